What follows belongs to an exercise in optimizing a design on an open flow for small area and a short achievable clock period; a production flow would make more cautious choices. At most, simulation tests tie the RTL to the original design; equivalence was not proved. Order is by start time. A run may have started before the one above it ended, and the first run may already hold edits. The series may have gaps, and a smaller design here may also do less where the tests do not look. No functional check of the RTL was part of run 2. No activity file was given, so power comes from the tool's default toggle rates.

## flow/config.mk

```make
export PLATFORM = sky130hd
export DESIGN_NAME = alu_pipeline_top
export DESIGN_NICKNAME = alu_pipeline_top
export VERILOG_FILES = /design/flow/design.v
export SDC_FILE = /design/flow/constraint.sdc
export NUM_CORES = 4
export LEC_CHECK = 0
export CAP_MARGIN = 20
export CORE_MARGIN = 2
export CORE_UTILIZATION = 40
export SLEW_MARGIN = 20
```

## flow/constraint.sdc

```tcl
create_clock -name core_clock -period 6.0 [get_ports {i_clk}]
set_input_delay 1.2000 -clock core_clock [delete_from_list [all_inputs] [get_ports {i_clk}]]
set_output_delay 1.2000 -clock core_clock [all_outputs]
set_load 0.01 [all_outputs]
```

## flow/design.v

```verilog
`default_nettype none
package cpu_pkg;
    localparam int XLEN       = 32;
    localparam int REG_ADDR_W = 5;
    localparam int NUM_REGS   = 32;
    localparam int SHAMT_W    = 5;
    typedef logic [XLEN-1:0]       word_t;
    typedef logic [REG_ADDR_W-1:0] reg_addr_t;
    localparam logic [6:0] OPC_OP     = 7'b0110011;
    localparam logic [6:0] OPC_OP_IMM = 7'b0010011;
    localparam logic [2:0] F3_ADD_SUB = 3'b000;
    localparam logic [2:0] F3_SLL     = 3'b001;
    localparam logic [2:0] F3_SLT     = 3'b010;
    localparam logic [2:0] F3_SLTU    = 3'b011;
    localparam logic [2:0] F3_XOR     = 3'b100;
    localparam logic [2:0] F3_SRL_SRA = 3'b101;
    localparam logic [2:0] F3_OR      = 3'b110;
    localparam logic [2:0] F3_AND     = 3'b111;
    typedef enum logic [3:0] {
        ALU_ADD,
        ALU_SUB,
        ALU_SLL,
        ALU_SLT,
        ALU_SLTU,
        ALU_XOR,
        ALU_SRL,
        ALU_SRA,
        ALU_OR,
        ALU_AND
    } alu_op_e;
    typedef enum logic [1:0] {
        FWD_NONE,
        FWD_MEM,
        FWD_WB
    } fwd_sel_e;
endpackage
`default_nettype wire
`timescale 1ns/1ps
`default_nettype none
module alu (
    input  cpu_pkg::alu_op_e i_op,
    input  cpu_pkg::word_t   i_a,
    input  cpu_pkg::word_t   i_b,
    output cpu_pkg::word_t   o_result
);
    logic [cpu_pkg::SHAMT_W-1:0] shamt;
    logic               lt_signed;
    logic               lt_unsigned;
    assign shamt       = i_b[cpu_pkg::SHAMT_W-1:0];
    assign lt_signed   = $signed(i_a) < $signed(i_b);
    assign lt_unsigned = i_a < i_b;
    always_comb begin
        case (i_op)
            cpu_pkg::ALU_ADD:  o_result = i_a + i_b;
            cpu_pkg::ALU_SUB:  o_result = i_a - i_b;
            cpu_pkg::ALU_SLL:  o_result = i_a << shamt;
            cpu_pkg::ALU_SLT:  o_result = {{(cpu_pkg::XLEN-1){1'b0}}, lt_signed};
            cpu_pkg::ALU_SLTU: o_result = {{(cpu_pkg::XLEN-1){1'b0}}, lt_unsigned};
            cpu_pkg::ALU_XOR:  o_result = i_a ^ i_b;
            cpu_pkg::ALU_SRL:  o_result = i_a >> shamt;
            cpu_pkg::ALU_SRA:  o_result = $signed(i_a) >>> shamt;
            cpu_pkg::ALU_OR:   o_result = i_a | i_b;
            cpu_pkg::ALU_AND:  o_result = i_a & i_b;
            default:  o_result = '0;
        endcase
    end
endmodule
`default_nettype wire
`timescale 1ns/1ps
`default_nettype none
module ctrl_unit (
    input  cpu_pkg::word_t   i_instr,
    input  logic    i_instr_vld,
    output logic    o_vld,
    output cpu_pkg::alu_op_e o_alu_op,
    output logic    o_imm_sel
);
    logic [6:0] opcode;
    logic [2:0] funct3;
    logic       bit30;
    cpu_pkg::reg_addr_t  rd;
    logic       is_op;
    logic       is_op_imm;
    assign opcode    = i_instr[6:0];
    assign funct3    = i_instr[14:12];
    assign bit30     = i_instr[30];
    assign rd        = i_instr[11:7];
    assign is_op     = (opcode == cpu_pkg::OPC_OP);
    assign is_op_imm = (opcode == cpu_pkg::OPC_OP_IMM);
    assign o_vld     = i_instr_vld && (is_op || is_op_imm) && (rd != '0);
    assign o_imm_sel = is_op_imm;
    always_comb begin
        o_alu_op = cpu_pkg::ALU_ADD;
        case (funct3)
            cpu_pkg::F3_ADD_SUB: o_alu_op = (is_op && bit30) ? cpu_pkg::ALU_SUB : cpu_pkg::ALU_ADD;
            cpu_pkg::F3_SLL:     o_alu_op = cpu_pkg::ALU_SLL;
            cpu_pkg::F3_SLT:     o_alu_op = cpu_pkg::ALU_SLT;
            cpu_pkg::F3_SLTU:    o_alu_op = cpu_pkg::ALU_SLTU;
            cpu_pkg::F3_XOR:     o_alu_op = cpu_pkg::ALU_XOR;
            cpu_pkg::F3_SRL_SRA: o_alu_op = bit30 ? cpu_pkg::ALU_SRA : cpu_pkg::ALU_SRL;
            cpu_pkg::F3_OR:      o_alu_op = cpu_pkg::ALU_OR;
            cpu_pkg::F3_AND:     o_alu_op = cpu_pkg::ALU_AND;
            default:    o_alu_op = cpu_pkg::ALU_ADD;
        endcase
    end
endmodule
`default_nettype wire
`timescale 1ns/1ps
`default_nettype none
module reg_file (
    input  logic      i_clk,
    input  logic      i_rst,
    input  logic      i_wr_en,
    input  cpu_pkg::reg_addr_t i_wr_addr,
    input  cpu_pkg::word_t     i_wr_data,
    input  cpu_pkg::reg_addr_t i_rs1_addr,
    input  cpu_pkg::reg_addr_t i_rs2_addr,
    output cpu_pkg::word_t     o_rs1_data,
    output cpu_pkg::word_t     o_rs2_data
);
    cpu_pkg::word_t regs [1:cpu_pkg::NUM_REGS-1];
    always_ff @(posedge i_clk or posedge i_rst) begin
        if (i_rst) begin
            for (int i = 1; i < cpu_pkg::NUM_REGS; i++) begin
                regs[i] <= '0;
            end
        end else if (i_wr_en && i_wr_addr != '0) begin
            regs[i_wr_addr] <= i_wr_data;
        end
    end
    function automatic cpu_pkg::word_t read_port(input cpu_pkg::reg_addr_t addr);
        if (addr == '0) begin
            read_port = '0;
        end else if (i_wr_en && i_wr_addr == addr) begin
            read_port = i_wr_data;
        end else begin
            read_port = regs[addr];
        end
    endfunction
    assign o_rs1_data = read_port(i_rs1_addr);
    assign o_rs2_data = read_port(i_rs2_addr);
endmodule
`default_nettype wire
`timescale 1ns/1ps
`default_nettype none
module decode_stage (
    input  logic      i_clk,
    input  logic      i_rst,
    input  logic      i_instr_vld,
    input  cpu_pkg::word_t     i_instr,
    input  logic      i_wb_vld,
    input  cpu_pkg::reg_addr_t i_wb_rd,
    input  cpu_pkg::word_t     i_wb_data,
    output logic      o_ex_vld,
    output cpu_pkg::reg_addr_t o_ex_rd,
    output cpu_pkg::reg_addr_t o_ex_rs1,
    output cpu_pkg::reg_addr_t o_ex_rs2,
    output cpu_pkg::word_t     o_ex_rs1_data,
    output cpu_pkg::word_t     o_ex_rs2_data,
    output cpu_pkg::word_t     o_ex_imm,
    output cpu_pkg::alu_op_e   o_ex_alu_op,
    output logic      o_ex_imm_sel
);
    logic       if_vld;
    cpu_pkg::word_t      if_instr;
    cpu_pkg::reg_addr_t  id_rs1;
    cpu_pkg::reg_addr_t  id_rs2;
    cpu_pkg::reg_addr_t  id_rd;
    logic [2:0] id_funct3;
    cpu_pkg::word_t      id_rs1_data;
    cpu_pkg::word_t      id_rs2_data;
    cpu_pkg::word_t      id_imm;
    logic       id_vld;
    cpu_pkg::alu_op_e    id_alu_op;
    logic       id_imm_sel;
    always_ff @(posedge i_clk or posedge i_rst) begin
        if (i_rst) begin
            if_vld   <= 1'b0;
            if_instr <= '0;
        end else begin
            if_vld   <= i_instr_vld;
            if_instr <= i_instr;
        end
    end
    assign id_rs1    = if_instr[19:15];
    assign id_rs2    = if_instr[24:20];
    assign id_rd     = if_instr[11:7];
    assign id_funct3 = if_instr[14:12];
    always_comb begin
        if (id_funct3 == cpu_pkg::F3_SLL || id_funct3 == cpu_pkg::F3_SRL_SRA) begin
            id_imm = {{(cpu_pkg::XLEN-cpu_pkg::SHAMT_W){1'b0}}, if_instr[20 +: cpu_pkg::SHAMT_W]};
        end else begin
            id_imm = {{(cpu_pkg::XLEN-12){if_instr[31]}}, if_instr[31:20]};
        end
    end
    ctrl_unit u_ctrl (
        .i_instr     (if_instr),
        .i_instr_vld (if_vld),
        .o_vld       (id_vld),
        .o_alu_op    (id_alu_op),
        .o_imm_sel   (id_imm_sel)
    );
    reg_file u_regs (
        .i_clk       (i_clk),
        .i_rst       (i_rst),
        .i_wr_en     (i_wb_vld),
        .i_wr_addr   (i_wb_rd),
        .i_wr_data   (i_wb_data),
        .i_rs1_addr  (id_rs1),
        .i_rs2_addr  (id_rs2),
        .o_rs1_data  (id_rs1_data),
        .o_rs2_data  (id_rs2_data)
    );
    always_ff @(posedge i_clk or posedge i_rst) begin
        if (i_rst) begin
            o_ex_vld      <= 1'b0;
            o_ex_rd       <= '0;
            o_ex_rs1      <= '0;
            o_ex_rs2      <= '0;
            o_ex_rs1_data <= '0;
            o_ex_rs2_data <= '0;
            o_ex_imm      <= '0;
            o_ex_alu_op   <= cpu_pkg::ALU_ADD;
            o_ex_imm_sel  <= 1'b0;
        end else begin
            o_ex_vld      <= id_vld;
            o_ex_rd       <= id_rd;
            o_ex_rs1      <= id_rs1;
            o_ex_rs2      <= id_rs2;
            o_ex_rs1_data <= id_rs1_data;
            o_ex_rs2_data <= id_rs2_data;
            o_ex_imm      <= id_imm;
            o_ex_alu_op   <= id_alu_op;
            o_ex_imm_sel  <= id_imm_sel;
        end
    end
endmodule
`default_nettype wire
`timescale 1ns/1ps
`default_nettype none
module execute_stage (
    input  logic      i_clk,
    input  logic      i_rst,
    input  logic      i_ex_vld,
    input  cpu_pkg::reg_addr_t i_ex_rd,
    input  cpu_pkg::reg_addr_t i_ex_rs1,
    input  cpu_pkg::reg_addr_t i_ex_rs2,
    input  cpu_pkg::word_t     i_ex_rs1_data,
    input  cpu_pkg::word_t     i_ex_rs2_data,
    input  cpu_pkg::word_t     i_ex_imm,
    input  cpu_pkg::alu_op_e   i_ex_alu_op,
    input  logic      i_ex_imm_sel,
    output logic      o_wb_vld,
    output cpu_pkg::reg_addr_t o_wb_rd,
    output cpu_pkg::word_t     o_wb_data
);
    logic      mem_vld;
    cpu_pkg::reg_addr_t mem_rd;
    cpu_pkg::word_t     mem_data;
    cpu_pkg::fwd_sel_e  fwd_a;
    cpu_pkg::fwd_sel_e  fwd_b;
    cpu_pkg::word_t     op_a;
    cpu_pkg::word_t     rs2_val;
    cpu_pkg::word_t     op_b;
    cpu_pkg::word_t     alu_result;
    function automatic cpu_pkg::fwd_sel_e pick_src(
        input cpu_pkg::reg_addr_t rs,
        input logic      m_vld,
        input cpu_pkg::reg_addr_t m_rd,
        input logic      w_vld,
        input cpu_pkg::reg_addr_t w_rd
    );
        if (m_vld && m_rd == rs) begin
            pick_src = cpu_pkg::FWD_MEM;
        end else if (w_vld && w_rd == rs) begin
            pick_src = cpu_pkg::FWD_WB;
        end else begin
            pick_src = cpu_pkg::FWD_NONE;
        end
    endfunction
    function automatic cpu_pkg::word_t fwd_mux(
        input cpu_pkg::fwd_sel_e sel,
        input cpu_pkg::word_t    reg_val,
        input cpu_pkg::word_t    mem_val,
        input cpu_pkg::word_t    wb_val
    );
        case (sel)
            cpu_pkg::FWD_MEM: fwd_mux = mem_val;
            cpu_pkg::FWD_WB:  fwd_mux = wb_val;
            default: fwd_mux = reg_val;
        endcase
    endfunction
    assign fwd_a = pick_src(i_ex_rs1, mem_vld, mem_rd, o_wb_vld, o_wb_rd);
    assign fwd_b = pick_src(i_ex_rs2, mem_vld, mem_rd, o_wb_vld, o_wb_rd);
    assign op_a    = fwd_mux(fwd_a, i_ex_rs1_data, mem_data, o_wb_data);
    assign rs2_val = fwd_mux(fwd_b, i_ex_rs2_data, mem_data, o_wb_data);
    assign op_b    = i_ex_imm_sel ? i_ex_imm : rs2_val;
    alu u_alu (
        .i_op     (i_ex_alu_op),
        .i_a      (op_a),
        .i_b      (op_b),
        .o_result (alu_result)
    );
    always_ff @(posedge i_clk or posedge i_rst) begin
        if (i_rst) begin
            mem_vld  <= 1'b0;
            mem_rd   <= '0;
            mem_data <= '0;
        end else begin
            mem_vld  <= i_ex_vld;
            mem_rd   <= i_ex_rd;
            mem_data <= alu_result;
        end
    end
    always_ff @(posedge i_clk or posedge i_rst) begin
        if (i_rst) begin
            o_wb_vld  <= 1'b0;
            o_wb_rd   <= '0;
            o_wb_data <= '0;
        end else begin
            o_wb_vld  <= mem_vld;
            o_wb_rd   <= mem_rd;
            o_wb_data <= mem_data;
        end
    end
endmodule
`default_nettype wire
`timescale 1ns/1ps
`default_nettype none
module alu_pipeline_top (
    input  logic      i_clk,
    input  logic      i_rst,
    input  logic      i_instr_vld,
    input  cpu_pkg::word_t     i_instr,
    output logic      o_wb_vld,
    output cpu_pkg::reg_addr_t o_wb_rd,
    output cpu_pkg::word_t     o_wb_data
);
    logic      ex_vld;
    cpu_pkg::reg_addr_t ex_rd;
    cpu_pkg::reg_addr_t ex_rs1;
    cpu_pkg::reg_addr_t ex_rs2;
    cpu_pkg::word_t     ex_rs1_data;
    cpu_pkg::word_t     ex_rs2_data;
    cpu_pkg::word_t     ex_imm;
    cpu_pkg::alu_op_e   ex_alu_op;
    logic      ex_imm_sel;
    decode_stage u_decode (
        .i_clk          (i_clk),
        .i_rst          (i_rst),
        .i_instr_vld    (i_instr_vld),
        .i_instr        (i_instr),
        .i_wb_vld       (o_wb_vld),
        .i_wb_rd        (o_wb_rd),
        .i_wb_data      (o_wb_data),
        .o_ex_vld       (ex_vld),
        .o_ex_rd        (ex_rd),
        .o_ex_rs1       (ex_rs1),
        .o_ex_rs2       (ex_rs2),
        .o_ex_rs1_data  (ex_rs1_data),
        .o_ex_rs2_data  (ex_rs2_data),
        .o_ex_imm       (ex_imm),
        .o_ex_alu_op    (ex_alu_op),
        .o_ex_imm_sel   (ex_imm_sel)
    );
    execute_stage u_execute (
        .i_clk          (i_clk),
        .i_rst          (i_rst),
        .i_ex_vld       (ex_vld),
        .i_ex_rd        (ex_rd),
        .i_ex_rs1       (ex_rs1),
        .i_ex_rs2       (ex_rs2),
        .i_ex_rs1_data  (ex_rs1_data),
        .i_ex_rs2_data  (ex_rs2_data),
        .i_ex_imm       (ex_imm),
        .i_ex_alu_op    (ex_alu_op),
        .i_ex_imm_sel   (ex_imm_sel),
        .o_wb_vld       (o_wb_vld),
        .o_wb_rd        (o_wb_rd),
        .o_wb_data      (o_wb_data)
    );
endmodule
`default_nettype wire
```

## flow/run.sh

```bash
#!/bin/bash
# synth_recipe.tcl (not shown) runs the flow's synth.tcl, then flattens the netlist and writes it again
# the make line also repeats each setting of config.mk as NAME=value (left out here)
make -C /OpenROAD-flow-scripts/flow DESIGN_CONFIG=/design/flow/config.mk WORK_HOME=/design/flow/orfs CLKGATE_MAP_FILE= SYNTH_SCRIPT=/design/flow/synth_recipe.tcl finish
```

==> results of run 1 <==
-- layout by cell type (no fill, tap or decap), types with 13 or more instances in the layout --
master / Yosys / final
a222oi_1: 67 / 67
a21o_1: 13 / 13
o21ai_0: 149 / 149
ha_1: 100 / 100
o21bai_1: 30 / 30
buf_4: 12 / 262
o22ai_1: 36 / 36
o211ai_1: 26 / 26
clkinv_2: 0 / 22
nand2_1: 169 / 158
inv_1: 95 / 94
dfrtp_1: 1193 / 1191
clkbuf_1: 461 / 24
a22o_1: 118 / 118
a221o_1: 14 / 14
mux2i_1: 119 / 119
clkbuf_16: 0 / 135
a31oi_1: 55 / 53
clkbuf_8: 0 / 32
nand4_1: 183 / 183
nor2_1: 330 / 258
mux2_2: 1001 / 1001
nand2b_1: 22 / 22
a21oi_1: 162 / 162
a221oi_1: 200 / 200
and2_1: 18 / 18
nor2b_1: 17 / 17
nor2_4: 0 / 72
a211oi_1: 17 / 17
nor3_1: 95 / 90
nor4_1: 60 / 49
xnor2_1: 26 / 26
o221ai_1: 24 / 24
clkdlybuf4s50_1: 0 / 72
a22oi_1: 608 / 608
buf_12: 0 / 24
nand3_1: 154 / 148
o31ai_1: 64 / 63
nand2_2: 3 / 14
-- sequential cells by signal, summed over array words and instances, names as in the netlist --
signal                  count
u_decode.u_regs.regs      992
u_execute.o_wb_data        32
u_execute.o_wb_vld          1
u_execute.mem_data         32
u_decode.o_ex_rs1           5
u_decode.o_ex_vld           1
u_decode.o_ex_imm          12
u_execute.mem_rd            5
u_decode.if_instr          32
u_decode.if_vld             1
u_decode.o_ex_rs2_data     32
u_decode.o_ex_rs1_data     32
u_execute.mem_vld           1
u_decode.o_ex_imm_sel       1
u_decode.o_ex_alu_op        4
u_execute.o_wb_rd           5
u_decode.o_ex_rd            5
-- how the worst max path moves through the flow --
stage,end,cells after the start,from,slack (ps)
2_1_floorplan,u_decode.if_instr[0],1,i_rst,-11680
3_3_place_gp,u_execute.mem_data[30],18,u_execute.mem_rd[4],410
3_5_place_dp,u_execute.mem_data[30],18,u_execute.mem_rd[4],330
4_1_cts,u_execute.mem_data[30],18,u_execute.mem_rd[4],280
5_1_grt,u_execute.mem_data[30],17,u_execute.o_wb_rd[2],50
6_report,u_execute.mem_data[0],19,u_execute.o_wb_rd[2],290
-- routing by layer --
layer	vias to the layer above	wire (um)	global-route usage (%)
met3	1378	51600	16.9
li1	22840	-	-
met5	-	217	0
met1	30522	126000	52.1
met4	19	22700	22.3
met2	5704	126000	50.7
-- where the power goes --
group          internal, W  switching, W  total [W]
Clock              0.00503       0.00371    0.00874
Combinational     0.000430       0.00137    0.00180
Sequential         0.00816      0.000184    0.00835
Total               0.0136       0.00527     0.0189
-- worst max-delay path, delay by kind of cell (launching register included) --
family | cells | cell delay, ps
buf+inv | 3 | 450
simple gates | 6 | 1610
compound gates | 8 | 2310
flops | 1 | 650
fa+ha+maj | 2 | 630
-- kinds of logic (layout without fill, tap and decap cells) --
family | Yosys count | in the layout | synth area share [%]
buf+inv | 703 | 704 | 4.23
xor+xnor | 36 | 36 | 0.486
fa+ha+maj | 102 | 102 | 1.99
mux | 1122 | 1122 | 19.3
other cells | 0 | 8 | 0
compound gates | 1697 | 1697 | 19.5
flops | 1193 | 1193 | 46.0
simple gates | 1115 | 1115 | 8.45
-- layout make-up --
type	count	area, um2	share of cell area (%)
antenna	8	20.0	0.0271
clock buffer	191	3910	5.29
clock inverter	51	746	1.01
inverter	98	374	0.506
multi-input combinational	4072	33000	44.7
sequential	1193	29900	40.4
tap	2160	2700	3.66
timing repair buffer	364	3300	4.47
-- stage by stage --
stage | instance area [um2] | worst slack, ps | cells | utilization [%]
global route | 73900 | 49.4 | 8131 | 46.0
floorplan | 64800 | -11680 | 5968 | -
global placement | 68900 | 407 | 7875 | 42.9
CTS | 73700 | 279 | 8119 | 45.8
finish | 73900 | 290 | 8137 | 46.0
detailed placement | 69000 | 334 | 7877 | 42.9
==> results.tsv, run 1 <==
metric	value	unit
wire per inst	40.2	um
vias per cell	7.43	
startpoint types	register	
global-route wire length before repair	452000	um
post-CTS sizing	0	
Final period util	95.2	%
Slew @ Worst Pin	1440	ps
# IOs	73	
worst r2r dst	u_execute.mem_data[0]	
path depth of the worst reg2reg path	19	
Worst-path clk slew	60	ps
hold path start	u_decode.if_instr[11]	
clock sink total	1193	
RSZ-0062 raised after global routing	no	
Vias	60463	
CP max FO	14	
die width	407	um
area share of the largest cell type after synthesis	46.0	%
# setup viols final	0	
Critical R2R Launch	u_execute.o_wb_rd[2]	
DIE AREA	0.165	mm2
nets	6000	
initial antenna violation count	15	
CP required	6710	ps
total power	0.0189	W
Overflow after GRT	0	
cell taking the most area after synthesis	dfrtp_1	
power density cells	256	mW/mm2
clock skew	53.9	ps
Crit-path slowest cell	dfrtp_1	
Layout area overhead	14.0	%
placed wire-length estimate	198000	um
Cell Rows	147	
Setup CP Type	reg -> reg	
Leakage	33.2	nW
TritonRoute pass-1 iters	10	
CTS tree	done	
R2R setup slack	290	ps
count leader, synth	dfrtp_1	
vias in the first global route	56690	
GR Util All Layers	38.6	%
ys async rst share	100	%
peak supply drop	233	uV
Hold Vio Cnt, Final	0	
TNS Setup	0	ps
Syn Nets	6105	
Synth Area per Inst	10.9	um2
hold_ws	370	ps
CTS max path bufs	3	
highest clock rate	175	MHz
Skew-Pair Late Insertion Delay	800	ps
hold depth	0	
Primary FF master, synth	dfrtp_1	
CP Cell Sequence	nor2b_1 -> or3_1 -> o31ai_1 -> a31oi_1 -> inv_1 -> ha_1 -> inv_1 -> fa_1 -> a21oi_1 -> o211ai_1 -> a311oi_1 -> buf_4 -> o211ai_1 -> nand4_1 -> nand3_1 -> a21boi_0 -> nor4_1 -> nor4_2 -> a2111o_1	
Clock Tree Root	clkbuf_16	
minimum clock period	5710	ps
antenna-violating nets left	0	
# hold bufs at CTS	0	
Slew Viols, Final	0	
CP Data Arrival Time	6420	ps
status	complete, no violations	
die height	407	um
gpl congestion	1.00	
Rel. slew slack	3.11	%
pin count of the biggest net entering global routing	166	
crit path capture type	register	
post-synthesis cell type count	84	
buffer count from post-CTS setup fixing	0	
share of cells above drive strength 1	27.8	%
Filler Cell Count	14822	
yosys warns	6	
worst stage delay on the critical path	650	ps
number of flops mapped to enable cells by yosys	0	
CORE AREA	0.161	mm2
Hold/Removal Path Class	reg -> reg	
register bit count reported by yosys	1193	
Residual DRC	0	
Seq/Total Area, Yosys	46.0	%
routed wire length	327000	um
cts bufs inserted	134	
# port buffers	72	
htree depth	4	
number of max-cap violations	0	
initial DRC count	12610	
Synth Cell Area	0.0648	mm2
Post-Synthesis Cells	5968	
Initial Utilization	40.3	%
Synth area leaders	dfrtp_1 (46%), mux2_2 (17%), a22oi_1 (7.0%)	
hold endpoint	u_decode.o_ex_rd[4]	
Post-synth top cells	dfrtp_1 (1193), mux2_2 (1001), a22oi_1 (608)	
==> inputs of run 2 (changes only) <==
==> flow/design.v (replaced) <==
`default_nettype none
package cpu_pkg;
    localparam int XLEN       = 32;
    localparam int REG_ADDR_W = 5;
    localparam int NUM_REGS   = 32;
    localparam int SHAMT_W    = 5;
    typedef logic [XLEN-1:0]       word_t;
    typedef logic [REG_ADDR_W-1:0] reg_addr_t;
    localparam logic [6:0] OPC_OP     = 7'b0110011;
    localparam logic [6:0] OPC_OP_IMM = 7'b0010011;
endpackage
`default_nettype wire
`timescale 1ns/1ps
`default_nettype none
module alu (
    input  logic [7:0]     i_sel,
    input  logic           i_sub,
    input  logic           i_sra,
    input  cpu_pkg::word_t i_a,
    input  cpu_pkg::word_t i_b,
    input  logic           i_mask_a,    
    input  logic           i_mask_b,    
    output cpu_pkg::word_t o_result,
    output cpu_pkg::word_t o_fwd_a,     
    output cpu_pkg::word_t o_fwd_b      
);
    cpu_pkg::word_t bx;
    cpu_pkg::word_t p;
    cpu_pkg::word_t g;
    logic [32*6-1:0] gp;    
    logic [32*6-1:0] pp;    
    logic [32:0]    carry;
    cpu_pkg::word_t sum;
    logic           lt_signed;
    logic           lt_unsigned;
    cpu_pkg::word_t a_rev;
    cpu_pkg::word_t sh_in;
    cpu_pkg::word_t sh_out;
    cpu_pkg::word_t sh_rev;
    logic           fill;
    assign bx = i_b ^ {32{i_sub}};
    assign p  = i_a ^ bx;
    assign g  = i_a & bx;
    always_comb begin
        gp[31:0] = g;
        pp[31:0] = p;
        for (int l = 0; l < 5; l++) begin
            for (int i = 0; i < 32; i++) begin
                if (((i >> l) & 1) == 1) begin
                    gp[(l+1)*32 + i] = gp[l*32 + i] |
                                       (pp[l*32 + i] & gp[l*32 + ((i >> l) << l) - 1]);
                    pp[(l+1)*32 + i] = pp[l*32 + i] & pp[l*32 + ((i >> l) << l) - 1];
                end else begin
                    gp[(l+1)*32 + i] = gp[l*32 + i];
                    pp[(l+1)*32 + i] = pp[l*32 + i];
                end
            end
        end
    end
    assign carry[0] = i_sub;
    for (genvar i = 0; i < 32; i++) begin : g_carry
        assign carry[i+1] = gp[5*32 + i] | (pp[5*32 + i] & i_sub);
    end
    assign sum = p ^ carry[31:0];
    assign lt_unsigned = ~carry[32];
    assign lt_signed   = (i_a[31] ^ i_b[31]) ? i_a[31] : sum[31];
    always_comb begin
        for (int i = 0; i < 32; i++) begin
            a_rev[i] = i_a[31-i];
        end
    end
    assign sh_in  = i_sel[1] ? a_rev : i_a;
    assign fill   = i_sra & i_a[31] & i_sel[5];
    assign sh_out = cpu_pkg::word_t'($signed({fill, sh_in}) >>> i_b[4:0]);
    always_comb begin
        for (int i = 0; i < 32; i++) begin
            sh_rev[i] = sh_out[31-i];
        end
    end
    assign o_result = ({32{i_sel[0]}} & sum)
                    | ({32{i_sel[1]}} & sh_rev)
                    | {31'd0, (i_sel[2] & lt_signed) | (i_sel[3] & lt_unsigned)}
                    | ({32{i_sel[4]}} & p)
                    | ({32{i_sel[5]}} & sh_out)
                    | ({32{i_sel[6]}} & (p | g))
                    | ({32{i_sel[7]}} & g);
    assign o_fwd_a  = o_result & {32{i_mask_a}};
    assign o_fwd_b  = o_result & {32{i_mask_b}};
endmodule
`default_nettype wire
`timescale 1ns/1ps
`default_nettype none
module ctrl_unit (
    input  cpu_pkg::word_t i_instr,       
    input  logic           i_instr_vld,
    output logic           o_wen,         
    output logic           o_imm_sel,     
    input  logic [31:12]   i_id_instr,    
    input  logic           i_id_imm_sel,
    output logic           o_sub,         
    output cpu_pkg::word_t o_imm
);
    logic [6:0] opcode;
    logic       is_op;
    logic       is_op_imm;
    logic [2:0] funct3;
    assign opcode    = i_instr[6:0];
    assign is_op     = (opcode == cpu_pkg::OPC_OP);
    assign is_op_imm = (opcode == cpu_pkg::OPC_OP_IMM);
    assign o_wen     = i_instr_vld && (is_op || is_op_imm) && (i_instr[11:7] != 5'd0);
    assign o_imm_sel = is_op_imm;
    assign funct3 = i_id_instr[14:12];
    assign o_sub  = (funct3 == 3'b000 && !i_id_imm_sel && i_id_instr[30]) ||
                    (funct3 == 3'b010) || (funct3 == 3'b011);
    assign o_imm = (funct3 == 3'b001 || funct3 == 3'b101) ?
                   {27'd0, i_id_instr[24:20]} :
                   {{20{i_id_instr[31]}}, i_id_instr[31:20]};
endmodule
`default_nettype wire
`timescale 1ns/1ps
`default_nettype none
module reg_file (
    input  logic           i_clk,
    input  logic           i_rst,
    input  logic           i_wr_en,
    input  logic [4:0]     i_wr_addr,
    input  cpu_pkg::word_t i_wr_data,
    output logic [31:1]    o_valid,      
    input  logic [31:1]    i_sel1,
    input  logic [31:1]    i_sel2,
    input  logic           i_byp1,       
    input  logic           i_byp2,       
    input  cpu_pkg::word_t i_byp_data,
    output cpu_pkg::word_t o_rs1_data,
    output cpu_pkg::word_t o_rs2_data
);
    cpu_pkg::word_t regs [1:31];
    logic [31:1]    valid;
    for (genvar i = 1; i < 32; i++) begin : g_reg
        logic we;
        assign we = i_wr_en && (i_wr_addr == i);
        always_ff @(posedge i_clk or posedge i_rst) begin
            if (i_rst) begin
                valid[i] <= 1'b0;
            end else if (we) begin
                valid[i] <= 1'b1;
            end
        end
        always_ff @(posedge i_clk) begin
            if (we) begin
                regs[i] <= i_wr_data;
            end
        end
        assign o_valid[i] = valid[i] | we;
    end
    always_comb begin
        o_rs1_data = {32{i_byp1}} & i_byp_data;
        o_rs2_data = {32{i_byp2}} & i_byp_data;
        for (int i = 1; i < 32; i++) begin
            o_rs1_data = o_rs1_data | ({32{i_sel1[i]}} & regs[i]);
            o_rs2_data = o_rs2_data | ({32{i_sel2[i]}} & regs[i]);
        end
    end
endmodule
`default_nettype wire
`timescale 1ns/1ps
`default_nettype none
module decode_stage (
    input  logic           i_clk,
    input  logic           i_rst,
    input  logic           i_instr_vld,
    input  cpu_pkg::word_t i_instr,
    input  logic           i_mem_vld,
    input  logic [4:0]     i_mem_rd,
    input  cpu_pkg::word_t i_mem_data,
    output logic           o_ex_vld,
    output logic [4:0]     o_ex_rd,
    output logic           o_fwd_a,     
    output logic           o_fwd_b,     
    output cpu_pkg::word_t o_ex_a,
    output cpu_pkg::word_t o_ex_b,
    output logic [2:0]     o_ex_f3,
    output logic           o_ex_sub,
    output logic           o_ex_sra
);
    logic [4:0]     pre_rs1;
    logic [4:0]     pre_rs2;
    logic           pre_wen;
    logic           pre_imm_sel;
    logic           pre_fwd_a;
    logic           pre_fwd_b;
    logic           pre_byp1;
    logic           pre_byp2;
    logic [31:1]    pre_sel1;
    logic [31:1]    pre_sel2;
    logic [31:1]    valid_next;
    logic           if_wen;
    logic           if_imm_sel;
    logic [31:7]    if_instr;
    logic           if_byp1;
    logic           if_byp2;
    logic [31:1]    if_sel1;
    logic [31:1]    if_sel2;
    logic           id_sub;
    cpu_pkg::word_t id_imm;
    cpu_pkg::word_t id_rs1_data;
    cpu_pkg::word_t id_rs2_data;
    ctrl_unit u_ctrl (
        .i_instr      (i_instr),
        .i_instr_vld  (i_instr_vld),
        .o_wen        (pre_wen),
        .o_imm_sel    (pre_imm_sel),
        .i_id_instr   (if_instr[31:12]),
        .i_id_imm_sel (if_imm_sel),
        .o_sub        (id_sub),
        .o_imm        (id_imm)
    );
    assign pre_rs1   = i_instr[19:15];
    assign pre_rs2   = i_instr[24:20];
    assign pre_fwd_a = if_wen && (if_instr[11:7] == pre_rs1);
    assign pre_fwd_b = if_wen && (if_instr[11:7] == pre_rs2) && !pre_imm_sel;
    assign pre_byp1  = o_ex_vld && (o_ex_rd == pre_rs1) && !pre_fwd_a;
    assign pre_byp2  = o_ex_vld && (o_ex_rd == pre_rs2) && !pre_fwd_b && !pre_imm_sel;
    always_comb begin
        for (int i = 1; i < 32; i++) begin
            pre_sel1[i] = (pre_rs1 == i[4:0]) && valid_next[i] && !pre_fwd_a && !pre_byp1;
            pre_sel2[i] = (pre_rs2 == i[4:0]) && valid_next[i] && !pre_fwd_b && !pre_byp2 &&
                          !pre_imm_sel;
        end
    end
    always_ff @(posedge i_clk or posedge i_rst) begin
        if (i_rst) begin
            if_wen <= 1'b0;
        end else begin
            if_wen <= pre_wen;
        end
    end
    always_ff @(posedge i_clk) begin
        if_imm_sel <= pre_imm_sel;
        if_instr   <= i_instr[31:7];
        o_fwd_a    <= pre_fwd_a;
        o_fwd_b    <= pre_fwd_b;
        if_byp1    <= pre_byp1;
        if_byp2    <= pre_byp2;
        if_sel1    <= pre_sel1;
        if_sel2    <= pre_sel2;
    end
    reg_file u_regs (
        .i_clk       (i_clk),
        .i_rst       (i_rst),
        .i_wr_en     (i_mem_vld),
        .i_wr_addr   (i_mem_rd),
        .i_wr_data   (i_mem_data),
        .o_valid     (valid_next),
        .i_sel1      (if_sel1),
        .i_sel2      (if_sel2),
        .i_byp1      (if_byp1),
        .i_byp2      (if_byp2),
        .i_byp_data  (i_mem_data),
        .o_rs1_data  (id_rs1_data),
        .o_rs2_data  (id_rs2_data)
    );
    always_ff @(posedge i_clk or posedge i_rst) begin
        if (i_rst) begin
            o_ex_vld <= 1'b0;
        end else begin
            o_ex_vld <= if_wen;
        end
    end
    always_ff @(posedge i_clk) begin
        o_ex_rd  <= if_instr[11:7];
        o_ex_a   <= id_rs1_data;
        o_ex_b   <= id_rs2_data | ({32{if_imm_sel}} & id_imm);
        o_ex_f3  <= if_instr[14:12];
        o_ex_sub <= id_sub;
        o_ex_sra <= if_instr[30];
    end
endmodule
`default_nettype wire
`timescale 1ns/1ps
`default_nettype none
module execute_stage (
    input  logic           i_clk,
    input  logic           i_rst,
    input  logic           i_ex_vld,
    input  logic [4:0]     i_ex_rd,
    input  logic           i_fwd_a,     
    input  logic           i_fwd_b,     
    input  cpu_pkg::word_t i_ex_a,
    input  cpu_pkg::word_t i_ex_b,
    input  logic [2:0]     i_ex_f3,
    input  logic           i_ex_sub,
    input  logic           i_ex_sra,
    output logic           o_mem_vld,
    output logic [4:0]     o_mem_rd,
    output cpu_pkg::word_t o_mem_data,
    output logic           o_wb_vld,
    output logic [4:0]     o_wb_rd,
    output cpu_pkg::word_t o_wb_data
);
    cpu_pkg::word_t op_a;
    cpu_pkg::word_t op_b;
    cpu_pkg::word_t alu_result;
    cpu_pkg::word_t alu_fwd_a;
    cpu_pkg::word_t alu_fwd_b;
    cpu_pkg::word_t fwd_a_data;
    cpu_pkg::word_t fwd_b_data;
    assign op_a = i_ex_a | fwd_a_data;
    assign op_b = i_ex_b | fwd_b_data;
    alu u_alu (
        .i_sel    (8'd1 << i_ex_f3),
        .i_sub    (i_ex_sub),
        .i_sra    (i_ex_sra),
        .i_a      (op_a),
        .i_b      (op_b),
        .i_mask_a (i_fwd_a),
        .i_mask_b (i_fwd_b),
        .o_result (alu_result),
        .o_fwd_a  (alu_fwd_a),
        .o_fwd_b  (alu_fwd_b)
    );
    always_ff @(posedge i_clk or posedge i_rst) begin
        if (i_rst) begin
            o_mem_vld <= 1'b0;
            o_wb_vld  <= 1'b0;
        end else begin
            o_mem_vld <= i_ex_vld;
            o_wb_vld  <= o_mem_vld;
        end
    end
    always_ff @(posedge i_clk) begin
        o_mem_rd   <= i_ex_rd;
        o_mem_data <= alu_result;
        fwd_a_data <= alu_fwd_a;
        fwd_b_data <= alu_fwd_b;
        o_wb_rd    <= o_mem_rd;
        o_wb_data  <= o_mem_data;
    end
endmodule
`default_nettype wire
`timescale 1ns/1ps
`default_nettype none
module alu_pipeline_top (
    input  logic               i_clk,
    input  logic               i_rst,
    input  logic               i_instr_vld,
    input  cpu_pkg::word_t     i_instr,
    output logic               o_wb_vld,
    output cpu_pkg::reg_addr_t o_wb_rd,
    output cpu_pkg::word_t     o_wb_data
);
    logic           ex_vld;
    logic [4:0]     ex_rd;
    logic           fwd_a;
    logic           fwd_b;
    cpu_pkg::word_t ex_a;
    cpu_pkg::word_t ex_b;
    logic [2:0]     ex_f3;
    logic           ex_sub;
    logic           ex_sra;
    logic           mem_vld;
    logic [4:0]     mem_rd;
    cpu_pkg::word_t mem_data;
    decode_stage u_decode (
        .i_clk       (i_clk),
        .i_rst       (i_rst),
        .i_instr_vld (i_instr_vld),
        .i_instr     (i_instr),
        .i_mem_vld   (mem_vld),
        .i_mem_rd    (mem_rd),
        .i_mem_data  (mem_data),
        .o_ex_vld    (ex_vld),
        .o_ex_rd     (ex_rd),
        .o_fwd_a     (fwd_a),
        .o_fwd_b     (fwd_b),
        .o_ex_a      (ex_a),
        .o_ex_b      (ex_b),
        .o_ex_f3     (ex_f3),
        .o_ex_sub    (ex_sub),
        .o_ex_sra    (ex_sra)
    );
    execute_stage u_execute (
        .i_clk       (i_clk),
        .i_rst       (i_rst),
        .i_ex_vld    (ex_vld),
        .i_ex_rd     (ex_rd),
        .i_fwd_a     (fwd_a),
        .i_fwd_b     (fwd_b),
        .i_ex_a      (ex_a),
        .i_ex_b      (ex_b),
        .i_ex_f3     (ex_f3),
        .i_ex_sub    (ex_sub),
        .i_ex_sra    (ex_sra),
        .o_mem_vld   (mem_vld),
        .o_mem_rd    (mem_rd),
        .o_mem_data  (mem_data),
        .o_wb_vld    (o_wb_vld),
        .o_wb_rd     (o_wb_rd),
        .o_wb_data   (o_wb_data)
    );
endmodule
`default_nettype wire
--- a/flow/config.mk
+++ b/flow/config.mk
@@ -7,5 +7,9 @@
 export LEC_CHECK = 0
 export CAP_MARGIN = 20
 export CORE_MARGIN = 2
-export CORE_UTILIZATION = 40
+export CORE_UTILIZATION = 55
+export CTS_BUF_LIST = sky130_fd_sc_hd__clkbuf_16
+export CTS_CLUSTER_DIAMETER = 100
+export CTS_CLUSTER_SIZE = 30
+export SETUP_SLACK_MARGIN = 2.8
 export SLEW_MARGIN = 20
==> run 2 against run 1 <==
Sequential cell count rose by 133. Sequential power rose by about 20%. Hold slack got worse by 9.8 ps. Sequential share of layout area rose by 19 points. Die area fell by 37%. Synthesized cell count fell by 31%. Clock-buffer cell count fell by 139. Core utilization rose by 15 points. Maximum frequency rose by 64%.
==> results.tsv, run 2 <==
metric	value	unit	change
status	complete, no violations		
initial DRC count	11998		-4.9%
placed insts	5421		-31%
RSZ-0062 raised after global routing	yes		
Cell Rows	117		-20%
post-route non-filler standard cell count	5598		-31%
Seq/Total Area, Yosys	65.5	%	+19 points
Synth Cell Area	0.0560	mm2	-14%
Post-Synthesis Cells	4128		-31%
power density cells	244	mW/mm2	-4.5%
TritonRoute pass-1 iters	12		+2
Slew @ Worst Pin	1330	ps	-113 ps
count leader, synth	edfxtp_1		
TNS Setup	0	ps	unchanged
placed wire-length estimate	142000	um	-28%
area of the multi-input gates	0.0189	mm2	-43%
register bit count reported by yosys	1326		+11%
share of cells above drive strength 1	14.9	%	-13 points
global-route wire length before repair	349000	um	-23%
Reg area	0.0368	mm2	+23%
Initial Utilization	55.3	%	+15 points
CORE AREA	0.101	mm2	-37%
crit path capture type	register		
# IOs	73		unchanged
CP Data Arrival Time	4080	ps	-2340 ps
Worst-path clk slew	110	ps	+50 ps
area share of the largest cell type after synthesis	53.2	%	+7.2 points
total power	0.0152	W	-20%
clock skew	101	ps	+47.5 ps
Overflow after GRT	0		unchanged
die height	323	um	-21%
number of max-cap violations	0		unchanged
highest clock rate	287	MHz	+64%
peak supply drop	302	uV	+29%
startpoint types	register		
Post-synth top cells	edfxtp_1 (992), a22oi_1 (754), dfxtp_1 (299)		
Clock Tree Root	clkbuf_16		
Synth area leaders	edfxtp_1 (53%), dfxtp_1 (11%), a22oi_1 (10%)		
initial antenna violation count	16		+1
Rel. slew slack	11.3	%	+8.2 points
gpl congestion	1.04		+4.2%
number of flops mapped to enable cells by yosys	992		+992
Layout area overhead	11.0	%	
cell taking the most area after synthesis	edfxtp_1		
# setup viols final	0		unchanged
Final Worst Setup Slack	2520	ps	+2230 ps
Filler Cell Count	7791		-47%
GR Util All Layers	49.3	%	+11 points
routed wire length	263000	um	-20%
DIE AREA	0.104	mm2	-37%
die width	323	um	-21%
Primary FF master, synth	edfxtp_1		
Syn Nets	4227		-31%
nets	4283		-29%
antenna-violating nets left	0		unchanged
Slew Viols, Final	0		unchanged
vias per cell	8.35		+12%
Setup WS pre-CTS	1940	ps	+1610 ps
clock sink total	1326		+11%
CTS max path bufs	3		unchanged
post-synthesis cell type count	89		+6.0%
cts bufs inserted	52		-61%
largest reg by FF count	u_decode.u_regs.regs		
CP required	6600	ps	-110 ps
Synth Area per Inst	13.6	um2	+25%
hold_ws	361	ps	-9.78 ps
Setup CP Type	reg -> reg		
number of flip-flops in the largest register	992		unchanged
yosys warns	5		-1
CP max FO	6		-8
Hold/Removal Path Class	reg -> reg		
CTS tree	done		
Skew-Pair Late Insertion Delay	760	ps	-40 ps
Vias	46731		-23%
htree depth	2		-2
commonest non-fill, non-tap cell in the layout	edfxtp_1		
Final period util	58.0	%	-37 points
vias in the first global route	43137		-24%
Leakage	22.4	nW	-33%
# port buffers	72		unchanged
pin count of the biggest net entering global routing	49		-70%
Residual DRC	0		unchanged
Hold Vio Cnt, Final	0		unchanged
minimum clock period	3480	ps	-2230 ps
ys async rst share	2.64	%	-97 points
wire per inst	47.0	um	+17%
most frequent cells in the layout	edfxtp_1 (992), a22oi_1 (754), dfxtp_1 (209)		
-- run 2: cell types whose count changed in the layout (fill, tap and decap cells not counted), sizes merged, moves of 139 or more --
cell | previous run | this run
a22oi | 608 | 754
dfrtp | 1193 | 35
dfxtp | 0 | 299
edfxtp | 0 | 992
mux2 | 1001 | 9
nor2 | 330 | 191
-- run 2: stage by stage --
step / cell area, um2 / utilization [%]
detailed placement: 58700 / 58.0
floorplan: 56100 / -
global placement: 58700 / 57.9
finish: 62100 / 61.3
CTS: 61000 / 60.2
global route: 62100 / 61.3
-- run 2: metal layers --
layer,GRT usage [%],wire (um)
met5,1.30,376
met4,28.6,21800
met3,25.6,51900
met2,67.9,104000
met1,61.8,84400
-- run 2: final timing paths --
check / startpoint / to / slack [ps] / cells past startpoint
setup / recovery: u_decode.o_ex_sub / u_execute.fwd_b_data[20] / 2520 / 14
hold / removal: u_decode.if_instr[8] / u_decode.o_ex_rd[1] / 360 / 0
max in group asynchronous: i_rst / u_execute.o_mem_vld / 4780 / 3
hold reg to reg: u_decode.if_instr[8] / u_decode.o_ex_rd[1] / 360 / 0
min in group asynchronous: i_rst / u_decode.if_wen / 860 / 3
setup reg to reg: u_decode.o_ex_sub / u_execute.fwd_b_data[20] / 2520 / 14
-- run 2: power breakdown --
| part | internal [W] | switching [W] | total, W |
|---|---|---|---|
| clock | 0.00164 | 0.00293 | 0.00457 |
| combinational | 0.000209 | 0.000375 | 0.000583 |
| sequential | 0.00992 | 0.000101 | 0.0100 |
| total | 0.0118 | 0.00340 | 0.0152 |
-- run 2: cells by family (layout without fill, tap and decap cells) --
group | count (synthesis) | after routing | share of synthesized area, %
buffers and inverters | 401 | 498 | 2.83
and+or+nand+nor | 865 | 865 | 8.10
muxes | 102 | 102 | 3.30
xor gates and xnor gates | 68 | 68 | 1.06
other | 0 | 5 | 0
adders and majority gates | 64 | 64 | 1.43
DFF | 1326 | 1326 | 65.5
AOI/OAI and AO/OA | 1302 | 1302 | 17.8
-- run 2: cell type report --
class                   count  area share (%)
flip-flops and latches   1326            59.2
clock buffers              52            2.09
clock inverters            43           0.445
repair buffers            279            4.30
well taps                1368            2.75
multi-input cells        2401            30.4
inverters                 124           0.749
diodes                      5          0.0201
-- run 2: worst max-delay path, stage by stage, from the launching register on --
cell      delay (ps)
dfxtp_4          390
buf_12           150
xnor2_4          160
ha_4             230
a21o_1           190
or4_4            440
o221ai_4         210
buf_12           150
nand3b_4          90
buf_6            130
buf_12           120
a221o_1          340
a21o_1           180
a211o_1          340
and2_1           180
-- run 2: timing repair --
| action | 4_1_cts | 5_1_grt |
|---|---|---|
| hold buffers | 0 | 0 |
| resized for setup | 86 | 142 |
| cloned | 3 | 2 |
| setup buffers | 33 | 38 |
| pin swaps | 23 | 62 |
| hold endpoints to repair | 0 | 0 |
| setup endpoints to repair | 96 | 107 |
==> inputs of run 3 (changes only) <==
==> flow/design.v (replaced) <==
`default_nettype none
package cpu_pkg;
    localparam int XLEN       = 32;
    localparam int REG_ADDR_W = 5;
    localparam int NUM_REGS   = 32;
    localparam int SHAMT_W    = 5;
    typedef logic [XLEN-1:0]       word_t;
    typedef logic [REG_ADDR_W-1:0] reg_addr_t;
    localparam logic [6:0] OPC_OP     = 7'b0110011;
    localparam logic [6:0] OPC_OP_IMM = 7'b0010011;
endpackage
`default_nettype wire
`timescale 1ns/1ps
`default_nettype none
module alu (
    input  logic [7:0]     i_sel,
    input  logic           i_sub,
    input  logic           i_sra,
    input  cpu_pkg::word_t i_a,         
    input  cpu_pkg::word_t i_bx,
    input  logic [3:0]     i_sh_lo,     
    input  logic [3:0]     i_sh_mid,    
    input  logic           i_sh_hi,     
    output cpu_pkg::word_t o_result
);
    cpu_pkg::word_t p;
    cpu_pkg::word_t g;
    logic [32*6-1:0] gp;    
    logic [32*6-1:0] pp;    
    logic [32:0]    carry;
    logic           lt_signed;
    logic           lt_unsigned;
    cpu_pkg::word_t rest;
    cpu_pkg::word_t res_c0;
    cpu_pkg::word_t res_c1;
    cpu_pkg::word_t sh1;
    cpu_pkg::word_t sh2;
    cpu_pkg::word_t sh_out;
    cpu_pkg::word_t sh_rev;
    logic           fill;
    assign p  = i_a ^ i_bx;
    assign g  = i_a & i_bx;
    always_comb begin
        gp[31:0] = {g[31:1], g[0] | (p[0] & i_sub)};
        pp[31:0] = p;
        for (int l = 0; l < 5; l++) begin
            for (int i = 0; i < 32; i++) begin
                if (((i >> l) & 1) == 1) begin
                    gp[(l+1)*32 + i] = gp[l*32 + i] |
                                       (pp[l*32 + i] & gp[l*32 + ((i >> l) << l) - 1]);
                    pp[(l+1)*32 + i] = pp[l*32 + i] & pp[l*32 + ((i >> l) << l) - 1];
                end else begin
                    gp[(l+1)*32 + i] = gp[l*32 + i];
                    pp[(l+1)*32 + i] = pp[l*32 + i];
                end
            end
        end
    end
    assign carry = {gp[6*32-1:5*32], i_sub};
    assign lt_unsigned = ~carry[32];
    assign lt_signed   = (i_a[31] == i_bx[31]) ? i_a[31] : (p[31] ^ carry[31]);
    assign fill   = i_sra & i_a[31] & i_sel[5];
    always_comb begin
        for (int i = 0; i < 32; i++) begin
            sh1[i] = 1'b0;
            for (int k = 0; k < 4; k++) begin
                sh1[i] = sh1[i] | (i_sh_lo[k] & ((i + k < 32) ? i_a[(i + k) % 32] : fill));
            end
        end
        for (int i = 0; i < 32; i++) begin
            sh2[i] = 1'b0;
            for (int k = 0; k < 4; k++) begin
                sh2[i] = sh2[i] | (i_sh_mid[k] & ((i + 4*k < 32) ? sh1[(i + 4*k) % 32] : fill));
            end
        end
        for (int i = 0; i < 32; i++) begin
            sh_out[i] = i_sh_hi ? ((i + 16 < 32) ? sh2[(i + 16) % 32] : fill) : sh2[i];
        end
    end
    always_comb begin
        for (int i = 0; i < 32; i++) begin
            sh_rev[i] = sh_out[31-i];
        end
    end
    assign rest = ({32{i_sel[1]}} & sh_rev)
                | {31'd0, (i_sel[2] & lt_signed) | (i_sel[3] & lt_unsigned)}
                | ({32{i_sel[4]}} & p)
                | ({32{i_sel[5]}} & sh_out)
                | ({32{i_sel[6]}} & (p | g))
                | ({32{i_sel[7]}} & g);
    assign res_c0 = rest | ({32{i_sel[0]}} & p);
    assign res_c1 = rest | ({32{i_sel[0]}} & ~p);
    always_comb begin
        for (int i = 0; i < 32; i++) begin
            o_result[i] = carry[i] ? res_c1[i] : res_c0[i];
        end
    end
endmodule
`default_nettype wire
`timescale 1ns/1ps
`default_nettype none
module ctrl_unit (
    input  cpu_pkg::word_t i_instr,       
    input  logic           i_instr_vld,
    output logic           o_wen,         
    output logic           o_imm_sel,     
    input  logic [31:12]   i_id_instr,    
    input  logic           i_id_imm_sel,
    output logic           o_sub,         
    output cpu_pkg::word_t o_imm
);
    logic [6:0] opcode;
    logic       is_op;
    logic       is_op_imm;
    logic [2:0] funct3;
    assign opcode    = i_instr[6:0];
    assign is_op     = (opcode == cpu_pkg::OPC_OP);
    assign is_op_imm = (opcode == cpu_pkg::OPC_OP_IMM);
    assign o_wen     = i_instr_vld && (is_op || is_op_imm) && (i_instr[11:7] != 5'd0);
    assign o_imm_sel = is_op_imm;
    assign funct3 = i_id_instr[14:12];
    assign o_sub  = (funct3 == 3'b000 && !i_id_imm_sel && i_id_instr[30]) ||
                    (funct3 == 3'b010) || (funct3 == 3'b011);
    assign o_imm = (funct3 == 3'b001 || funct3 == 3'b101) ?
                   {27'd0, i_id_instr[24:20]} :
                   {{20{i_id_instr[31]}}, i_id_instr[31:20]};
endmodule
`default_nettype wire
`timescale 1ns/1ps
`default_nettype none
module reg_file (
    input  logic           i_clk,
    input  logic           i_rst,
    input  logic           i_wr_en,
    input  logic [4:0]     i_wr_addr,
    input  cpu_pkg::word_t i_wr_data,
    output logic [31:1]    o_valid,      
    input  logic [31:1]    i_sel1,
    input  logic [31:1]    i_sel2,
    input  logic           i_byp1,       
    input  logic           i_byp2,       
    input  cpu_pkg::word_t i_byp_data,
    output cpu_pkg::word_t o_rs1_data,
    output cpu_pkg::word_t o_rs2_data
);
    cpu_pkg::word_t regs [1:31];
    logic [31:1]    valid;
    for (genvar i = 1; i < 32; i++) begin : g_reg
        logic we;
        assign we = i_wr_en && (i_wr_addr == i);
        always_ff @(posedge i_clk or posedge i_rst) begin
            if (i_rst) begin
                valid[i] <= 1'b0;
            end else if (we) begin
                valid[i] <= 1'b1;
            end
        end
        always_ff @(posedge i_clk) begin
            if (we) begin
                regs[i] <= i_wr_data;
            end
        end
        assign o_valid[i] = valid[i] | we;
    end
    cpu_pkg::word_t rd1;
    cpu_pkg::word_t rd2;
    always_comb begin
        rd1 = '0;
        rd2 = '0;
        for (int i = 1; i < 32; i++) begin
            rd1 = rd1 | ({32{i_sel1[i]}} & regs[i]);
            rd2 = rd2 | ({32{i_sel2[i]}} & regs[i]);
        end
    end
    assign o_rs1_data = i_byp1 ? i_byp_data : rd1;
    assign o_rs2_data = i_byp2 ? i_byp_data : rd2;
endmodule
`default_nettype wire
`timescale 1ns/1ps
`default_nettype none
module decode_stage (
    input  logic           i_clk,
    input  logic           i_rst,
    input  logic           i_instr_vld,
    input  cpu_pkg::word_t i_instr,
    input  logic           i_wb_vld,
    input  logic [4:0]     i_wb_rd,
    input  cpu_pkg::word_t i_wb_data,
    input  cpu_pkg::word_t i_alu_result,
    output logic           o_ex_vld,
    output logic [4:0]     o_ex_rd,
    output cpu_pkg::word_t o_ex_a,      
    output cpu_pkg::word_t o_ex_b,      
    output logic [3:0]     o_ex_sh_lo,  
    output logic [3:0]     o_ex_sh_mid, 
    output logic           o_ex_sh_hi,  
    output logic [2:0]     o_ex_f3,
    output logic           o_ex_sub,
    output logic           o_ex_sra
);
    logic           s0_wen;
    logic           s0_imm_sel;
    logic [31:7]    s0_instr;
    logic           pre_wen;
    logic           pre_imm_sel;
    logic [4:0]     pre_rs1;
    logic [4:0]     pre_rs2;
    logic           pre_fwd_a;
    logic           pre_fwd_b;
    logic           pre_byp1;
    logic           pre_byp2;
    logic [31:1]    pre_sel1;
    logic [31:1]    pre_sel2;
    logic [31:1]    valid_next;
    logic           if_wen;
    logic           if_imm_sel;
    logic [31:7]    if_instr;
    logic           if_fwd_a;
    logic           if_fwd_b;
    logic           if_byp1;
    logic           if_byp2;
    logic [31:1]    if_sel1;
    logic [31:1]    if_sel2;
    logic           id_sub;
    cpu_pkg::word_t id_imm;
    cpu_pkg::word_t id_rs1_data;
    cpu_pkg::word_t id_rs2_data;
    cpu_pkg::word_t id_a;
    cpu_pkg::word_t id_a_rev;
    cpu_pkg::word_t id_b;
    logic           id_shift;
    ctrl_unit u_ctrl (
        .i_instr      (i_instr),
        .i_instr_vld  (i_instr_vld),
        .o_wen        (pre_wen),
        .o_imm_sel    (pre_imm_sel),
        .i_id_instr   (if_instr[31:12]),
        .i_id_imm_sel (if_imm_sel),
        .o_sub        (id_sub),
        .o_imm        (id_imm)
    );
    always_ff @(posedge i_clk or posedge i_rst) begin
        if (i_rst) begin
            s0_wen   <= 1'b0;
            if_wen   <= 1'b0;
            o_ex_vld <= 1'b0;
        end else begin
            s0_wen   <= pre_wen;
            if_wen   <= s0_wen;
            o_ex_vld <= if_wen;
        end
    end
    always_ff @(posedge i_clk) begin
        s0_imm_sel <= pre_imm_sel;
        s0_instr   <= i_instr[31:7];
    end
    assign pre_rs1   = s0_instr[19:15];
    assign pre_rs2   = s0_instr[24:20];
    assign pre_fwd_a = if_wen && (if_instr[11:7] == pre_rs1);
    assign pre_fwd_b = if_wen && (if_instr[11:7] == pre_rs2) && !s0_imm_sel;
    assign pre_byp1  = o_ex_vld && (o_ex_rd == pre_rs1);
    assign pre_byp2  = o_ex_vld && (o_ex_rd == pre_rs2) && !s0_imm_sel;
    always_comb begin
        for (int i = 1; i < 32; i++) begin
            pre_sel1[i] = (pre_rs1 == i[4:0]) && valid_next[i];
            pre_sel2[i] = (pre_rs2 == i[4:0]) && valid_next[i] && !s0_imm_sel;
        end
    end
    always_ff @(posedge i_clk) begin
        if_imm_sel <= s0_imm_sel;
        if_instr   <= s0_instr;
        if_fwd_a   <= pre_fwd_a;
        if_fwd_b   <= pre_fwd_b;
        if_byp1    <= pre_byp1;
        if_byp2    <= pre_byp2;
        if_sel1    <= pre_sel1;
        if_sel2    <= pre_sel2;
    end
    reg_file u_regs (
        .i_clk       (i_clk),
        .i_rst       (i_rst),
        .i_wr_en     (i_wb_vld),
        .i_wr_addr   (i_wb_rd),
        .i_wr_data   (i_wb_data),
        .o_valid     (valid_next),
        .i_sel1      (if_sel1),
        .i_sel2      (if_sel2),
        .i_byp1      (if_byp1),
        .i_byp2      (if_byp2),
        .i_byp_data  (i_wb_data),
        .o_rs1_data  (id_rs1_data),
        .o_rs2_data  (id_rs2_data)
    );
    assign id_a     = if_fwd_a ? i_alu_result : id_rs1_data;
    assign id_b     = if_fwd_b ? i_alu_result : (id_rs2_data | ({32{if_imm_sel}} & id_imm));
    assign id_shift = (if_instr[13:12] == 2'b01);
    always_comb begin
        for (int i = 0; i < 32; i++) begin
            id_a_rev[i] = id_a[31-i];
        end
    end
    always_ff @(posedge i_clk) begin
        o_ex_rd     <= if_instr[11:7];
        o_ex_a      <= (if_instr[14:12] == 3'b001) ? id_a_rev : id_a;
        o_ex_b      <= id_b ^ {32{id_sub}};
        o_ex_sh_lo  <= id_shift ? (4'd1 << id_b[1:0]) : 4'd0;
        o_ex_sh_mid <= id_shift ? (4'd1 << id_b[3:2]) : 4'd0;
        o_ex_sh_hi  <= id_shift & id_b[4];
        o_ex_f3     <= if_instr[14:12];
        o_ex_sub    <= id_sub;
        o_ex_sra    <= if_instr[30];
    end
endmodule
`default_nettype wire
`timescale 1ns/1ps
`default_nettype none
module execute_stage (
    input  logic           i_clk,
    input  logic           i_rst,
    input  logic           i_ex_vld,
    input  logic [4:0]     i_ex_rd,
    input  cpu_pkg::word_t i_ex_a,
    input  cpu_pkg::word_t i_ex_b,
    input  logic [3:0]     i_ex_sh_lo,
    input  logic [3:0]     i_ex_sh_mid,
    input  logic           i_ex_sh_hi,
    input  logic [2:0]     i_ex_f3,
    input  logic           i_ex_sub,
    input  logic           i_ex_sra,
    output cpu_pkg::word_t o_alu_result,
    output logic           o_wb_vld,
    output logic [4:0]     o_wb_rd,
    output cpu_pkg::word_t o_wb_data
);
    cpu_pkg::word_t alu_result;
    alu u_alu (
        .i_sel    (8'd1 << i_ex_f3),
        .i_sub    (i_ex_sub),
        .i_sra    (i_ex_sra),
        .i_a      (i_ex_a),
        .i_bx     (i_ex_b),
        .i_sh_lo  (i_ex_sh_lo),
        .i_sh_mid (i_ex_sh_mid),
        .i_sh_hi  (i_ex_sh_hi),
        .o_result (alu_result)
    );
    assign o_alu_result = alu_result;
    always_ff @(posedge i_clk or posedge i_rst) begin
        if (i_rst) begin
            o_wb_vld <= 1'b0;
        end else begin
            o_wb_vld <= i_ex_vld;
        end
    end
    always_ff @(posedge i_clk) begin
        o_wb_rd   <= i_ex_rd;
        o_wb_data <= alu_result;
    end
endmodule
`default_nettype wire
`timescale 1ns/1ps
`default_nettype none
module alu_pipeline_top (
    input  logic               i_clk,
    input  logic               i_rst,
    input  logic               i_instr_vld,
    input  cpu_pkg::word_t     i_instr,
    output logic               o_wb_vld,
    output cpu_pkg::reg_addr_t o_wb_rd,
    output cpu_pkg::word_t     o_wb_data
);
    logic           ex_vld;
    logic [4:0]     ex_rd;
    cpu_pkg::word_t ex_a;
    cpu_pkg::word_t ex_b;
    logic [3:0]     ex_sh_lo;
    logic [3:0]     ex_sh_mid;
    logic           ex_sh_hi;
    logic [2:0]     ex_f3;
    logic           ex_sub;
    logic           ex_sra;
    cpu_pkg::word_t alu_result;
    decode_stage u_decode (
        .i_clk        (i_clk),
        .i_rst        (i_rst),
        .i_instr_vld  (i_instr_vld),
        .i_instr      (i_instr),
        .i_wb_vld     (o_wb_vld),
        .i_wb_rd      (o_wb_rd),
        .i_wb_data    (o_wb_data),
        .i_alu_result (alu_result),
        .o_ex_vld     (ex_vld),
        .o_ex_rd      (ex_rd),
        .o_ex_a       (ex_a),
        .o_ex_b       (ex_b),
        .o_ex_sh_lo   (ex_sh_lo),
        .o_ex_sh_mid  (ex_sh_mid),
        .o_ex_sh_hi   (ex_sh_hi),
        .o_ex_f3      (ex_f3),
        .o_ex_sub     (ex_sub),
        .o_ex_sra     (ex_sra)
    );
    execute_stage u_execute (
        .i_clk        (i_clk),
        .i_rst        (i_rst),
        .i_ex_vld     (ex_vld),
        .i_ex_rd      (ex_rd),
        .i_ex_a       (ex_a),
        .i_ex_b       (ex_b),
        .i_ex_sh_lo   (ex_sh_lo),
        .i_ex_sh_mid  (ex_sh_mid),
        .i_ex_sh_hi   (ex_sh_hi),
        .i_ex_f3      (ex_f3),
        .i_ex_sub     (ex_sub),
        .i_ex_sra     (ex_sra),
        .o_alu_result (alu_result),
        .o_wb_vld     (o_wb_vld),
        .o_wb_rd      (o_wb_rd),
        .o_wb_data    (o_wb_data)
    );
endmodule
`default_nettype wire
--- a/flow/config.mk
+++ b/flow/config.mk
@@ -9,7 +9,7 @@
 export CORE_MARGIN = 2
 export CORE_UTILIZATION = 55
 export CTS_BUF_LIST = sky130_fd_sc_hd__clkbuf_16
-export CTS_CLUSTER_DIAMETER = 100
-export CTS_CLUSTER_SIZE = 30
+export CTS_CLUSTER_DIAMETER = 80
+export CTS_CLUSTER_SIZE = 24
 export SETUP_SLACK_MARGIN = 2.8
 export SLEW_MARGIN = 20
==> run 3 against run 2 <==
Routed wire length grew 1.9%. Largest power group unchanged. First-iteration DRC count grew 5.7%. Sequential cell count shrank 66. Design area shrank 3.4%. Synthesized cell count shrank 0.56%. Sequential power shrank 4%. Register-to-register slack gained 40 ps. Critical path depth shrank 6. Critical path type unchanged.
==> results.tsv, run 3 <==
metric	value	unit	change
WP buf/inv	1		-3
# port buffers	72		unchanged
GR Util All Layers	51.2	%	+1.9 points
Final period util	57.3	%	-0.66 points
commonest non-fill, non-tap cell in the layout	edfxtp_1		
Worst-path clk slew	100	ps	about the same
startpoint types	register		
# hold bufs at CTS	0		unchanged
post-synthesis cell type count	88		-1.1%
Syn Nets	4204		-0.54%
RSZ-0062 raised after global routing	yes		
TNS Setup	0	ps	unchanged
area share of the largest cell type after synthesis	55.1	%	+1.8 points
gpl congestion	1.02		-1.8%
Hold/Removal Path Class	reg -> reg		
global-route wire length before repair	356000	um	+1.9%
Skew-Pair Late Insertion Delay	780	ps	+20 ps
initial DRC count	12678		+5.7%
Setup CP Type	reg -> reg		
Cell Rows	115		-1.7%
routed wire length	268000	um	+1.9%
TritonRoute pass-1 iters	22		+10
Clock Tree Root	clkbuf_16		
crit path capture type	register		
largest reg by FF count	u_decode.u_regs.regs		
vias in the first global route	43388		+0.58%
CP max FO	19		+13
Filler Cell Count	7502		-3.7%
share of cells above drive strength 1	13.1	%	-1.8 points
placed wire-length estimate	154000	um	+8.7%
CTS max path bufs	3		unchanged
worst stage delay on the critical path	940	ps	+500 ps
Initial Utilization	55.2	%	about the same
initial antenna violation count	16		unchanged
# IOs	73		unchanged
Primary FF master, synth	edfxtp_1		
count leader, synth	edfxtp_1		
highest clock rate	291	MHz	+1.2%
nets	4262		-0.49%
Overflow after GRT	0		unchanged
clock sink total	1260		-5.0%
register bit count reported by yosys	1260		-5.0%
Layout area overhead	10.9	%	about the same
DIE AREA	0.101	mm2	-3.3%
CP Cell Sequence	buf_4 -> a22o_1 -> a221oi_1 -> nand4_1 -> nor4_1 -> a21oi_1 -> o22ai_1 -> xnor2_1		
Slew Viols, Final	0		unchanged
Rel. slew slack	9.76	%	-1.5 points
cell taking the most area after synthesis	edfxtp_1		
Residual DRC	0		unchanged
htree depth	2		unchanged
CP required	6650	ps	+50 ps
Synth Cell Area	0.0541	mm2	-3.4%
ys async rst share	2.78	%	+0.14 points
antenna-violating nets left	0		unchanged
Post-Synthesis Cells	4105		-0.56%
die height	318	um	-1.7%
Slew @ Worst Pin	1350	ps	+26.4 ps
Crit-path slowest cell	dfxtp_2		
Hold Vio Cnt, Final	0		unchanged
Seq/Total Area, Yosys	65.3	%	-0.17 points
Synth Area per Inst	13.2	um2	-2.8%
most frequent cells in the layout	edfxtp_1 (992), a22oi_1 (521), a22o_1 (249), a221oi_1 (249), buf_4 (184)		
peak supply drop	239	uV	-21%
CORE AREA	0.0980	mm2	-3.3%
cts bufs inserted	61		+17%
Vias	47526		+1.7%
R2R setup slack	2560	ps	+40 ps
number of max-cap violations	0		unchanged
# setup viols final	0		unchanged
die width	318	um	-1.7%
Leakage	21.5	nW	-4.0%
wire per inst	48.6	um	+3.6%
Crit path max-delay family	compound AO/OA/AOI/OAI gates		
yosys warns	5		unchanged
CP Data Arrival Time	4090	ps	about the same
power density cells	251	mW/mm2	+2.8%
clock skew	46.5	ps	-54.9 ps
CTS tree	done		
vias per cell	8.63		+3.4%
minimum clock period	3440	ps	-39.7 ps
pin count of the biggest net entering global routing	47		-4.1%
Post-synth top cells	edfxtp_1 (992), a22oi_1 (526), a221oi_1 (250)		
final core occ	61.2	%	-0.096 points
Synth area leaders	edfxtp_1 (55%), dfxtp_1 (8.6%), a22oi_1 (7.3%)		
status	complete, no violations		
number of flip-flops in the largest register	992		unchanged
number of flops mapped to enable cells by yosys	992		unchanged
-- run 3: cell types whose count changed after synthesis, moves of 29 or more --
cell and delta:
a22oi_1 -228, a22o_1 +106, a221oi_1 +104, a21oi_1 +99, dfxtp_1 -66, mux4_2 -59
or4_1 -57, nor4_1 +43, a222oi_1 +31, or2_2 -31, nand3_1 -29
-- run 3: per-stage QoR --
| stage | hold WS (ps) | worst slack [ps] | total power (W) | area (um2) | instances |
|---|---|---|---|---|---|
| after detailed placement | 312 | 2110 | 0.0104 | 57200 | 5363 |
| after floorplan | 310 | 3180 | 0.0101 | 54100 | 4105 |
| final | 333 | 2560 | 0.0151 | 60000 | 5506 |
| after global routing | 341 | 2730 | 0.0153 | 60000 | 5496 |
| after global placement | 312 | 2130 | 0.0103 | 57100 | 5360 |
| after CTS | 334 | 2750 | 0.0149 | 59500 | 5476 |
-- run 3: layer usage --
metal / vias to the layer above / track usage [%] / share of wire, %
met5: - / 1.65 / 0.15
met4: 29 / 36.0 / 10
met3: 1860 / 25.2 / 19
met2: 5959 / 68.9 / 38
met1: 22763 / 63.9 / 32
li1: 16915 / - / -
-- run 3: where the power goes --
group,internal (W),switching (W),leakage [nW]
combinational,0.000206,0.000413,7.45
sequential,0.00949,0.000109,13.0
clock,0.00194,0.00289,1.01
-- run 3: path summary, 6_finish.rpt --
| check | start | end | cells past startpoint |
|---|---|---|---|
| worst min-delay path | u_decode.s0_instr[9] | u_decode.if_instr[9] | 0 |
| min in group asynchronous | i_rst | u_decode.u_regs.valid[3] | 3 |
| worst max register to register | u_decode.if_sel2[19] | u_decode.o_ex_b[16] | 8 |
| worst min register to register | u_decode.s0_instr[9] | u_decode.if_instr[9] | 0 |
| max in group asynchronous | i_rst | u_decode.o_ex_vld | 3 |
| worst max-delay path | u_decode.if_sel2[19] | u_decode.o_ex_b[16] | 8 |
-- run 3: layout make-up --
cell class / instances / area [um2] / share of cell area [%]
multi-input cells: 2398 / 17800 / 29.7
repair buffers: 286 / 2580 / 4.30
inverters: 156 / 586 / 0.976
clock buffers: 63 / 1580 / 2.63
flip-flops and latches: 1260 / 35500 / 59.2
diodes: 14 / 35.0 / 0.0584
well taps: 1287 / 1610 / 2.68
clock inverters: 42 / 244 / 0.407
-- run 3: timing repair --
item,CTS,global route
setup buffers,8,15
pin swaps,14,16
cloned,0,0
setup endpoints to repair,82,89
gates resized for setup,115,90
-- run 3: cell families (layout without fill, tap and decap cells) --
group | after synthesis | after routing | share of synthesized area, %
xor+xnor | 71 | 71 | 1.15
mux | 33 | 33 | 0.662
compound gates | 1484 | 1484 | 21.3
simple gates | 746 | 746 | 6.97
other cells | 0 | 14 | 0
buf+inv | 447 | 547 | 3.14
fa+ha+maj | 64 | 64 | 1.48
flops | 1260 | 1260 | 65.3
==> inputs of run 4 (changes only) <==
--- a/flow/config.mk
+++ b/flow/config.mk
@@ -11,5 +11,5 @@
 export CTS_BUF_LIST = sky130_fd_sc_hd__clkbuf_16
 export CTS_CLUSTER_DIAMETER = 80
 export CTS_CLUSTER_SIZE = 24
-export SETUP_SLACK_MARGIN = 2.8
+export SETUP_SLACK_MARGIN = 3.3
 export SLEW_MARGIN = 20
==> run 4 against run 3 <==
Core utilization is 4.1 points higher. Non-clock buffer count rose by 178. Synthesized area unchanged. Synthesized cell count is the same. Routed wire length is 4.4% higher. First-iteration DRC count up 5.6%. Combinational power grew 45%. Register-to-register slack better by 190 ps. Largest cell class unchanged. Highest routed layer unchanged.
==> results.tsv, run 4 <==
metric	value	unit	change
status	complete, no violations		
Synth Cell Area	0.0541	mm2	unchanged
Area after DPL	0.0573	mm2	+0.20%
peak supply drop	359	uV	+50%
register bit count reported by yosys	1260		unchanged
gpl congestion	1.03		+0.32%
met2 GRT Util	71.7	%	+2.9 points
yosys warns	5		unchanged
minimum clock period	3250	ps	-188 ps
hold path start	u_decode.s0_instr[29]		
area share of the largest cell type after synthesis	55.1	%	unchanged
hold endpoint	u_decode.if_instr[29]		
Slew Viols, Final	0		unchanged
xor/xnor share of the synthesized area	1.15	%	unchanged
Syn Nets	4204		unchanged
initial antenna violation count	12		-4
main combinational cell family by area after synthesis	compound AO/OA/AOI/OAI gates		
Residual DRC	0		unchanged
crit path from	u_decode.if_sel1[17]		
# IOs	73		unchanged
GR Layer Usage met3	29.3	%	+4.1 points
worst r2r dst	u_decode.o_ex_a[2]		
routed wire length	279000	um	+4.4%
clock skew	37.1	ps	-9.43 ps
TNS Setup	0	ps	unchanged
Final period util	54.2	%	-3.1 points
CP Data Arrival Time	3840	ps	-250 ps
pin count of the biggest net entering global routing	48		+2.1%
R2R setup slack	2750	ps	+190 ps
Skew-Pair Late Insertion Delay	700	ps	-80 ps
wire per inst	49.0	um	+0.70%
number of flip-flops in the largest register	992		unchanged
hold_ws	333	ps	+0.188 ps
commonest non-fill, non-tap cell in the layout	edfxtp_1		
Post-Synthesis Cells	4105		unchanged
# port buffers	72		unchanged
most used routing layer in global routing	met2		
adder-cell area share of the yosys netlist	1.48	%	unchanged
hold depth	0		unchanged
largest reg by FF count	u_decode.u_regs.regs		
post-synthesis simple-gate area fraction	6.97	%	unchanged
Cell Rows	115		unchanged
ys async rst share	2.78	%	unchanged
Leakage	23.1	nW	+7.4%
path depth of the worst reg2reg path	8		unchanged
die width	318	um	unchanged
CORE AREA	0.0980	mm2	unchanged
Slew @ Worst Pin	1440	ps	+87.9 ps
post-synthesis cell type count	88		unchanged
crit path capture type	register		
Hold Vio Cnt, Final	0		unchanged
Synth area leaders	edfxtp_1 (55%), dfxtp_1 (8.6%), a22oi_1 (7.3%)		
# hold bufs at CTS	0		unchanged
Worst-path clk slew	90	ps	about the same
CTS tree	done		
share of cells above drive strength 1	21.9	%	+8.8 points
met1 usage	64.8	%	+0.95 points
CTS max path bufs	3		unchanged
clock sink total	1260		unchanged
Setup CP Type	reg -> reg		
CP required	6590	ps	-60 ps
TritonRoute pass-1 iters	14		-36%
power density cells	244	mW/mm2	-2.7%
highest clock rate	308	MHz	+5.8%
vias in the first global route	45398		+4.6%
antenna-violating nets left	0		unchanged
final core occ	65.3	%	+4.1 points
die height	318	um	unchanged
Seq/Total Area, Yosys	65.3	%	unchanged
Primary FF master, synth	edfxtp_1		
RSZ-0062 raised after global routing	yes		
htree depth	3		+1
vias per cell	8.62		-0.10%
CP max FO	21		+2
Layout area overhead	18.3	%	
number of flops mapped to enable cells by yosys	992		unchanged
Overflow after GRT	0		unchanged
cts bufs inserted	66		+8.2%
initial DRC count	13384		+5.6%
placed wire-length estimate	157000	um	+2.1%
Vias	49202		+3.5%
Initial Utilization	55.2	%	unchanged
post-route cell area	0.0640	mm2	+6.6%
global-route wire length before repair	373000	um	+4.9%
# setup viols final	0		unchanged
GR Util All Layers	53.9	%	+2.7 points
Synth Area per Inst	13.2	um2	unchanged
Rel. slew slack	3.90	%	-5.9 points
complex-gate fraction of the synthesized area	21.3	%	unchanged
Hold/Removal Path Class	reg -> reg		
total power	0.0156	W	+3.7%
DIE AREA	0.101	mm2	unchanged
nets	4445		+4.3%
Post-synth top cells	edfxtp_1 (992), a22oi_1 (526), a221oi_1 (250)		
startpoint types	register		
number of max-cap violations	0		unchanged
Critical R2R Launch	u_decode.if_sel1[17]		
cell taking the most area after synthesis	edfxtp_1		
most frequent cells in the layout	edfxtp_1 (992), a22oi_1 (509), buf_4 (279)		
Clock Tree Root	clkbuf_16		
mux contribution to synthesized area	0.662	%	unchanged
count leader, synth	edfxtp_1		
==> run 4: cell count changes in the layout (fill, tap and decap cells not counted), moves of 16 or more <==
| cell | previous run | this run |
|---|---|---|
| buf_6 | 11 | 47 |
| dfxtp_2 | 77 | 47 |
| buf_4 | 184 | 279 |
| dfxtp_4 | 30 | 89 |
| clkdlybuf4s50_1 | 61 | 34 |
| a21oi_2 | 15 | 33 |
| dfxtp_1 | 126 | 97 |
| diode_2 | 14 | 30 |
| bufbuf_16 | 0 | 17 |
| buf_12 | 12 | 40 |
| a21oi_1 | 148 | 122 |
==> run 4: logic make-up after synthesis <==
logic type / count (synthesis)
AOI/OAI and AO/OA: 1484
DFF: 1260
and+or+nand+nor: 746
buffers and inverters: 447
xor gates and xnor gates: 71
adders and majority gates: 64
muxes: 33
==> run 4: final cells by class <==
type	instances	area, um2
flip-flops and latches	1260	35700
clock buffers	70	1750
fillers	7125	34000
inverters	156	596
clock inverters	41	279
multi-input cells	2398	19100
well taps	1287	1610
diodes	30	75.1
repair buffers	464	4830
==> run 4: worst max-delay path by stage <==
| stage | slack, ps | endpoint |
|---|---|---|
| 6_report | 2750 | u_decode.o_ex_a[2] |
| 5_1_grt | 2810 | u_decode.o_ex_a[4] |
| 4_1_cts | 2880 | u_decode.o_ex_a[4] |
| 3_5_place_dp | 2190 | u_decode.o_ex_b[12] |
| 3_3_place_gp | 2080 | u_decode.o_ex_a[13] |
| 2_1_floorplan | 3250 | u_decode.if_sel1[2] |
==> run 4: what timing repair did <==
item	in CTS	in global routing
pin swaps	86	70
setup endpoints to repair	328	139
setup buffers	126	61
resized for setup	497	164
gates cloned	17	2
==> run 4: metrics by stage <==
step	worst slack (ps)	cells
final	2750	5706
after global routing	2810	5676
after CTS	2880	5613
after detailed placement	2190	5359
after global placement	2080	5357
after floorplan	3250	4105
==> run 4: critical path, cell delays in order, from the launching register on <==
cell and delay [ps]:
dfxtp_2 840, buf_4 720, a22o_1 250, a221oi_1 60, nand3_1 120, nor4_1 80
a211oi_1 770, nor2_1 80, o22ai_1 210
==> run 4: routing by layer <==
layer	wire length [um]	part of all wire (%)	vias up
met5	417	0.15	-
met4	30300	11	23
met3	54400	19	2102
met2	107000	38	6368
met1	87100	31	23393
li1	-	-	17316
==> run 4: power by group <==
group          internal (W)  switching, W
Clock               0.00223       0.00293
Sequential          0.00947     0.0000846
Combinational      0.000355      0.000541
==> inputs of run 5 (changes only) <==
--- a/flow/design.v
+++ b/flow/design.v
@@ -162,18 +162,14 @@
         end
         assign o_valid[i] = valid[i] | we;
     end
-    cpu_pkg::word_t rd1;
-    cpu_pkg::word_t rd2;
     always_comb begin
-        rd1 = '0;
-        rd2 = '0;
+        o_rs1_data = {32{i_byp1}} & i_byp_data;
+        o_rs2_data = {32{i_byp2}} & i_byp_data;
         for (int i = 1; i < 32; i++) begin
-            rd1 = rd1 | ({32{i_sel1[i]}} & regs[i]);
-            rd2 = rd2 | ({32{i_sel2[i]}} & regs[i]);
+            o_rs1_data = o_rs1_data | ({32{i_sel1[i]}} & regs[i]);
+            o_rs2_data = o_rs2_data | ({32{i_sel2[i]}} & regs[i]);
         end
     end
-    assign o_rs1_data = i_byp1 ? i_byp_data : rd1;
-    assign o_rs2_data = i_byp2 ? i_byp_data : rd2;
 endmodule
 `default_nettype wire
 `timescale 1ns/1ps
@@ -258,12 +254,13 @@
     assign pre_rs2   = s0_instr[24:20];
     assign pre_fwd_a = if_wen && (if_instr[11:7] == pre_rs1);
     assign pre_fwd_b = if_wen && (if_instr[11:7] == pre_rs2) && !s0_imm_sel;
-    assign pre_byp1  = o_ex_vld && (o_ex_rd == pre_rs1);
-    assign pre_byp2  = o_ex_vld && (o_ex_rd == pre_rs2) && !s0_imm_sel;
+    assign pre_byp1  = o_ex_vld && (o_ex_rd == pre_rs1) && !pre_fwd_a;
+    assign pre_byp2  = o_ex_vld && (o_ex_rd == pre_rs2) && !pre_fwd_b && !s0_imm_sel;
     always_comb begin
         for (int i = 1; i < 32; i++) begin
-            pre_sel1[i] = (pre_rs1 == i[4:0]) && valid_next[i];
-            pre_sel2[i] = (pre_rs2 == i[4:0]) && valid_next[i] && !s0_imm_sel;
+            pre_sel1[i] = (pre_rs1 == i[4:0]) && valid_next[i] && !pre_fwd_a && !pre_byp1;
+            pre_sel2[i] = (pre_rs2 == i[4:0]) && valid_next[i] && !pre_fwd_b && !pre_byp2 &&
+                          !s0_imm_sel;
         end
     end
     always_ff @(posedge i_clk) begin
@@ -291,8 +288,8 @@
         .o_rs1_data  (id_rs1_data),
         .o_rs2_data  (id_rs2_data)
     );
-    assign id_a     = if_fwd_a ? i_alu_result : id_rs1_data;
-    assign id_b     = if_fwd_b ? i_alu_result : (id_rs2_data | ({32{if_imm_sel}} & id_imm));
+    assign id_a     = id_rs1_data | ({32{if_fwd_a}} & i_alu_result);
+    assign id_b     = id_rs2_data | ({32{if_fwd_b}} & i_alu_result) | ({32{if_imm_sel}} & id_imm);
     assign id_shift = (if_instr[13:12] == 2'b01);
     always_comb begin
         for (int i = 0; i < 32; i++) begin
--- a/flow/config.mk
+++ b/flow/config.mk
@@ -11,5 +11,5 @@
 export CTS_BUF_LIST = sky130_fd_sc_hd__clkbuf_16
 export CTS_CLUSTER_DIAMETER = 80
 export CTS_CLUSTER_SIZE = 24
-export SETUP_SLACK_MARGIN = 3.3
+export SETUP_SLACK_MARGIN = 2.8
 export SLEW_MARGIN = 20
==> run 5 against run 4 <==
Total power shrank 1.8%. Global-route usage shrank 2.5 points. Routed wire length shrank 5.6%. Critical endpoint is now u_decode.o_ex_b[17].
==> results.tsv, run 5 <==
metric	value	unit	change
status	complete, no violations		
post-route non-filler standard cell count	5459		-4.3%
nets	4222		-5.0%
# IOs	73		unchanged
largest reg by FF count	u_decode.u_regs.regs		
Slew Viols, Final	0		unchanged
Post-synth top cells	edfxtp_1 (992), a22oi_1 (781), dfxtp_1 (233)		
post-synthesis simple-gate area fraction	7.29	%	+0.32 points
Synth Area per Inst	13.3	um2	+0.62%
vias per cell	8.70		+0.86%
adder-cell area share of the yosys netlist	1.49	%	+0.0094 points
Worst-path clk slew	100	ps	about the same
xor/xnor share of the synthesized area	1.14	%	-0.0090 points
Primary FF master, synth	edfxtp_1		
placed insts	5276		-1.5%
Initial Utilization	55.6	%	+0.38 points
main combinational cell family by area after synthesis	compound AO/OA/AOI/OAI gates		
Syn Nets	4153		-1.2%
TNS Setup	0	ps	unchanged
post-synthesis cell type count	78		-11%
commonest non-fill, non-tap cell in the layout	edfxtp_1		
DIE AREA	0.100	mm2	-0.63%
wire per inst	48.4	um	-1.3%
initial antenna violation count	10		-2
gpl congestion	1.10		+6.9%
number of flops mapped to enable cells by yosys	992		unchanged
CP max FO	18		-14%
register bit count reported by yosys	1260		unchanged
cts bufs inserted	67		+1.5%
CP required	6550	ps	-40 ps
number of flip-flops in the largest register	992		unchanged
Synth area leaders	edfxtp_1 (55%), a22oi_1 (11%), dfxtp_1 (8.7%)		
htree depth	3		unchanged
Clock Tree Root	clkbuf_16		
# setup viols final	0		unchanged
hold_ws	331	ps	-2.32 ps
CP Cell Sequence	buf_4 -> a22o_1 -> a221oi_1 -> nand3_1 -> nor4_1 -> nand2_1 -> a21oi_1 -> xnor2_1		
Synth Cell Area	0.0538	mm2	-0.63%
routed wire length	264000	um	-5.6%
global-route wire length before repair	350000	um	-6.2%
mux contribution to synthesized area	0.722	%	+0.060 points
ys async rst share	2.78	%	unchanged
placed wire-length estimate	149000	um	-5.2%
power density cells	255	mW/mm2	+4.3%
Slew @ Worst Pin	1360	ps	-83.5 ps
CP Data Arrival Time	3900	ps	+60 ps
Skew-Pair Late Insertion Delay	710	ps	about the same
Filler Cell Count	7389		+3.7%
Crit-path slowest cell	nor4_1		
Vias	47478		-3.5%
yosys warns	5		unchanged
CORE AREA	0.0967	mm2	-1.3%
pin count of the biggest net entering global routing	65		+35%
Setup CP Type	reg -> reg		
worst stage delay on the critical path	1040	ps	+200 ps
GR Util All Layers	51.4	%	-2.5 points
area share of the largest cell type after synthesis	55.4	%	+0.35 points
Leakage	21.4	nW	-7.0%
Seq/Total Area, Yosys	65.7	%	+0.42 points
die height	317	um	-0.31%
antenna-violating nets left	0		unchanged
startpoint types	register		
highest clock rate	299	MHz	-2.8%
Rel. slew slack	8.63	%	+4.7 points
RSZ-0062 raised after global routing	yes		
CTS tree	done		
TritonRoute pass-1 iters	15		+1
complex-gate fraction of the synthesized area	20.8	%	-0.52 points
initial DRC count	12843		-4.0%
peak supply drop	313	uV	-13%
Cell Rows	114		-0.87%
# port buffers	72		unchanged
crit path capture type	register		
most frequent cells in the layout	edfxtp_1 (992), a22oi_1 (771), buf_4 (175)		
Overflow after GRT	0		unchanged
Layout area overhead	12.1	%	
count leader, synth	edfxtp_1		
clock sink total	1260		unchanged
vias in the first global route	43356		-4.5%
Final period util	55.7	%	+1.5 points
Residual DRC	0		unchanged
final core occ	62.3	%	-3.0 points
die width	317	um	-0.31%
minimum clock period	3340	ps	+92.3 ps
share of cells above drive strength 1	14.0	%	-7.8 points
Hold/Removal Path Class	reg -> reg		
cell taking the most area after synthesis	edfxtp_1		
Crit path max-delay family	simple AND/OR/NAND/NOR gates		
# hold bufs at CTS	0		unchanged
number of max-cap violations	0		unchanged
WP buf/inv	1		unchanged
CTS max path bufs	3		unchanged
clock skew	45.3	ps	+8.23 ps
Hold Vio Cnt, Final	0		unchanged
Post-Synthesis Cells	4054		-1.2%
## run 5: final cells by class
| type | count | area [um2] | share of cell area (%) |
|---|---|---|---|
| repair buffers | 278 | 2480 | 4.11 |
| inverters | 129 | 492 | 0.816 |
| well taps | 1276 | 1600 | 2.65 |
| flip-flops and latches | 1260 | 35600 | 59.0 |
| multi-input cells | 2387 | 18100 | 30.0 |
| clock buffers | 70 | 1750 | 2.91 |
| diodes | 14 | 35.0 | 0.0581 |
| clock inverters | 45 | 318 | 0.527 |
## run 5: report_power, final
group          internal (W)  switching [W]
logic              0.000196       0.000395
registers           0.00948      0.0000925
clock network       0.00220        0.00298
total                0.0119        0.00347
## run 5: metal layers
| layer | vias to the layer above | GRT usage (%) | routed length [um] |
|---|---|---|---|
| met2 | 6185 | 67.3 | 99100 |
| met5 | - | 4.64 | 1130 |
| met3 | 2078 | 30.1 | 53400 |
| met4 | 55 | 32.1 | 26000 |
| li1 | 16774 | - | - |
| met1 | 22386 | 64.1 | 84400 |
## run 5: cell families (layout without fill, tap and decap cells)
family	after synthesis	count (layout)
adders and majority gates	64	64
xor gates and xnor gates	70	70
buffers and inverters	407	522
AOI/OAI and AO/OA	1456	1456
muxes	37	37
other	0	14
DFF	1260	1260
and+or+nand+nor	760	760
## run 5: worst paths after layout
path,startpoint,endpoint,slack (ps),cells past startpoint
min in group asynchronous,i_rst,u_decode.u_regs.valid[12],930,3
max in group asynchronous,i_rst,u_decode.u_regs.valid[25],4700,3
hold / removal,u_decode.s0_instr[11],u_decode.if_instr[11],330,0
setup reg to reg,u_decode.if_sel2[21],u_decode.o_ex_b[17],2660,8
setup / recovery,u_decode.if_sel2[21],u_decode.o_ex_b[17],2660,8
hold reg to reg,u_decode.s0_instr[11],u_decode.if_instr[11],330,0
## run 5: what timing repair did
action                                  CTS  global route
resized for setup                       152           115
endpoints found under the setup margin  110            90
gates cloned                              0             0
pin swaps                                21            28
setup buffers                            16            35
## run 5: stage by stage
| stage | setup slack [ps] | total power (W) | cell area (um2) |
|---|---|---|---|
| after global placement | 1120 | 0.0103 | 56500 |
| after global routing | 2740 | 0.0156 | 60200 |
| after floorplan | 2920 | 0.0100 | 53800 |
| after detailed placement | 1980 | 0.0103 | 56600 |
| after CTS | 2710 | 0.0152 | 59400 |
| final | 2660 | 0.0153 | 60300 |
==> inputs of run 6 (changes only) <==
==> flow/flow/run.sh (new file) <==
#!/bin/bash
# The standard layout, except that the input and output ports are
# buffered with buf_2 cells instead of the delay buffers buffer_ports picks
# by default. The whole make run's output goes to standard.log.
set -euo pipefail
export BUFFER_PORTS_ARGS="-buffer_cell sky130_fd_sc_hd__buf_2"
bash standard.sh > standard.log 2>&1
==> flow/standard.sh (new file) <==
#!/bin/bash
# synth_recipe.tcl (not shown) runs the flow's synth.tcl, then flattens the netlist and writes it again
# the make line also repeats each setting of config.mk as NAME=value (left out here)
make -C /OpenROAD-flow-scripts/flow DESIGN_CONFIG=/design/flow/config.mk WORK_HOME=/design/flow/orfs CLKGATE_MAP_FILE= SYNTH_SCRIPT=/design/flow/synth_recipe.tcl "${@:-finish}"
removed: flow/run.sh
==> run 6 against run 5 <==
Still clean on timing, DRC and antenna. Hold slack improved by 3.5 ps. Maximum frequency fell by 3.4%. Via count is 0.34% higher. Sequential share of layout area increased by 0.45 points. Cell count about the same. Combinational power is 8.1% lower. Critical path depth fell by 4. Design area decreased by 0.68%. Largest cell class unchanged.
==> results.tsv, run 6 <==
metric	value	unit	change
die height	317	um	unchanged
met3 routed WL	54700	um	+2.4%
final core occ	61.9	%	-0.43 points
Setup CP Type	reg -> reg		
minimum clock period	3460	ps	+118 ps
Clock Tree Root	clkbuf_16		
Vias	47640		+0.34%
crit path capture type	register		
Post-Synthesis Cells	4054		unchanged
CORE AREA	0.0967	mm2	unchanged
post-synthesis cell type count	78		unchanged
TNS Setup	0	ps	unchanged
R2R setup slack	2540	ps	-120 ps
CTS max path bufs	3		unchanged
cts bufs inserted	61		-9.0%
Slew Viols, Final	0		unchanged
largest reg by FF count	u_decode.u_regs.regs		
Critical R2R Launch	u_execute.o_wb_vld		
DIE AREA	0.100	mm2	unchanged
peak supply drop	259	uV	-17%
area share of the largest cell type after synthesis	55.4	%	unchanged
CP max FO	20		+2
GR Util All Layers	52.2	%	+0.77 points
register bit count reported by yosys	1260		unchanged
Setup WS pre-CTS	1710	ps	-266 ps
vias in the first global route	44059		+1.6%
most frequent cells in the layout	edfxtp_1 (992), a22oi_1 (774), buf_4 (190)		
Skew-Pair Late Insertion Delay	780	ps	+70 ps
share of cells above drive strength 1	15.9	%	+1.8 points
Final period util	57.7	%	+2.0 points
Post-synth top cells	edfxtp_1 (992), a22oi_1 (781), dfxtp_1 (233)		
Final Worst Setup Slack	2540	ps	-118 ps
gpl congestion	1.10		+0.47%
Synth Area per Inst	13.3	um2	unchanged
hold path start	u_decode.s0_instr[10]		
DR WL met2	101000	um	+1.8%
Layout area overhead	11.4	%	
# port buffers	72		unchanged
initial DRC count	12933		+0.70%
hold_ws	335	ps	+3.55 ps
CTS tree	done		
worst stage delay on the critical path	1120	ps	+80 ps
wire per inst	49.0	um	+1.3%
CP Cell Sequence	nor2b_1 -> nand3_1 -> nor2_4 -> buf_4		
TritonRoute pass-1 iters	12		-3
Overflow after GRT	0		unchanged
Cell Rows	114		unchanged
Primary FF master, synth	edfxtp_1		
uppermost layer routed	met5		
Synth area leaders	edfxtp_1 (55%), a22oi_1 (11%), dfxtp_1 (8.7%)		
placed wire-length estimate	149000	um	+0.15%
number of max-cap violations	0		unchanged
Crit-path slowest cell	nor2_4		
# IOs	73		unchanged
Syn Nets	4153		unchanged
clock sink total	1260		unchanged
Residual DRC	0		unchanged
yosys warns	5		unchanged
highest clock rate	289	MHz	-3.4%
Filler Cell Count	7403		+0.19%
global-route wire length before repair	355000	um	+1.4%
met1 WL	85800	um	+1.6%
CP Data Arrival Time	3810	ps	-90 ps
status	complete, no violations		
htree depth	2		-1
crit path from	u_execute.o_wb_vld		
ys async rst share	2.78	%	unchanged
CP required	6350	ps	-200 ps
Worst-path clk slew	100	ps	about the same
Hold/Removal Path Class	reg -> reg		
startpoint types	register		
clock skew	90.4	ps	+45.0 ps
Synth Cell Area	0.0538	mm2	unchanged
routed wire length	268000	um	+1.4%
commonest non-fill, non-tap cell in the layout	edfxtp_1		
antenna-violating nets left	0		unchanged
vias per cell	8.72		+0.27%
nets	4218		-0.095%
pin count of the biggest net entering global routing	57		-12%
Seq/Total Area, Yosys	65.7	%	unchanged
cell taking the most area after synthesis	edfxtp_1		
initial antenna violation count	5		-5
Initial Utilization	55.6	%	unchanged
Hold Vio Cnt, Final	0		unchanged
power density cells	252	mW/mm2	-1.0%
Slew @ Worst Pin	1340	ps	-14.4 ps
Rel. slew slack	10.4	%	+1.8 points
RSZ-0062 raised after global routing	yes		
# setup viols final	0		unchanged
count leader, synth	edfxtp_1		
die width	317	um	unchanged
number of flip-flops in the largest register	992		unchanged
Leakage	21.4	nW	about the same
number of flops mapped to enable cells by yosys	992		unchanged
-- run 6: cell type report --
cell class              instances  area, um2  share of cell area, %
clock inverters                53        357                  0.596
well taps                    1276       1600                   2.67
repair buffers                280       2110                   3.53
inverters                     129        488                  0.815
diodes                         16       40.0                 0.0669
flip-flops and latches       1260      35600                   59.4
multi-input cells            2387      18100                   30.3
clock buffers                  62       1550                   2.59
-- run 6: path summary, 6_finish.rpt --
check                                          endpoint  cells after the start
max in group asynchronous     u_decode.u_regs.valid[21]                      3
min in group asynchronous            u_execute.o_wb_vld                      3
hold reg to reg                   u_decode.if_instr[10]                      0
setup / recovery           u_decode.u_regs.regs[11][22]                      4
hold / removal                    u_decode.if_instr[10]                      0
setup reg to reg           u_decode.u_regs.regs[11][22]                      4
-- run 6: stage by stage --
stage | total power, W | cell area [um2] | instances
after floorplan | 0.0100 | 53800 | 4054
after global placement | 0.0103 | 56100 | 5262
after detailed placement | 0.0103 | 56200 | 5266
after CTS | 0.0150 | 59000 | 5402
after global routing | 0.0153 | 59800 | 5447
final | 0.0151 | 59900 | 5463
-- run 6: metal layers --
metal  track usage (%)  vias up
li1                  -    16759
met1              65.3    22586
met2              67.8     6287
met3              30.3     1963
met4              33.5       45
met5              3.93        -
-- run 6: what timing repair did --
action	4_1_cts	5_1_grt
cloned	0	0
setup buffers	21	42
pin swaps	25	44
endpoints found under the setup margin	102	73
gates resized for setup	165	105
hold buffers	0	0
-- run 6: cells by family (layout without fill, tap and decap cells) --
family	Yosys count	after routing	synth area share [%]
xor+xnor	70	70	1.14
buf+inv	407	524	2.87
flops	1260	1260	65.7
mux	37	37	0.722
compound gates	1456	1456	20.8
simple gates	760	760	7.29
other cells	0	16	0
fa+ha+maj	64	64	1.49
-- run 6: critical path: cells and delay by family (launching register included) --
family                 cells  cell delay [ps]
AND/OR/NAND/NOR            3             1810
buffers and inverters      1              690
flip-flops                 1              470
-- run 6: power by group --
part	internal [W]	total, W	switching [W]
Sequential	0.00948	0.00959	0.000110
Combinational	0.000163	0.000543	0.000379
Clock	0.00201	0.00495	0.00293
Total	0.0117	0.0151	0.00342
==> inputs of run 7 (changes only) <==
==> flow/run.sh (new file) <==
#!/bin/bash
# synth_recipe.tcl (not shown) runs the flow's synth.tcl, then flattens the netlist and writes it again
# the make line also repeats each setting of config.mk as NAME=value (left out here)
make -C /OpenROAD-flow-scripts/flow DESIGN_CONFIG=/design/flow/config.mk WORK_HOME=/design/flow/orfs CLKGATE_MAP_FILE= SYNTH_SCRIPT=/design/flow/synth_recipe.tcl finish
--- a/flow/config.mk
+++ b/flow/config.mk
@@ -5,11 +5,11 @@
 export SDC_FILE = /design/flow/constraint.sdc
 export NUM_CORES = 4
 export LEC_CHECK = 0
-export CAP_MARGIN = 20
+export CAP_MARGIN = 50
 export CORE_MARGIN = 2
 export CORE_UTILIZATION = 55
 export CTS_BUF_LIST = sky130_fd_sc_hd__clkbuf_16
 export CTS_CLUSTER_DIAMETER = 80
 export CTS_CLUSTER_SIZE = 24
 export SETUP_SLACK_MARGIN = 2.8
-export SLEW_MARGIN = 20
+export SLEW_MARGIN = 50
removed: flow/flow/run.sh
removed: flow/standard.sh
==> run 7 against run 6 <==
Synthesized cell count is the same. Routed wire length shrank 1.4%. Sequential share of layout area decreased by 0.97 points. Register-to-register slack better by 240 ps. Non-clock buffer count up 15. Design area rose by 1.7%. Via count is 0.64% lower. Clock skew decreased by 30 ps. Clock-buffer cell count is 7 higher. Sequential power is essentially flat. Sequential cell count unchanged. Critical endpoint is now u_decode.o_ex_b[9].
==> results.tsv, run 7 <==
metric	value	unit	change
status	complete, no violations		
Synth area leaders	edfxtp_1 (55%), a22oi_1 (11%), dfxtp_1 (8.7%)		
Vias	47335		-0.64%
Crit path max-delay family	compound AO/OA/AOI/OAI gates		
number of max-cap violations	0		unchanged
# setup viols final	0		unchanged
Hold Vio Cnt, Final	0		unchanged
clock sink total	1260		unchanged
Seq/Total Area, Yosys	65.7	%	unchanged
htree depth	3		+1
area share of the largest cell type after synthesis	55.4	%	unchanged
Skew-Pair Late Insertion Delay	710	ps	-70 ps
# port buffers	72		unchanged
number of flops mapped to enable cells by yosys	992		unchanged
Setup crit end	u_decode.o_ex_b[9]		
Filler Cell Count	7209		-2.6%
total power	0.0154	W	+2.4%
Primary FF master, synth	edfxtp_1		
Leakage	21.7	nW	+1.3%
Syn Nets	4153		unchanged
nets	4239		+0.50%
Setup CP Type	reg -> reg		
Synth Area per Inst	13.3	um2	unchanged
vias in the first global route	43674		-0.87%
complex-gate fraction of the synthesized area	20.8	%	unchanged
Worst-path clk slew	100	ps	about the same
# IOs	73		unchanged
most frequent cells in the layout	edfxtp_1 (992), a22oi_1 (770), a22o_1 (166)		
Initial Utilization	55.6	%	unchanged
CP Cell Sequence	buf_4 -> a22o_1 -> or2_1 -> a22o_1 -> a2111oi_4 -> a211o_1 -> a31oi_1 -> a211o_1 -> a221oi_1 -> xnor2_1		
R2R setup slack	2780	ps	+240 ps
Rel. slew slack	38.3	%	+28 points
commonest non-fill, non-tap cell in the layout	edfxtp_1		
CTS tree	done		
xor/xnor share of the synthesized area	1.14	%	unchanged
minimum clock period	3220	ps	-245 ps
TNS Setup	0	ps	unchanged
CP required	6600	ps	+250 ps
GR Util All Layers	51.5	%	-0.62 points
# hold bufs at CTS	0		unchanged
crit path from	u_decode.o_ex_sh_lo[3]		
Cell Rows	114		unchanged
Setup WS pre-CTS	2020	ps	+306 ps
placed wire-length estimate	153000	um	+2.1%
Synth Cell Area	0.0538	mm2	unchanged
Slew @ Worst Pin	926	ps	-418 ps
initial antenna violation count	7		+2
post-route cell area	0.0609	mm2	+1.7%
vias per cell	8.65		-0.80%
die height	317	um	unchanged
crit path capture type	register		
main combinational cell family by area after synthesis	compound AO/OA/AOI/OAI gates		
Area after DPL	0.0572	mm2	+1.9%
yosys warns	5		unchanged
Hold/Removal Path Class	reg -> reg		
CP Data Arrival Time	3820	ps	about the same
DIE AREA	0.100	mm2	unchanged
startpoint types	register		
die width	317	um	unchanged
Final period util	53.6	%	-4.1 points
CORE AREA	0.0967	mm2	unchanged
TritonRoute pass-1 iters	15		+3
number of flip-flops in the largest register	992		unchanged
Final Worst Setup Slack	2780	ps	+245 ps
global-route wire length before repair	351000	um	-1.1%
CTS max path bufs	3		unchanged
share of cells above drive strength 1	14.7	%	-1.2 points
ys async rst share	2.78	%	unchanged
CP max FO	30		+50%
post-synthesis simple-gate area fraction	7.29	%	unchanged
peak supply drop	302	uV	+17%
cell taking the most area after synthesis	edfxtp_1		
Overflow after GRT	0		unchanged
wire per inst	48.2	um	-1.5%
adder-cell area share of the yosys netlist	1.49	%	unchanged
Post-synth top cells	edfxtp_1 (992), a22oi_1 (781), dfxtp_1 (233)		
Slew Viols, Final	0		unchanged
routed wire length	264000	um	-1.4%
Clock Tree Root	clkbuf_16		
path depth of the worst reg2reg path	10		+6
Crit-path slowest cell	a221oi_1		
gpl congestion	1.10		-0.47%
antenna-violating nets left	0		unchanged
cts bufs inserted	67		+9.8%
WP buf/inv	1		unchanged
post-synthesis cell type count	78		unchanged
worst r2r dst	u_decode.o_ex_b[9]		
Post-Synthesis Cells	4054		unchanged
register bit count reported by yosys	1260		unchanged
worst stage delay on the critical path	540	ps	-580 ps
Residual DRC	0		unchanged
pin count of the biggest net entering global routing	65		+14%
path length in cells of the critical path	10		+6
clock skew	60.6	ps	-29.8 ps
hold_ws	333	ps	-1.40 ps
Critical R2R Launch	u_decode.o_ex_sh_lo[3]		
RSZ-0062 raised after global routing	yes		
largest reg by FF count	u_decode.u_regs.regs		
power density cells	254	mW/mm2	+0.70%
highest clock rate	311	MHz	+7.6%
count leader, synth	edfxtp_1		
Layout area overhead	13.2	%	
initial DRC count	13063		+1.0%
mux contribution to synthesized area	0.722	%	unchanged
[run 7: cell counts after synthesis]
Identical to the previous run, type by type.
[run 7: what timing repair did]
item	4_1_cts	5_1_grt
gates resized for setup	131	123
pin swaps	18	28
setup endpoints to repair	100	75
setup buffers	19	23
[run 7: worst min path at each step]
stage	startpoint	end	slack [ps]	cells past startpoint
after floorplan	u_decode.s0_instr[10]	u_decode.if_instr[10]	310	0
after global placement	u_decode.s0_instr[7]	u_decode.if_instr[7]	310	0
after detailed placement	u_decode.s0_instr[8]	u_decode.if_instr[8]	310	0
after CTS	u_decode.s0_instr[8]	u_decode.if_instr[8]	330	0
after global routing	u_decode.s0_instr[14]	u_decode.if_instr[14]	340	0
final	u_decode.s0_instr[8]	u_decode.if_instr[8]	330	0
[run 7: power by group]
part	switching (W)	internal, W
Clock	0.00299	0.00228
Combinational	0.000395	0.000197
Sequential	0.0000918	0.00948
[run 7: through the flow]
stage	util, %	instances
final	62.9	5472
after CTS	62.1	5437
after detailed placement	59.2	5303
after global placement	58.4	5275
after global routing	62.9	5463
after floorplan	-	4054
[run 7: layout make-up]
class | instances | area [um2] | area share (%)
flip-flops and latches | 1260 | 35600 | 58.5
multi-input cells | 2387 | 18100 | 29.8
repair buffers | 295 | 2910 | 4.78
clock buffers | 69 | 1730 | 2.84
well taps | 1276 | 1600 | 2.62
inverters | 129 | 489 | 0.804
clock inverters | 46 | 393 | 0.646
diodes | 10 | 25.0 | 0.0411
[run 7: kinds of logic (layout without fill, tap and decap cells)]
kind of cell,after synthesis,after routing
buffers and inverters,407,539
flip-flops,1260,1260
adder cells (fa/ha/maj),64,64
AO/OA/AOI/OAI,1456,1456
multiplexers,37,37
other,0,10
AND/OR/NAND/NOR,760,760
XOR/XNOR,70,70
[run 7: per-layer routing]
layer / up-vias / global-route usage [%] / share of wire, %
met2: 6076 / 67.3 / 38
met3: 1961 / 30.1 / 20
met4: 21 / 33.9 / 10
met5: - / 3.08 / 0.14
li1: 16809 / - / -
met1: 22468 / 64.0 / 32
==> inputs of run 8 (changes only) <==
--- a/flow/config.mk
+++ b/flow/config.mk
@@ -11,5 +11,5 @@
 export CTS_BUF_LIST = sky130_fd_sc_hd__clkbuf_16
 export CTS_CLUSTER_DIAMETER = 80
 export CTS_CLUSTER_SIZE = 24
-export SETUP_SLACK_MARGIN = 2.8
+export SETUP_SLACK_MARGIN = 3.0
 export SLEW_MARGIN = 50
==> run 8 against run 7 <==
First-iteration DRC count down 1.1%. Core utilization up 1.0 points. Clock-buffer cell count decreased by 7. Sequential power about the same. Critical endpoint is now u_decode.o_ex_b[21].
==> results.tsv, run 8 <==
metric	value	unit	change
Residual DRC	0		unchanged
Post-synth top cells	edfxtp_1 (992), a22oi_1 (781), dfxtp_1 (233)		
GR Util All Layers	52.2	%	+0.65 points
die width	317	um	unchanged
mux contribution to synthesized area	0.722	%	unchanged
adder-cell area share of the yosys netlist	1.49	%	unchanged
area share of the largest cell type after synthesis	55.4	%	unchanged
# port buffers	72		unchanged
number of flip-flops in the largest register	992		unchanged
die height	317	um	unchanged
yosys warns	5		unchanged
CP max FO	21		-30%
commonest non-fill, non-tap cell in the layout	edfxtp_1		
CTS tree	done		
antenna-violating nets left	0		unchanged
complex-gate fraction of the synthesized area	20.8	%	unchanged
pin count of the biggest net entering global routing	53		-18%
highest clock rate	312	MHz	+0.24%
Final Worst Setup Slack	2790	ps	+7.67 ps
total power	0.0150	W	-2.6%
TritonRoute pass-1 iters	22		+7
hold_ws	327	ps	-6.23 ps
nets	4291		+1.2%
Rel. slew slack	39.3	%	+1.0 points
clock skew	87.5	ps	+26.9 ps
Hold Vio Cnt, Final	0		unchanged
Synth Area per Inst	13.3	um2	unchanged
main combinational cell family by area after synthesis	compound AO/OA/AOI/OAI gates		
Setup WS pre-CTS	1990	ps	-31.6 ps
xor/xnor share of the synthesized area	1.14	%	unchanged
CTS max path bufs	3		unchanged
most frequent cells in the layout	edfxtp_1 (992), a22oi_1 (772), a22o_1 (165)		
post-synthesis simple-gate area fraction	7.29	%	unchanged
peak supply drop	249	uV	-18%
Slew @ Worst Pin	911	ps	-15.4 ps
Overflow after GRT	0		unchanged
status	complete, no violations		
ys async rst share	2.78	%	unchanged
vias per cell	8.65		about the same
TNS Setup	0	ps	unchanged
RSZ-0062 raised after global routing	yes		
Setup CP Type	reg -> reg		
Synth Cell Area	0.0538	mm2	unchanged
# IOs	73		unchanged
number of max-cap violations	0		unchanged
Primary FF master, synth	edfxtp_1		
Vias	47963		+1.3%
largest reg by FF count	u_decode.u_regs.regs		
Reg area	0.0356	mm2	+0.12%
CP Data Arrival Time	3800	ps	-20 ps
number of flops mapped to enable cells by yosys	992		unchanged
Hold/Removal Path Class	reg -> reg		
register bit count reported by yosys	1260		unchanged
Seq/Total Area, Yosys	65.7	%	unchanged
Initial Utilization	55.6	%	unchanged
cell taking the most area after synthesis	edfxtp_1		
count leader, synth	edfxtp_1		
routed wire length	267000	um	+1.2%
Synth area leaders	edfxtp_1 (55%), a22oi_1 (11%), dfxtp_1 (8.7%)		
minimum clock period	3210	ps	-7.67 ps
startpoint types	register		
wire per inst	48.2	um	about the same
htree depth	2		-1
Clock Tree Root	clkbuf_16		
Worst-path clk slew	90	ps	about the same
vias in the first global route	43993		+0.73%
global-route wire length before repair	355000	um	+1.1%
cts bufs inserted	61		-9.0%
Final period util	53.5	%	-0.13 points
Slew Viols, Final	0		unchanged
initial antenna violation count	10		+3
Post-Synthesis Cells	4054		unchanged
Syn Nets	4153		unchanged
initial DRC count	12920		-1.1%
clock sink total	1260		unchanged
share of cells above drive strength 1	17.0	%	+2.3 points
Filler Cell Count	7166		-0.60%
CP required	6590	ps	about the same
DIE AREA	0.100	mm2	unchanged
area of the multi-input gates	0.0185	mm2	+1.8%
post-synthesis cell type count	78		unchanged
Skew-Pair Late Insertion Delay	790	ps	+80 ps
# setup viols final	0		unchanged
gpl congestion	1.10		-0.35%
placed wire-length estimate	152000	um	-0.19%
crit path capture type	register		
Layout area overhead	15.1	%	
power density cells	243	mW/mm2	-4.2%
Cell Rows	114		unchanged
Leakage	22.2	nW	+2.2%
CORE AREA	0.0967	mm2	unchanged
-- run 8: cell counts after synthesis --
No cell type changed its count.
-- run 8: final cells by class --
class	instances	share of cell area [%]
Multi-Input combinational cell	2387	29.8
Sequential cell	1260	57.6
Inverter	129	0.789
Tap cell	1276	2.58
Clock inverter	54	0.518
Clock buffer	62	2.51
Antenna cell	21	0.0849
Timing Repair Buffer	353	6.11
-- run 8: repair_timing --
item	CTS	global route
setup endpoints to repair	140	69
pin swaps	37	40
hold buffers	0	0
cloned	3	0
setup buffers	51	42
resized for setup	315	100
-- run 8: layer usage --
layer | global-route usage (%) | share of wire (%) | wire, um
met1 | 65.3 | 32 | 86300
met2 | 68.2 | 38 | 101000
met3 | 29.6 | 20 | 53600
met4 | 33.9 | 9.5 | 25300
met5 | 4.55 | 0.24 | 639
-- run 8: path summary, 6_finish.rpt --
check	slack, ps	from	endpoint	cells after the start
setup reg to reg	2790	u_decode.if_sel2[21]	u_decode.o_ex_b[21]	9
max in group asynchronous	4780	i_rst	u_decode.u_regs.valid[12]	3
hold reg to reg	330	u_decode.s0_instr[7]	u_decode.if_instr[7]	0
setup / recovery	2790	u_decode.if_sel2[21]	u_decode.o_ex_b[21]	9
min in group asynchronous	850	i_rst	u_decode.u_regs.valid[24]	3
hold / removal	330	u_decode.s0_instr[7]	u_decode.if_instr[7]	0
-- run 8: metrics by stage --
stage                     cells  instance area, um2  util (%)
after global routing       5525               61800      63.9
final                      5542               61900      64.0
after floorplan            4054               53800         -
after global placement     5270               56500      58.4
after CTS                  5478               61000      63.1
after detailed placement   5308               57400      59.4
-- run 8: power by group --
group	internal (W)	total [W]	leakage, nW	switching, W
clock	0.00192	0.00485	1.06	0.00292
sequential	0.00947	0.00955	13.0	0.0000824
combinational	0.000221	0.000638	8.10	0.000417
total	0.0116	0.0150	22.2	0.00342
-- run 8: cells by family (layout without fill, tap and decap cells) --
logic type                 Yosys count  in the layout
AOI/OAI and AO/OA                 1456           1456
DFF                               1260           1260
and+or+nand+nor                    760            760
buffers and inverters              407            598
xor gates and xnor gates            70             70
adders and majority gates           64             64
muxes                               37             37
other                                0             21
-- run 8: critical path, stage by stage (launching register included) --
cell      delay, ps
dfxtp_2         540
buf_4           480
a22o_1          310
a221oi_1        250
nand3_1         130
nor4_2          570
buf_4           240
nand2_1         150
a21oi_1         220
xnor2_1          90
==> inputs of run 9 (changes only) <==
--- a/flow/design.v
+++ b/flow/design.v
@@ -190,7 +190,7 @@
     output logic [3:0]     o_ex_sh_lo,  
     output logic [3:0]     o_ex_sh_mid, 
     output logic           o_ex_sh_hi,  
-    output logic [2:0]     o_ex_f3,
+    output logic [7:0]     o_ex_sel,    
     output logic           o_ex_sub,
     output logic           o_ex_sra
 );
@@ -303,7 +303,7 @@
         o_ex_sh_lo  <= id_shift ? (4'd1 << id_b[1:0]) : 4'd0;
         o_ex_sh_mid <= id_shift ? (4'd1 << id_b[3:2]) : 4'd0;
         o_ex_sh_hi  <= id_shift & id_b[4];
-        o_ex_f3     <= if_instr[14:12];
+        o_ex_sel    <= 8'd1 << if_instr[14:12];
         o_ex_sub    <= id_sub;
         o_ex_sra    <= if_instr[30];
     end
@@ -321,7 +321,7 @@
     input  logic [3:0]     i_ex_sh_lo,
     input  logic [3:0]     i_ex_sh_mid,
     input  logic           i_ex_sh_hi,
-    input  logic [2:0]     i_ex_f3,
+    input  logic [7:0]     i_ex_sel,
     input  logic           i_ex_sub,
     input  logic           i_ex_sra,
     output cpu_pkg::word_t o_alu_result,
@@ -331,7 +331,7 @@
 );
     cpu_pkg::word_t alu_result;
     alu u_alu (
-        .i_sel    (8'd1 << i_ex_f3),
+        .i_sel    (i_ex_sel),
         .i_sub    (i_ex_sub),
         .i_sra    (i_ex_sra),
         .i_a      (i_ex_a),
@@ -373,7 +373,7 @@
     logic [3:0]     ex_sh_lo;
     logic [3:0]     ex_sh_mid;
     logic           ex_sh_hi;
-    logic [2:0]     ex_f3;
+    logic [7:0]     ex_sel;
     logic           ex_sub;
     logic           ex_sra;
     cpu_pkg::word_t alu_result;
@@ -393,7 +393,7 @@
         .o_ex_sh_lo   (ex_sh_lo),
         .o_ex_sh_mid  (ex_sh_mid),
         .o_ex_sh_hi   (ex_sh_hi),
-        .o_ex_f3      (ex_f3),
+        .o_ex_sel     (ex_sel),
         .o_ex_sub     (ex_sub),
         .o_ex_sra     (ex_sra)
     );
@@ -407,7 +407,7 @@
         .i_ex_sh_lo   (ex_sh_lo),
         .i_ex_sh_mid  (ex_sh_mid),
         .i_ex_sh_hi   (ex_sh_hi),
-        .i_ex_f3      (ex_f3),
+        .i_ex_sel     (ex_sel),
         .i_ex_sub     (ex_sub),
         .i_ex_sra     (ex_sra),
         .o_alu_result (alu_result),
--- a/flow/config.mk
+++ b/flow/config.mk
@@ -11,5 +11,5 @@
 export CTS_BUF_LIST = sky130_fd_sc_hd__clkbuf_16
 export CTS_CLUSTER_DIAMETER = 80
 export CTS_CLUSTER_SIZE = 24
-export SETUP_SLACK_MARGIN = 3.0
+export SETUP_SLACK_MARGIN = 2.8
 export SLEW_MARGIN = 50
==> run 9 against run 8 <==
Synthesized cell count down 0.17%. Global-route usage down 2.0 points. Highest routed layer unchanged. Still clean. Register-to-register slack about the same. Total power up 2.0%. Synthesized area up 0.81%. Clock skew down 23 ps. Maximum frequency down 0.42%. Hold slack better by 11 ps. Routed wire length down 2.3%.
==> results.tsv, run 9 <==
metric	value	unit	change
cts bufs inserted	67		+9.8%
TritonRoute pass-1 iters	13		-41%
Slew Viols, Final	0		unchanged
Synth area leaders	edfxtp_1 (55%), a22oi_1 (10%), dfxtp_1 (8.8%)		
Final period util	53.7	%	+0.23 points
RSZ-0062 raised after global routing	yes		
CP required	6560	ps	-30 ps
total power	0.0153	W	+2.0%
Vias	47030		-1.9%
Post-Synthesis Cells	4047		-0.17%
CTS max path bufs	3		unchanged
power density cells	251	mW/mm2	+3.1%
DIE AREA	0.101	mm2	+0.80%
Hold/Removal Path Class	reg -> reg		
CP Data Arrival Time	3780	ps	-20 ps
placed wire-length estimate	150000	um	-1.4%
Syn Nets	4146		-0.17%
Cell Rows	115		+0.88%
Skew-Pair Late Insertion Delay	720	ps	-70 ps
final core occ	62.5	%	-1.5 points
count leader, synth	edfxtp_1		
Synth Cell Area	0.0542	mm2	+0.81%
hold_ws	338	ps	+10.8 ps
GR Util All Layers	50.2	%	-2.0 points
clock sink total	1265		+0.40%
Primary FF master, synth	edfxtp_1		
number of flops mapped to enable cells by yosys	992		unchanged
path length in cells of the critical path	8		-1
Critical R2R Launch	u_decode.if_sel2[2]		
CP Cell Sequence	buf_4 -> a22oi_1 -> nand4_1 -> nor4_2 -> nand2_1 -> a41o_1 -> nor2_1 -> xnor2_1		
htree depth	3		+1
die width	318	um	+0.40%
Rel. slew slack	41.8	%	+2.5 points
path depth of the worst reg2reg path	8		-1
Post-synth top cells	edfxtp_1 (992), a22oi_1 (722), dfxtp_1 (238)		
startpoint types	register		
number of max-cap violations	0		unchanged
global-route wire length before repair	351000	um	-1.2%
# IOs	73		unchanged
initial DRC count	13030		+0.85%
Overflow after GRT	0		unchanged
Seq/Total Area, Yosys	65.4	%	-0.34 points
highest clock rate	310	MHz	-0.42%
post-synthesis cell type count	88		+13%
area share of the largest cell type after synthesis	55.0	%	-0.44 points
CTS tree	done		
share of cells above drive strength 1	15.5	%	-1.5 points
R2R setup slack	2780	ps	about the same
antenna-violating nets left	0		unchanged
Worst-path clk slew	90	ps	about the same
yosys warns	5		unchanged
number of flip-flops in the largest register	992		unchanged
crit path from	u_decode.if_sel2[2]		
vias in the first global route	44062		+0.16%
Setup CP Type	reg -> reg		
Setup crit end	u_decode.o_ex_b[26]		
clock skew	64.9	ps	-22.6 ps
most frequent cells in the layout	edfxtp_1 (992), a22oi_1 (715), a22o_1 (188)		
post-route non-filler standard cell count	5490		-0.94%
status	complete, no violations		
routed wire length	261000	um	-2.3%
Layout area overhead	13.0	%	
Synth Area per Inst	13.4	um2	+0.98%
# hold bufs at CTS	0		unchanged
die height	318	um	+0.40%
CORE AREA	0.0980	mm2	+1.3%
pin count of the biggest net entering global routing	36		-32%
WP buf/inv	1		-1
placed insts	5330		+0.41%
Filler Cell Count	7330		+2.3%
register bit count reported by yosys	1265		+0.40%
Crit-path slowest cell	dfxtp_2		
# port buffers	72		unchanged
worst stage delay on the critical path	600	ps	+30 ps
Crit path max-delay family	simple AND/OR/NAND/NOR gates		
peak supply drop	340	uV	+37%
CP max FO	19		-9.5%
Hold Vio Cnt, Final	0		unchanged
Initial Utilization	55.3	%	-0.28 points
crit path capture type	register		
largest reg by FF count	u_decode.u_regs.regs		
nets	4244		-1.1%
gpl congestion	0.998		-8.8%
wire per inst	47.5	um	-1.4%
vias per cell	8.57		-1.0%
TNS Setup	0	ps	unchanged
Leakage	21.9	nW	-1.4%
cell taking the most area after synthesis	edfxtp_1		
minimum clock period	3220	ps	+13.5 ps
Slew @ Worst Pin	873	ps	-37.7 ps
# setup viols final	0		unchanged
Clock Tree Root	clkbuf_16		
worst r2r dst	u_decode.o_ex_b[26]		
ys async rst share	2.77	%	-0.011 points
initial antenna violation count	15		+5
commonest non-fill, non-tap cell in the layout	edfxtp_1		
Residual DRC	0		unchanged
[run 9: cell count changes in the layout (fill, tap and decap cells not counted), sizes merged, moves of 15 or more]
| cell | before | now |
|---|---|---|
| a22oi | 781 | 726 |
| buf | 273 | 229 |
| o21ai | 50 | 85 |
| nor2 | 140 | 109 |
| a22o | 166 | 193 |
| clkdlybuf4s50 | 38 | 64 |
| dlygate4sd2 | 28 | 7 |
| a221oi | 168 | 188 |
| a211oi | 32 | 13 |
| a21o | 3 | 19 |
| nand3 | 118 | 102 |
| nand4 | 151 | 166 |
[run 9: what timing repair did]
| action | CTS | global route |
|---|---|---|
| gates cloned | 0 | 1 |
| pin swaps | 13 | 33 |
| setup buffers | 8 | 24 |
| gates resized for setup | 121 | 139 |
| endpoints found under the setup margin | 96 | 70 |
[run 9: worst min path at each step]
stage	from	to	slack [ps]	depth (start not counted)
CTS	u_decode.s0_instr[31]	u_decode.if_instr[31]	340	0
floorplan	u_decode.s0_instr[10]	u_decode.if_instr[10]	310	0
global route	u_decode.s0_instr[7]	u_decode.if_instr[7]	350	0
global placement	u_decode.s0_instr[12]	u_decode.if_instr[12]	310	0
finish	u_decode.s0_instr[31]	u_decode.if_instr[31]	340	0
detailed placement	u_decode.s0_instr[25]	u_decode.if_instr[25]	310	0
[run 9: report_power, final]
part           leakage (nW)  internal, W  switching (W)
clock network          1.13      0.00219        0.00299
logic                  7.63     0.000187       0.000368
registers              13.1      0.00950       0.000107
total                  21.9       0.0119        0.00347
[run 9: layout make-up]
cell class | instances | area [um2] | share of cell area, %
Inverter | 124 | 472 | 0.771
Clock buffer | 70 | 1750 | 2.86
Tap cell | 1287 | 1610 | 2.63
Sequential cell | 1265 | 35700 | 58.3
Multi-Input combinational cell | 2384 | 18300 | 29.9
Clock inverter | 47 | 310 | 0.507
Antenna cell | 10 | 25.0 | 0.0409
Timing Repair Buffer | 303 | 3040 | 4.96
[run 9: cells by family after synthesis]
kind of cell | Yosys count | share of synthesized area [%]
compound gates | 1501 | 21.4
xor+xnor | 65 | 1.05
fa+ha+maj | 64 | 1.48
buf+inv | 398 | 3.05
flops | 1265 | 65.4
mux | 34 | 0.647
simple gates | 720 | 6.96
[run 9: metrics by stage]
step                instance area [um2]  worst slack, ps
floorplan                         54200             3090
global placement                  56800             1210
detailed placement                57800             2030
CTS                               60300             2680
global route                      61200             2750
finish                            61200             2780
[run 9: per-layer routing]
| layer | part of all wire (%) | global-route usage [%] |
|---|---|---|
| met1 | 31 | 62.4 |
| met2 | 39 | 68.1 |
| met3 | 20 | 25.0 |
| met4 | 9.9 | 34.9 |
| met5 | 0.064 | 0.0473 |
==> inputs of run 10 (changes only) <==
--- a/flow/config.mk
+++ b/flow/config.mk
@@ -5,11 +5,11 @@
 export SDC_FILE = /design/flow/constraint.sdc
 export NUM_CORES = 4
 export LEC_CHECK = 0
-export CAP_MARGIN = 50
+export CAP_MARGIN = 70
 export CORE_MARGIN = 2
 export CORE_UTILIZATION = 55
 export CTS_BUF_LIST = sky130_fd_sc_hd__clkbuf_16
 export CTS_CLUSTER_DIAMETER = 80
 export CTS_CLUSTER_SIZE = 24
 export SETUP_SLACK_MARGIN = 2.8
-export SLEW_MARGIN = 50
+export SLEW_MARGIN = 70
==> run 10 against run 9 <==
Sequential share of layout area fell by 2.3 points. Clock skew fell by 6.6 ps. Synthesized area did not move. Sequential cell count did not move. Die area did not move. Routed wire length rose by 1.3%. Clock power rose by 2%. Combinational power rose by 4.1%. Critical endpoint is now o_wb_data[31].
==> results.tsv, run 10 <==
metric	value	unit	change
# setup viols final	0		unchanged
Flop pwr share	62.0	%	-0.6 points
worst r2r dst	u_decode.o_ex_sh_lo[0]		
# port buffers	72		unchanged
complex-gate fraction of the synthesized area	21.4	%	unchanged
Setup CP Type	reg -> out		
Filler Cell Count	7027		-4.1%
Rel. slew slack	61.7	%	+20 points
Area after DPL	0.0600	mm2	+3.9%
hold depth	0		unchanged
Synth area leaders	edfxtp_1 (55%), a22oi_1 (10%), dfxtp_1 (8.8%)		
Leakage	23.0	nW	+5.1%
initial antenna violation count	10		-5
htree depth	3		unchanged
Post-Synthesis Cells	4047		unchanged
area share of the largest cell type after synthesis	55.0	%	unchanged
post-synthesis cell type count	88		unchanged
Vias	47731		+1.5%
total power	0.0155	W	+0.82%
placed insts	5443		+2.1%
Clk pwr share	34.2	%	+0.4 points
register bit count reported by yosys	1265		unchanged
internal power	0.0119	W	+0.57%
DIE AREA	0.101	mm2	unchanged
Critical R2R Launch	u_decode.o_ex_a[10]		
power density cells	242	mW/mm2	-3.3%
count leader, synth	edfxtp_1		
Synth Cell Area	0.0542	mm2	unchanged
Skew-Pair Late Insertion Delay	710	ps	about the same
Slew Viols, Final	0		unchanged
highest clock rate	312	MHz	+0.44%
TNS Setup	0	ps	unchanged
main combinational cell family by area after synthesis	compound AO/OA/AOI/OAI gates		
TritonRoute pass-1 iters	14		+1
Slew @ Worst Pin	573	ps	-300 ps
WP buf/inv	1		unchanged
nets	4387		+3.4%
cell taking the most area after synthesis	edfxtp_1		
number of flip-flops in the largest register	992		unchanged
hold endpoint	u_decode.if_instr[30]		
crit path capture type	output port		
Hold/Removal Path Class	reg -> reg		
share of cells above drive strength 1	19.0	%	+3.5 points
status	complete, no violations		
R2R setup slack	2820	ps	+40 ps
ys async rst share	2.77	%	unchanged
minimum clock period	3210	ps	-14.0 ps
cts bufs inserted	68		+1.5%
die width	318	um	unchanged
most frequent cells in the layout	edfxtp_1 (992), a22oi_1 (710), a22o_1 (188)		
RSZ-0062 raised after global routing	yes		
Final period util	53.5	%	-0.23 points
Crit path max-delay family	buffers and inverters		
post-synthesis simple-gate area fraction	6.96	%	unchanged
clock sink total	1265		unchanged
antenna-violating nets left	0		unchanged
logic gate share of total power	3.7	%	about the same
# hold bufs at CTS	0		unchanged
Synth Area per Inst	13.4	um2	unchanged
CTS tree	done		
Residual DRC	0		unchanged
vias per cell	8.46		-1.2%
number of max-cap violations	0		unchanged
clock skew	58.3	ps	-6.59 ps
wire per inst	46.8	um	-1.4%
startpoint types	register		
path depth of the worst reg2reg path	14		+6
routed wire length	264000	um	+1.3%
CTS max path bufs	3		unchanged
xor/xnor share of the synthesized area	1.05	%	unchanged
mux contribution to synthesized area	0.647	%	unchanged
GR Util All Layers	50.8	%	+0.64 points
placed wire-length estimate	163000	um	+8.4%
# IOs	73		unchanged
CP required	4800	ps	-1760 ps
commonest non-fill, non-tap cell in the layout	edfxtp_1		
pin count of the biggest net entering global routing	36		unchanged
largest reg by FF count	u_decode.u_regs.regs		
Primary FF master, synth	edfxtp_1		
CP max FO	34		+15
Sw Pwr	0.00352	W	+1.7%
sw frac	22.8	%	+0.19 points
CP Cell Sequence	clkdlybuf4s50_1		
initial DRC count	13007		-0.18%
Crit-path slowest cell	clkdlybuf4s50_1		
adder-cell area share of the yosys netlist	1.48	%	unchanged
Hold Vio Cnt, Final	0		unchanged
yosys warns	5		unchanged
CORE AREA	0.0980	mm2	unchanged
global-route wire length before repair	356000	um	+1.3%
CP Data Arrival Time	2010	ps	-1770 ps
Cell Rows	115		unchanged
Overflow after GRT	0		unchanged
final core occ	65.1	%	+2.7 points
Worst-path clk slew	100	ps	about the same
Seq/Total Area, Yosys	65.4	%	unchanged
hold path start	u_decode.s0_instr[30]		
gpl congestion	0.998		unchanged
number of flops mapped to enable cells by yosys	992		unchanged
post-route cell area	0.0638	mm2	+4.2%
Clock Tree Root	clkbuf_16		
vias in the first global route	44337		+0.62%
Post-synth top cells	edfxtp_1 (992), a22oi_1 (722), dfxtp_1 (238)		
die height	318	um	unchanged
Layout area overhead	17.8	%	
peak supply drop	319	uV	-6.3%
Initial Utilization	55.3	%	unchanged
post-route non-filler standard cell count	5642		+2.8%
worst stage delay on the critical path	670	ps	+70 ps
Syn Nets	4146		unchanged
-- run 10: metal layers --
| metal | vias up | routed length, um | global-route usage, % |
|---|---|---|---|
| li1 | 17198 | - | - |
| met1 | 22667 | 83800 | 62.6 |
| met2 | 5956 | 103000 | 68.8 |
| met3 | 1890 | 51100 | 26.6 |
| met4 | 20 | 26400 | 34.8 |
| met5 | - | 319 | 0.993 |
-- run 10: how the worst max path moves through the flow --
stage | start | to | slack (ps) | cells past startpoint
floorplan | u_decode.o_ex_a[17] | u_decode.o_ex_a[23] | 3090 | 11
global placement | u_decode.o_ex_a[0] | u_decode.o_ex_a[18] | 1210 | 10
detailed placement | u_decode.o_ex_a[8] | u_decode.o_ex_sh_lo[3] | 2330 | 11
CTS | u_decode.o_ex_a[21] | u_decode.o_ex_a[4] | 2680 | 10
global route | u_decode.o_ex_a[10] | u_decode.o_ex_sh_lo[0] | 2710 | 14
finish | u_execute.o_wb_data[31] | o_wb_data[31] | 2790 | 1
-- run 10: area by class of cell --
cell class / count / area [um2] / area share (%)
Sequential cell: 1265 / 35800 / 56.1
Multi-Input combinational cell: 2384 / 18600 / 29.2
Timing Repair Buffer: 445 / 5150 / 8.07
Clock buffer: 70 / 1750 / 2.74
Tap cell: 1287 / 1610 / 2.52
Inverter: 124 / 473 / 0.741
Clock inverter: 55 / 395 / 0.620
Antenna cell: 12 / 30.0 / 0.0471
-- run 10: repair_timing --
action                     in CTS  in global routing
gates cloned                    0                  2
setup endpoints to repair      51                 58
gates resized for setup        80                124
setup buffers                   9                 38
pin swaps                      10                 33
-- run 10: through the flow --
step           hold slack, ps  worst slack, ps
5_1_grt                   340             2710
6_report                  332             2790
2_1_floorplan             310             3090
4_1_cts                   336             2680
3_3_place_gp              310             1210
3_5_place_dp              314             2330
-- run 10: cell families (layout without fill, tap and decap cells) --
logic type,Yosys count,in the layout
XOR/XNOR,65,65
flip-flops,1265,1265
AND/OR/NAND/NOR,720,720
other,0,12
AO/OA/AOI/OAI,1501,1501
adder cells (fa/ha/maj),64,64
buffers and inverters,398,694
multiplexers,34,34
-- run 10: power groups by stage --
stage / clock, W / combinational [W] / sequential, W
2_1_floorplan: 0 / 0.000212 / 0.00983
3_5_place_dp: 0 / 0.000506 / 0.00980
6_report: 0.00529 / 0.000578 / 0.00960
3_3_place_gp: 0 / 0.000472 / 0.00982
5_1_grt: 0.00552 / 0.000611 / 0.00960
4_1_cts: 0.00526 / 0.000518 / 0.00960
==> inputs of run 11 (changes only) <==
--- a/flow/config.mk
+++ b/flow/config.mk
@@ -5,11 +5,11 @@
 export SDC_FILE = /design/flow/constraint.sdc
 export NUM_CORES = 4
 export LEC_CHECK = 0
-export CAP_MARGIN = 70
+export CAP_MARGIN = 50
 export CORE_MARGIN = 2
-export CORE_UTILIZATION = 55
+export CORE_UTILIZATION = 60
 export CTS_BUF_LIST = sky130_fd_sc_hd__clkbuf_16
 export CTS_CLUSTER_DIAMETER = 80
 export CTS_CLUSTER_SIZE = 24
 export SETUP_SLACK_MARGIN = 2.8
-export SLEW_MARGIN = 70
+export SLEW_MARGIN = 50
==> run 11 against run 10 <==
Maximum frequency is 3.2% lower. Die area is 8.2% lower. Synthesized area stayed put. Clock skew is 25 ps higher. Critical path depth is 7 higher. Critical path type is now reg -> reg.
==> results.tsv, run 11 <==
metric	value	unit	change
status	complete, no violations		
hold path start	u_decode.s0_instr[12]		
DR WL met2	96700	um	-5.8%
Rel. slew slack	39.3	%	-22 points
Skew-Pair Late Insertion Delay	750	ps	+40 ps
post-route cell area	0.0610	mm2	-4.4%
ys async rst share	2.77	%	unchanged
Clock Tree Root	clkbuf_16		
# hold bufs at CTS	0		unchanged
cell taking the most area after synthesis	edfxtp_1		
startpoint types	register		
Syn Nets	4146		unchanged
Overflow after GRT	0		unchanged
Slew Viols, Final	0		unchanged
area share of the largest cell type after synthesis	55.0	%	unchanged
Critical R2R Launch	u_decode.if_sel2[2]		
number of max-cap violations	0		unchanged
commonest non-fill, non-tap cell in the layout	edfxtp_1		
CP max FO	17		-50%
Synth Area per Inst	13.4	um2	unchanged
Hold Vio Cnt, Final	0		unchanged
largest reg by FF count	u_decode.u_regs.regs		
Synth area leaders	edfxtp_1 (55%), a22oi_1 (10%), dfxtp_1 (8.8%)		
most frequent cells in the layout	edfxtp_1 (992), a22oi_1 (716), a22o_1 (188)		
count leader, synth	edfxtp_1		
number of flip-flops in the largest register	992		unchanged
die height	305	um	-4.2%
CTS max path bufs	3		unchanged
wire per inst	47.6	um	+1.6%
placed insts	5209		-4.3%
DIE AREA	0.0927	mm2	-8.2%
post-synthesis cell type count	88		unchanged
initial DRC count	13370		+2.8%
vias per cell	8.86		+4.8%
CTS tree	done		
clock sink total	1265		unchanged
CP Data Arrival Time	3880	ps	+1870 ps
routed wire length	256000	um	-3.0%
Leakage	21.9	nW	-4.7%
Synth Cell Area	0.0542	mm2	unchanged
yosys warns	5		unchanged
peak supply drop	297	uV	-7.0%
Cell Rows	110		-4.3%
nets	4247		-3.2%
met3 routed WL	53000	um	+3.9%
GR Util All Layers	53.6	%	+2.7 points
Vias	47741		+0.021%
Setup CP Type	reg -> reg		
post-route non-filler standard cell count	5386		-4.5%
gpl congestion	1.05		+5.5%
highest clock rate	302	MHz	-3.2%
register bit count reported by yosys	1265		unchanged
met1 WL	78000	um	-7.0%
TritonRoute pass-1 iters	15		+1
Final period util	55.2	%	+1.7 points
Hold/Removal Path Class	reg -> reg		
global-route wire length before repair	345000	um	-3.0%
Worst-path clk slew	100	ps	about the same
pin count of the biggest net entering global routing	37		+2.8%
antenna-violating nets left	0		unchanged
TNS Setup	0	ps	unchanged
clock skew	82.8	ps	+24.6 ps
Primary FF master, synth	edfxtp_1		
# IOs	73		unchanged
hold_ws	332	ps	+0.353 ps
Residual DRC	0		unchanged
CP required	6570	ps	+1770 ps
CORE AREA	0.0897	mm2	-8.4%
die width	305	um	-4.2%
crit path from	u_decode.if_sel2[2]		
placed wire-length estimate	146000	um	-10%
minimum clock period	3310	ps	+105 ps
Filler Cell Count	6236		-11%
Seq/Total Area, Yosys	65.4	%	unchanged
crit path capture type	register		
cts bufs inserted	60		-12%
initial antenna violation count	12		+2
number of flops mapped to enable cells by yosys	992		unchanged
Post-Synthesis Cells	4047		unchanged
Reg area	0.0357	mm2	-0.16%
vias in the first global route	44467		+0.29%
# port buffers	72		unchanged
Layout area overhead	12.6	%	
share of cells above drive strength 1	15.0	%	-4.0 points
RSZ-0062 raised after global routing	yes		
Area after DPL	0.0576	mm2	-4.1%
area of the multi-input gates	0.0184	mm2	-1.2%
Slew @ Worst Pin	911	ps	+338 ps
# setup viols final	0		unchanged
uppermost layer routed	met5		
power density cells	244	mW/mm2	+0.87%
Post-synth top cells	edfxtp_1 (992), a22oi_1 (722), dfxtp_1 (238)		
htree depth	2		-1
Initial Utilization	60.4	%	+5.1 points
[run 11: cell types whose count changed in the layout (fill, tap and decap cells not counted), moves of 11 or more]
cell and delta:
inv_1 +17, dfxtp_4 -16, clkbuf_16 -11, buf_6 -28
buf_16 -24, buf_8 -11, buf_1 -13, buf_12 -32
dfxtp_1 +15
[run 11: through the flow]
stage | util [%] | power (W) | setup slack [ps]
floorplan | - | 0.0100 | 3090
global placement | 63.1 | 0.0103 | 1320
detailed placement | 64.2 | 0.0103 | 1880
CTS | 67.0 | 0.0148 | 2790
global route | 68.0 | 0.0152 | 2740
finish | 68.0 | 0.0149 | 2690
[run 11: final timing paths]
| check | cells past startpoint | to | slack, ps |
|---|---|---|---|
| max | 8 | u_decode.o_ex_b[24] | 2690 |
| min | 0 | u_decode.if_instr[12] | 330 |
| max reg2reg | 8 | u_decode.o_ex_b[24] | 2690 |
| min reg2reg | 0 | u_decode.if_instr[12] | 330 |
| max in group asynchronous | 3 | u_decode.if_wen | 4750 |
| min in group asynchronous | 3 | u_decode.u_regs.valid[8] | 890 |
[run 11: logic make-up after synthesis]
group / after synthesis / synth area share, %
compound gates: 1501 / 21.4
mux: 34 / 0.647
flops: 1265 / 65.4
xor+xnor: 65 / 1.05
buf+inv: 398 / 3.05
simple gates: 720 / 6.96
fa+ha+maj: 64 / 1.48
[run 11: where the power goes]
part	internal, W	total [W]	switching [W]
Sequential	0.00950	0.00961	0.000108
Combinational	0.000193	0.000564	0.000371
Clock	0.00188	0.00475	0.00287
Total	0.0116	0.0149	0.00335
[run 11: what timing repair did]
item,in CTS,in global routing
gates cloned,1,0
gates resized for setup,177,83
setup buffers,10,39
pin swaps,22,26
endpoints found under the setup margin,103,58
[run 11: metal layers]
| layer | GRT usage, % | up-vias |
|---|---|---|
| met5 | 0.879 | - |
| met4 | 38.1 | 24 |
| met3 | 32.0 | 2149 |
| met2 | 71.0 | 6343 |
| met1 | 64.1 | 22319 |
| li1 | - | 16906 |
[run 11: layout make-up]
| class | instances | area share, % |
|---|---|---|
| Sequential cell | 1265 | 58.5 |
| Multi-Input combinational cell | 2385 | 30.2 |
| Timing Repair Buffer | 312 | 5.12 |
| Clock buffer | 61 | 2.50 |
| Tap cell | 1176 | 2.41 |
| Inverter | 124 | 0.779 |
| Clock inverter | 53 | 0.453 |
| Antenna cell | 10 | 0.0410 |
[run 11: critical path: stages (launching register included)]
cell	delay (ps)
dfxtp_4	520
buf_4	380
a22o_1	290
a221oi_1	380
nand3_1	160
nor4_2	730
nand2_1	200
a221o_1	320
xnor2_1	120

==> re-timing with driven ports <==
The flow's constraints put no driver on any port. The routed layouts listed below were extracted and timed again, unchanged, in two steps. Step 1 (the two cells are an assumption about what drives the block):
set clk [get_ports {i_clk}]
set_driving_cell -lib_cell sky130_fd_sc_hd__clkbuf_16 $clk
set_driving_cell -lib_cell sky130_fd_sc_hd__buf_2 [delete_from_list [all_inputs] $clk]
Step 2 also shifts input and output timing later by t, the mid clock arrival at the registers, as if the neighbouring blocks saw the same clock. Three values: ideal ports, drivers, drivers and shift; two values: the first two.
run	t (ns)	setup WS [ns]	cell pins on the clock port's net
run 1	0.871	0.290 / 0.290 / 0.290	1
run 2	0.788	2.521 / 2.521 / 2.135	1
run 3	0.828	2.560 / 2.560 / 2.560	1
run 4	0.763	2.749 / 2.749 / 2.749	1
run 5	0.759	2.656 / 2.656 / 2.656	1
run 6	0.819	2.538 / 2.538 / 2.538	1
run 7	0.762	2.783 / 2.751 / 2.783	1
run 8	0.822	2.791 / 2.791 / 2.791	1
run 9	0.768	2.777 / 2.707 / 2.777	1
run 10	0.763	2.791 / 2.714 / 2.823	1
run 11	0.783	2.687 / 2.686 / 2.686	1
After both steps setup and hold are still met in every run listed. The setup slack of run 2, which loses most, moves by 0.000 ns with the drivers and by -0.386 ns with both steps.
